What follows belongs to an exercise in optimizing a design on an open flow for small area, a short achievable clock period and few clock cycles per item; a production flow would make more cautious choices.
In this exercise RTL edits were held to simulation tests only and were not proved equivalent to the original.
Runs are listed by start time; runs that overlapped did not see each other's results, and the first one shown may already differ from the original design.
Not every run is shown, and edits may drop behaviour that the tests do not exercise.

`run.sh`:
```
#!/bin/bash
# synth_recipe.tcl (not shown) runs the flow's synth.tcl, then flattens the netlist and writes it again
# the make line also repeats each setting of config.mk as NAME=value (left out here)
make -C /OpenROAD-flow-scripts/flow DESIGN_CONFIG=/design/flow/config.mk WORK_HOME=/design/flow/orfs CLKGATE_MAP_FILE= SYNTH_SCRIPT=/design/flow/synth_recipe.tcl finish
```
`config.mk`:
```
export PLATFORM = sky130hd
export DESIGN_NAME = slab_pool_chunk_allocator_unit
export DESIGN_NICKNAME = slab_pool_chunk_allocator_unit
export VERILOG_FILES = /design/flow/design.v
export SDC_FILE = /design/flow/constraint.sdc
export NUM_CORES = 8
export LEC_CHECK = 0
export CAP_MARGIN = 20
export CORE_MARGIN = 2
export CORE_UTILIZATION = 45
export SLEW_MARGIN = 20
export SYNTH_MEMORY_MAX_BITS = 8192
```
`constraint.sdc`:
```
create_clock -name core_clock -period 12.0 [get_ports {clk}]
set_input_delay 2.4000 -clock core_clock [delete_from_list [all_inputs] [get_ports {clk}]]
set_output_delay 2.4000 -clock core_clock [all_outputs]
set_load 0.01 [all_outputs]
```
`design.v`:
```
package spca_pkg;
  localparam int SLOT_W = 4;
  localparam int IDX_W = 6;
  localparam int HANDLE_W = 10;
  localparam int CNT_W = 7;
  localparam int NSLOT_W = 5;
  localparam logic [NSLOT_W-1:0] NONE_SLOT = 5'd16;
  localparam logic CMD_ALLOC = 1'b0;
  localparam logic CMD_FREE = 1'b1;
  localparam logic STATUS_OK = 1'b0;
  localparam logic STATUS_FULL = 1'b1;
  localparam logic [0:0] REG_CHUNKS = 1'b0;
  localparam logic [0:0] REG_LEVEL = 1'b1;
  typedef struct packed {
    logic cmd;
    logic [HANDLE_W-1:0] handle;
  } in_item_t;
  typedef struct packed {
    logic status;
    logic [HANDLE_W-1:0] alloc_handle;
  } out_item_t;
endpackage
import spca_pkg::*;
module spca_link_mem (
  input  logic clk,
  input  logic we,
  input  logic [spca_pkg::HANDLE_W-1:0] waddr,
  input  logic [spca_pkg::IDX_W-1:0] wdata,
  input  logic [spca_pkg::HANDLE_W-1:0] raddr,
  output logic [spca_pkg::IDX_W-1:0] rdata
);
  logic [IDX_W-1:0] mem [0:(1<<HANDLE_W)-1];
  always_ff @(posedge clk) begin
    if (we) begin
      mem[waddr] <= wdata;
    end
  end
  assign rdata = mem[raddr];
endmodule
import spca_pkg::*;
module slab_pool_chunk_allocator_unit (
  input  logic clk,
  input  logic rst_n,
  input  logic in_start,
  output logic in_busy,
  input  spca_pkg::in_item_t in_data,
  output logic out_strobe,
  output spca_pkg::out_item_t out_data,
  input  logic cfg_psel,
  input  logic cfg_penable,
  input  logic cfg_pwrite,
  input  logic [2:0] cfg_paddr,
  input  logic [31:0] cfg_pwdata,
  output logic [31:0] cfg_prdata,
  output logic cfg_pready
);
  localparam int NB = 16;
  logic [6:0] cpb_r;
  logic [5:0] lvl_r;
  logic [IDX_W-1:0] top_r [0:NB-1];
  logic [CNT_W-1:0] frd_r [0:NB-1];
  logic [CNT_W-1:0] unt_r [0:NB-1];
  logic [CNT_W-1:0] used_r [0:NB-1];
  logic [NSLOT_W-1:0] nxt_r [0:NB-1];
  logic [NSLOT_W-1:0] prv_r [0:NB-1];
  logic [NB-1:0] busy_r;
  logic [NSLOT_W-1:0] head_r, tail_r;
  logic [NSLOT_W-1:0] live_r;
  logic v_r;
  spca_pkg::in_item_t req_r;
  logic [CNT_W-1:0] eff;
  always_comb begin
    if (cpb_r == 7'd0) eff = 7'd1;
    else if (cpb_r > 7'd64) eff = 7'd64;
    else eff = cpb_r;
  end
  function automatic logic exh(input logic [CNT_W-1:0] u, f, t, e);
    exh = (u >= e) || (f == '0 && t == '0);
  endfunction
  logic [SLOT_W-1:0] hs;
  logic need_claim;
  logic [SLOT_W-1:0] low_free;
  logic any_free;
  assign hs = head_r[SLOT_W-1:0];
  always_comb begin
    low_free = '0;
    any_free = 1'b0;
    for (int i = NB-1; i >= 0; i--) begin
      if (!busy_r[i]) begin
        low_free = SLOT_W'(i);
        any_free = 1'b1;
      end
    end
    need_claim = head_r[NSLOT_W-1] || exh(used_r[hs], frd_r[hs], unt_r[hs], eff);
  end
  assign in_busy = 1'b0;
  logic lwe;
  logic [HANDLE_W-1:0] lwa, lra;
  logic [IDX_W-1:0] lwd, lrd;
  assign lra = {hs, top_r[hs]};
  spca_link_mem u_link (.clk(clk), .we(lwe), .waddr(lwa), .wdata(lwd),
                        .raddr(lra), .rdata(lrd));
  wire [SLOT_W-1:0] fs = req_r.handle[HANDLE_W-1:IDX_W];
  wire [IDX_W-1:0] fi = req_r.handle[IDX_W-1:0];
  assign lwe = v_r && req_r.cmd == CMD_FREE && busy_r[fs] && used_r[fs] != '0;
  assign lwa = req_r.handle;
  assign lwd = top_r[fs];
  always_ff @(posedge clk) begin
    if (!rst_n) begin
      cpb_r <= 7'd64;
      lvl_r <= 6'd47;
      busy_r <= '0;
      head_r <= NONE_SLOT;
      tail_r <= NONE_SLOT;
      live_r <= '0;
      v_r <= 1'b0;
      out_strobe <= 1'b0;
      for (int i = 0; i < NB; i++) begin
        frd_r[i] <= '0;
        unt_r[i] <= '0;
        used_r[i] <= '0;
      end
    end else begin
      out_strobe <= v_r;
      if (cfg_psel && cfg_penable && cfg_pwrite) begin
        if (cfg_paddr[2] == REG_CHUNKS) cpb_r <= cfg_pwdata[6:0];
        else lvl_r <= cfg_pwdata[5:0];
      end
      v_r <= in_start;
      if (in_start) req_r <= in_data;
      if (v_r) begin : exec
        logic [SLOT_W-1:0] s;
        logic [NSLOT_W-1:0] hd, tl, lv, nh, nx, pv, s5;
        logic [CNT_W-1:0] f, t, u;
        logic [IDX_W-1:0] idx;
        logic mv;
        spca_pkg::out_item_t o;
        hd = head_r; tl = tail_r; lv = live_r;
        o = '0;
        if (req_r.cmd == CMD_ALLOC) begin
          s = need_claim ? low_free : hs;
          s5 = {1'b0, s};
          if (need_claim && !any_free) begin
            o.status = STATUS_FULL;
          end else begin
            if (need_claim) begin
              busy_r[s] <= 1'b1;
              f = '0; t = eff; u = '0;
              if (lv == '0) tl = s5;
              lv = lv + 1'b1;
              pv = NONE_SLOT;
              nx = hd;
              nh = hd;
              hd = s5;
            end else begin
              f = frd_r[hs]; t = unt_r[hs]; u = used_r[hs];
              pv = prv_r[hs];
              nx = nxt_r[hs];
              nh = nx;
            end
            if (f != '0) begin
              idx = top_r[hs];
              top_r[s] <= lrd;
              f = f - 1'b1;
            end else begin
              t = t - 1'b1;
              idx = t[IDX_W-1:0];
            end
            u = u + 1'b1;
            frd_r[s] <= f; unt_r[s] <= t; used_r[s] <= u;
            o.alloc_handle = {s, idx};
            mv = exh(u, f, t, eff) && lv > 5'd1;
            if (mv) begin
              pv = tl;
              if (!tl[NSLOT_W-1]) nxt_r[tl[SLOT_W-1:0]] <= s5;
              tl = s5;
              hd = nh;
              nx = NONE_SLOT;
              if (!nh[NSLOT_W-1]) prv_r[nh[SLOT_W-1:0]] <= NONE_SLOT;
            end else if (need_claim && live_r != '0 && !nh[NSLOT_W-1]) begin
              prv_r[nh[SLOT_W-1:0]] <= s5;
            end
            prv_r[s] <= pv;
            nxt_r[s] <= nx;
          end
        end else if (lwe) begin
          s = fs;
          s5 = {1'b0, s};
          u = used_r[s] - 1'b1;
          top_r[s] <= fi;
          frd_r[s] <= frd_r[s] + 1'b1;
          used_r[s] <= u;
          if (s5 != hd && (u == '0 || u == {1'b0, lvl_r})) begin
            nx = nxt_r[s]; pv = prv_r[s];
            if (s5 == tl) tl = pv;
            else if (!nx[NSLOT_W-1]) prv_r[nx[SLOT_W-1:0]] <= pv;
            if (!pv[NSLOT_W-1]) nxt_r[pv[SLOT_W-1:0]] <= nx;
            if (u == '0) begin
              busy_r[s] <= 1'b0;
              if (lv != '0) lv = lv - 1'b1;
            end else begin
              prv_r[s] <= NONE_SLOT;
              if (!hd[NSLOT_W-1]) prv_r[hd[SLOT_W-1:0]] <= s5;
              nxt_r[s] <= hd;
              hd = s5;
            end
          end
        end
        out_data <= o;
        head_r <= hd; tail_r <= tl; live_r <= lv;
      end
    end
  end
  assign cfg_pready = 1'b1;
  assign cfg_prdata = (cfg_paddr[2] == REG_CHUNKS) ? {25'd0, cpb_r} : {26'd0, lvl_r};
endmodule
```
==> results.tsv, run 1 <==
metric	value	unit
Setup violations, final	0	
worst setup path category	reg2reg	
Post-synth EDFFs	6742	
via total after detailed routing	179000	
TritonCTS Sinks	6812	
setup bufs post-CTS	0	
DIE WIDTH	792	microns
Max FO, Critical Path	87	
Netlist Area Pre-Place	280000	sq um
status	finished clean	
RD Place Congestion	0.947	
Tot GR Track Use	0.320	
drt pass-1 iters	10	
placeable core area	619000	sq um
clk buf depth	4	
Layout Nets	18000	
most used cell, CP	nor2_1	
# rows	289	
max incr delay on CP	1.03	ns
Post-synth ARST share	0	
Clock Latency Late Sink	1.20	ns
cells after synthesis	17900	
CP cell instances	buf_12, mux4_2, mux4_2, inv_1, ha_1, nand2b_1, a21o_1, a21oi_1, o21a_1, o21ai_2, mux2i_1, ha_1, o21ai_0, nor2_1, nand4_1, xnor2_1, mux2i_1, buf_4, nor3b_1, a31oi_4, buf_4, nor2_1, nor2_1, o31ai_1	
Remaining Overflow, GRT	0	
Sum Neg Setup Slack	0	ns
CP max-delay cell	o31ai_1	
largest net degree at the start of global routing	213	
first-pass GRT wire length	1390000	microns
Max Cap Violations	0	
Final min period	9.48	ns
Yosys reg bits	6812	
DP Wirelength	636000	microns
I/O pin cnt	98	
RSZ-0062 raised after global routing	false	
Fillers	51000	
Seq/Total Area, Yosys	0.729	
Synth Warn #	2	
CP bufs+invs	4	
post-cts repair resize count	0	
slew at the pin closest to its max-slew limit	1.44	ns
Die Height	792	microns
CTS tree	done	
vias in the first global route	164000	
DRC	0	
initial antenna violation count	144	
drt total wl	1030000	microns
IO Port Bufs	43	
syn_area_per_cell	15.6	sq um
Worst Skew	0.0811	ns
CTS Buf Count	702	
ys flop type	edfxtp_1	
Tightest Hold Check Type	reg2reg	
fmax	105	MHz
Worst Path Required	12.80	ns
WP data arrival	10.29	ns
Final Cycle Share	0.790	
post-cts hold buffer count	0	
die area	628000	sq um
Yosys cell types	108	
Final Hold Fails	0	
Crit path max-delay family	compound AO/OA/AOI/OAI gates	
P&R area growth vs syn	12.4	%
Rel. slew slack	0.0289	
Worst setup EP type	flop	
Initial Util	0.452	
fraction of layout cells with a size suffix above 1	0.149	
Vias/cell	6.64	
Post-DRT Antenna Nets	0	
Pins Over Slew Limit	0	
startpoint types	flop	
Reg clk slew, reported paths	0.06	ns
average wire per standard cell	38.1	microns
Root Buffer	clkbuf_16	
H-tree depth	6	
Initial DRC Count	32800	
[cell families (layout without fill, tap and decap cells)]
kind of cell	after synthesis	in the layout	synth area share
DFF	6812	6812	0.729
muxes	1855	1855	0.110
and+or+nand+nor	5786	5786	0.0863
adders and majority gates	33	33	0.00148
AOI/OAI and AO/OA	2037	2037	0.0506
buffers and inverters	1306	1925	0.0206
other	2	240	0.0000269
xor gates and xnor gates	45	45	0.00151
[cells in the final DEF (no fill, tap or decap), types with 104 or more instances in the layout]
cell type,synthesis,final
buf_4,71,494
nand3_1,682,681
a32oi_1,170,170
a22oi_1,104,104
clkinv_1,5,165
mux2i_1,849,843
a31oi_1,231,227
diode_2,0,213
o221ai_1,156,155
nor3_1,107,105
nand4_1,179,179
clkbuf_16,0,706
a21oi_1,475,472
o21ai_0,210,205
nor2_1,1763,1693
mux4_2,979,968
clkinv_2,0,104
clkbuf_1,629,175
nand2_1,2741,2674
edfxtp_1,6742,6742
o22ai_1,147,145
[layout make-up]
type	count	area (sq um)	share of cell area
Sequential cell	6812	204000	0.649
Multi-Input combinational cell	9783	71200	0.227
Clock buffer	883	18400	0.0584
Tap cell	8293	10400	0.0330
Timing Repair Buffer	615	5690	0.0181
Clock inverter	383	3900	0.0124
Antenna cell	213	533	0.00170
Inverter	44	168	0.000534
[metal layers]
| layer | global-route usage | wire length (microns) |
|---|---|---|
| met1 | 0.414 | 360000 |
| met2 | 0.464 | 450000 |
| met3 | 0.109 | 147000 |
| met4 | 0.203 | 71900 |
| met5 | 0.00416 | 837 |
[synth_stat cells, types with 20 or more instances]
cell / instances / area, sq um
mux2_2: 25 / 282
a32o_1: 35 / 350
mux2i_1: 849 / 8500
a221oi_1: 62 / 543
ha_1: 33 / 413
o31ai_1: 24 / 180
o2111ai_1: 21 / 184
dfxtp_1: 70 / 1400
nand3_1: 682 / 3410
buf_2: 362 / 1810
o211ai_1: 47 / 353
a221o_1: 29 / 290
a32oi_1: 170 / 1490
nand2_1: 2741 / 10300
a31oi_1: 231 / 1450
a311oi_1: 31 / 272
clkbuf_1: 629 / 2360
a2111oi_0: 34 / 298
nor3_1: 107 / 536
nor2_1: 1763 / 6620
mux4_2: 979 / 22000
o221ai_1: 156 / 1370
a21oi_1: 475 / 2380
a211oi_1: 54 / 405
buf_1: 182 / 683
nand4_1: 179 / 1120
o21ai_0: 210 / 1050
edfxtp_1: 6742 / 202000
a22oi_1: 104 / 781
nor4_1: 62 / 388
inv_1: 35 / 131
nor2b_1: 45 / 282
xnor2_1: 32 / 280
o21ai_1: 20 / 100
and3_1: 76 / 475
o22ai_1: 147 / 920
buf_4: 71 / 533
and2_1: 27 / 169
[worst register-to-register path, delay by kind of cell (launching register included)]
| family | cells | cell delay (ns) |
|---|---|---|
| DFF | 1 | 0.87 |
| xor gates and xnor gates | 1 | 0.16 |
| and+or+nand+nor | 6 | 1.56 |
| AOI/OAI and AO/OA | 7 | 2.87 |
| buffers and inverters | 4 | 1.41 |
| adders and majority gates | 2 | 0.64 |
| muxes | 4 | 1.61 |
[through the flow]
step	cell area, sq um	hold slack (ns)	utilization	cells	worst slack, ns
floorplan	280000	0.454	-	17900	0.482
global placement	291000	0.495	0.470	25500	2.53
detailed placement	291000	0.512	0.470	25500	2.46
CTS	313000	0.521	0.506	26800	2.46
global route	314000	0.560	0.507	26800	1.91
finish	314000	0.519	0.507	27000	2.52
[path summary, 6_finish.rpt]
path	from	depth (start not counted)	endpoint	slack [ns]
min reg2reg	busy_r[10]$_SDFFE_PN0P_	2	busy_r[10]$_SDFFE_PN0P_	0.52
min	busy_r[10]$_SDFFE_PN0P_	2	busy_r[10]$_SDFFE_PN0P_	0.52
max reg2reg	flop	24	nxt_r[4][1]$_DFFE_PP_	2.52
max	flop	24	nxt_r[4][1]$_DFFE_PP_	2.52
[state kept, by name, summed over array words and instances, names as in the netlist, 11 cells and up, named ones only]
name	cells
u_link.mem	6144
frd_r	112
unt_r	112
used_r	112
top_r	96
nxt_r	80
prv_r	80
busy_r	16
out_data	11
req_r	11
Testbench counts, summed over its fixed seeds: cycles 12,016, items 12,000.
Power of run 1 is not shown: the default activity estimate is doubtful for this run.
==> inputs of run 2 (changes only) <==
==> design.v (replaced) <==
package spca_pkg;
  localparam int SLOT_W = 4;
  localparam int IDX_W = 6;
  localparam int HANDLE_W = 10;
  localparam int CNT_W = 7;
  localparam int NSLOT_W = 5;
  localparam logic [NSLOT_W-1:0] NONE_SLOT = 5'd16;
  localparam logic CMD_ALLOC = 1'b0;
  localparam logic CMD_FREE = 1'b1;
  localparam logic STATUS_OK = 1'b0;
  localparam logic STATUS_FULL = 1'b1;
  localparam logic [0:0] REG_CHUNKS = 1'b0;
  localparam logic [0:0] REG_LEVEL = 1'b1;
  typedef struct packed {
    logic cmd;
    logic [HANDLE_W-1:0] handle;
  } in_item_t;
  typedef struct packed {
    logic status;
    logic [HANDLE_W-1:0] alloc_handle;
  } out_item_t;
endpackage
import spca_pkg::*;
module spca_link_mem (
  input  logic clk,
  input  logic rst_n,
  input  logic [15:0] wrow_a,                
  input  logic [15:0] wrow_b,                
  input  logic [spca_pkg::IDX_W-1:0] widx,   
  input  logic [spca_pkg::IDX_W-1:0] wdata,
  input  logic [15:0] rrow,                  
  input  logic [spca_pkg::IDX_W-1:0] ridx,   
  output logic [spca_pkg::IDX_W-1:0] rdata
);
  logic [IDX_W-1:0] mem [0:15][0:63];
  logic ph;
  logic [15:0] wa_r, wb_r;
  logic [IDX_W-1:0] wi_r, wd_r;
  always_ff @(posedge clk) begin
    if (!rst_n) begin
      ph <= 1'b0;
      wa_r <= '0;
      wb_r <= '0;
    end else begin
      ph <= ~ph;
      wa_r <= wrow_a;
      wb_r <= wrow_b;
    end
    wi_r <= widx;
    wd_r <= wdata;
  end
  logic [63:0] wcol;
  assign wcol = 64'd1 << wi_r;
  logic [IDX_W-1:0] cdat [0:63];
  always_comb
    for (int i = 0; i < 64; i++) cdat[i] = (wd_r ^ {IDX_W{ph}}) & {IDX_W{wcol[i]}};
  always_ff @(posedge clk) begin
    for (int k = 0; k < 16; k++)
      for (int i = 0; i < 64; i++)
        mem[k][i] <= ~((mem[k][i] & {IDX_W{~(wa_r[k] & wcol[i])}}) |
                       (cdat[i] & {IDX_W{wb_r[k]}}));
  end
  logic [15:0] row;
  logic [63:0] col;
  assign row = rrow;
  assign col = 64'd1 << ridx;
  logic [IDX_W-1:0] part [0:15];
  logic [IDX_W-1:0] rsel;
  always_comb begin
    rsel = '0;
    for (int k = 0; k < 16; k++) begin
      part[k] = '0;
      for (int i = 0; i < 64; i++)
        part[k] = part[k] | (mem[k][i] & {IDX_W{col[i]}});
      rsel = rsel | (part[k] & {IDX_W{row[k]}});
    end
  end
  assign rdata = (|(wa_r & rrow) && wi_r == ridx) ? wd_r : rsel ^ {IDX_W{ph}};
endmodule
import spca_pkg::*;
module slab_pool_chunk_allocator_unit (
  input  logic clk,
  input  logic rst_n,
  input  logic in_start,
  output logic in_busy,
  input  spca_pkg::in_item_t in_data,
  output logic out_strobe,
  output spca_pkg::out_item_t out_data,
  input  logic cfg_psel,
  input  logic cfg_penable,
  input  logic cfg_pwrite,
  input  logic [2:0] cfg_paddr,
  input  logic [31:0] cfg_pwdata,
  output logic [31:0] cfg_prdata,
  output logic cfg_pready
);
  localparam int NB = 16;
  logic [6:0] cpb_r;
  logic [5:0] lvl_r;
  logic [IDX_W-1:0] top_r [0:NB-1];
  logic [CNT_W-1:0] frd_r [0:NB-1];
  logic [CNT_W-1:0] unt_r [0:NB-1];
  logic [CNT_W-1:0] used_r [0:NB-1];
  logic [NSLOT_W-1:0] nxt_r [0:NB-1];
  logic [NSLOT_W-1:0] prv_r [0:NB-1];
  logic [NB-1:0] busy_r;
  logic [NSLOT_W-1:0] head_r, tail_r;
  logic [NSLOT_W-1:0] live_r;
  logic v_r;
  spca_pkg::in_item_t req_r;
  logic [CNT_W-1:0] eff, effm1, lvlp1;
  logic [NB-1:0] head_oh;
  logic [IDX_W-1:0] h_top;
  logic h_exh, h_aex, h_frz;
  logic [CNT_W-1:0] eff_c;
  always_comb begin
    if (cpb_r == 7'd0) eff_c = 7'd1;
    else if (cpb_r > 7'd64) eff_c = 7'd64;
    else eff_c = cpb_r;
  end
  assign in_busy = 1'b0;
  logic is_alloc, is_free;
  assign is_alloc = v_r && req_r.cmd == CMD_ALLOC;
  assign is_free = v_r && req_r.cmd == CMD_FREE;
  wire [SLOT_W-1:0] fs = req_r.handle[HANDLE_W-1:IDX_W];
  wire [IDX_W-1:0] fi = req_r.handle[IDX_W-1:0];
  wire [NSLOT_W-1:0] fs5 = {1'b0, fs};
  wire [SLOT_W-1:0] hs = head_r[SLOT_W-1:0];
  wire hnone = head_r[NSLOT_W-1];
  logic [NB-1:0] fs_oh;     
  function automatic logic [NB-1:0] dec(input logic [NSLOT_W-1:0] x);
    for (int k = 0; k < NB; k++) dec[k] = x == NSLOT_W'(k);
  endfunction
  function automatic logic exh(input logic [CNT_W-1:0] u, f, t, e);
    exh = u >= e || (f == '0 && t == '0);
  endfunction
  function automatic logic aex(input logic [CNT_W-1:0] u, f, t, e);
    aex = CNT_W'(u + 1'b1) >= e || (f == '0 ? t == 7'd1 : (f == 7'd1 && t == '0));
  endfunction
  logic [NB-1:0] exh_k;     
  logic [NB-1:0] aex_k;     
  logic [NB-1:0] frz_k;     
  logic [NB-1:0] ufree_k;   
  always_comb
    for (int k = 0; k < NB; k++) begin
      frz_k[k] = frd_r[k] == '0;
      exh_k[k] = exh(used_r[k], frd_r[k], unt_r[k], eff_c);
      aex_k[k] = aex(used_r[k], frd_r[k], unt_r[k], eff_c);
      ufree_k[k] = busy_r[k] && used_r[k] != '0;
    end
  logic [CNT_W-1:0] h_unt;
  logic [NSLOT_W-1:0] h_nxt;
  logic c0_exh, c0_aex, c0_frz;
  always_comb begin
    h_unt = '0; h_nxt = '0;
    c0_exh = 1'b0; c0_aex = 1'b0; c0_frz = 1'b0;
    for (int k = 0; k < NB; k++) begin
      h_unt |= {CNT_W{head_oh[k]}} & unt_r[k];
      h_nxt |= {NSLOT_W{head_oh[k]}} & nxt_r[k];
      c0_exh |= head_oh[k] & exh_k[k];
      c0_aex |= head_oh[k] & aex_k[k];
      c0_frz |= head_oh[k] & frz_k[k];
    end
  end
  logic [IDX_W-1:0] n_top;
  logic c3_exh, c3_aex, c3_frz;
  always_comb begin
    n_top = '0;
    c3_exh = 1'b0; c3_aex = 1'b0; c3_frz = 1'b0;
    for (int k = 0; k < NB; k++) begin
      n_top |= {IDX_W{h_nxt == NSLOT_W'(k)}} & top_r[k];
      c3_exh |= h_nxt == NSLOT_W'(k) && exh_k[k];
      c3_aex |= h_nxt == NSLOT_W'(k) && aex_k[k];
      c3_frz |= h_nxt == NSLOT_W'(k) && frz_k[k];
    end
  end
  logic f_ok;
  logic [IDX_W-1:0] f_top;
  logic [NSLOT_W-1:0] f_nxt, f_prv;
  always_comb begin
    f_ok = 1'b0;
    f_top = '0; f_nxt = '0; f_prv = '0;
    for (int k = 0; k < NB; k++) begin
      f_ok |= fs_oh[k] & ufree_k[k];
      f_top |= {IDX_W{fs_oh[k]}} & top_r[k];
      f_nxt |= {NSLOT_W{fs_oh[k]}} & nxt_r[k];
      f_prv |= {NSLOT_W{fs_oh[k]}} & prv_r[k];
    end
  end
  logic [NB-1:0] x_oh;
  logic [CNT_W-1:0] x_used, x_frd, x_unt;
  always_comb begin
    x_oh = req_r.cmd ? fs_oh : head_oh;
    x_used = '0; x_frd = '0; x_unt = '0;
    for (int k = 0; k < NB; k++) begin
      x_used |= {CNT_W{x_oh[k]}} & used_r[k];
      x_frd |= {CNT_W{x_oh[k]}} & frd_r[k];
      x_unt |= {CNT_W{x_oh[k]}} & unt_r[k];
    end
  end
  logic [NB-1:0] lf_oh;
  logic [SLOT_W-1:0] low_free;
  logic any_free;
  always_comb begin
    low_free = '0;
    lf_oh = '0;
    any_free = 1'b0;
    for (int i = NB-1; i >= 0; i--) begin
      if (!busy_r[i]) begin
        low_free = SLOT_W'(i);
        lf_oh = NB'(1) << i;
        any_free = 1'b1;
      end
    end
  end
  logic need_claim, claim, keep, fail, pop, mv, alloc_ok;
  logic [NB-1:0] s_oh;
  logic [SLOT_W-1:0] s;
  logic [NSLOT_W-1:0] s5, nh;
  assign need_claim = hnone || h_exh;
  assign fail = is_alloc && need_claim && !any_free;
  assign claim = is_alloc && need_claim && any_free;
  assign keep = is_alloc && !need_claim;           
  assign alloc_ok = claim || keep;
  assign pop = keep && !h_frz;
  assign s = need_claim ? low_free : hs;
  assign s5 = {1'b0, s};
  assign s_oh = need_claim ? lf_oh : head_oh;
  assign nh = need_claim ? head_r : h_nxt;
  assign mv = claim ? (eff == 7'd1 && NSLOT_W'(live_r + 1'b1) > 5'd1)
                    : (keep && h_aex && live_r > 5'd1);
  logic [IDX_W-1:0] lrd;
  logic [IDX_W-1:0] a_idx;
  assign a_idx = claim ? effm1[IDX_W-1:0] : (!h_frz ? h_top : IDX_W'(h_unt - 1'b1));
  logic dofree, fmove, fz, ftail;
  assign dofree = is_free && f_ok;
  assign fz = x_used == 7'd1;                       
  assign fmove = dofree && fs5 != head_r && (fz || x_used == lvlp1);
  assign ftail = fs5 == tail_r;
  logic [NB-1:0] lwrow;
  logic [NB-1:0] wa_k, wf_k, we_used, we_frd, we_unt, we_top;
  assign lwrow = {NB{is_free}} & fs_oh & ufree_k;
  spca_link_mem u_link (.clk(clk), .rst_n(rst_n), .wrow_a(lwrow), .wrow_b(wf_k),
                        .widx(fi), .wdata(f_top),
                        .rrow(head_oh), .ridx(h_top), .rdata(lrd));
  logic [CNT_W-1:0] used_n, frd_n, unt_n;
  logic [IDX_W-1:0] top_n;
  assign used_n = req_r.cmd ? x_used - 1'b1 : (need_claim ? 7'd1 : x_used + 1'b1);
  assign frd_n = req_r.cmd ? x_frd + 1'b1 : (need_claim ? 7'd0 : x_frd - 1'b1);
  assign unt_n = need_claim ? effm1 : h_unt - 1'b1;
  assign top_n = req_r.cmd ? fi : lrd;
  assign wa_k = s_oh & {NB{alloc_ok}};
  assign wf_k = fs_oh & {NB{dofree}};
  assign we_used = wa_k | wf_k;
  assign we_frd = (wa_k & {NB{claim || !h_frz}}) | wf_k;
  assign we_unt = wa_k & {NB{claim || h_frz}};
  assign we_top = (wa_k & {NB{pop}}) | wf_k;
  logic [NB-1:0] pa_en, pb_en, pc_en, na_en, nb_en;
  logic [NSLOT_W-1:0] pa_d, pb_d, pc_d, na_d, nb_d;
  logic fmh;                                        
  assign fmh = fmove && !fz;
  always_comb begin
    pa_en = {NB{fmh}} & head_oh;
    pa_d = fs5;
    pb_en = is_alloc ? s_oh & {NB{claim || mv}} : fs_oh & {NB{fmh}};
    pb_d = (is_alloc && mv) ? tail_r : NONE_SLOT;
    if (is_alloc) begin
      pc_en = dec(nh) & {NB{mv || (claim && live_r != '0)}};
      pc_d = mv ? NONE_SLOT : s5;
    end else begin
      pc_en = dec(f_nxt) & {NB{fmove && !ftail}};
      pc_d = f_prv;
    end
    na_en = is_alloc ? s_oh & {NB{claim || mv}} : fs_oh & {NB{fmh}};
    na_d = (is_alloc && mv) ? NONE_SLOT : head_r;
    if (is_alloc) begin
      nb_en = dec(tail_r) & {NB{mv}};
      nb_d = s5;
    end else begin
      nb_en = dec(f_prv) & {NB{fmove}};
      nb_d = f_nxt;
    end
  end
  logic [NSLOT_W-1:0] head_n, tail_n, live_n;
  logic [NB-1:0] head_n_oh;
  logic [IDX_W-1:0] h_top_n;
  logic h_exh_n, h_aex_n, h_frz_n;
  logic [CNT_W-1:0] c1_used, c1_frd, c1_unt;
  assign c1_used = used_n;
  assign c1_frd = req_r.cmd ? frd_n : (h_frz ? x_frd : frd_n);
  assign c1_unt = req_r.cmd ? x_unt : (h_frz ? unt_n : x_unt);
  always_comb begin
    head_n = head_r; tail_n = tail_r; live_n = live_r;
    if (claim) begin
      live_n = live_r + 1'b1;
      if (mv) tail_n = s5;
      else begin
        head_n = s5;
        if (live_r == '0) tail_n = s5;
      end
    end else if (keep && mv) begin
      head_n = nh;
      tail_n = s5;
    end
    if (fmove) begin
      if (ftail) tail_n = f_prv;
      if (fz) begin
        if (live_r != '0) live_n = live_r - 1'b1;
      end else begin
        head_n = fs5;
      end
    end
    head_n_oh = dec(head_n);
    if (claim && !mv) begin                   
      h_exh_n = exh(7'd1, 7'd0, effm1, eff);
      h_aex_n = aex(7'd1, 7'd0, effm1, eff);
      h_frz_n = 1'b1;
    end else if (keep && mv) begin            
      h_exh_n = c3_exh; h_aex_n = c3_aex; h_frz_n = c3_frz;
    end else if (keep || (dofree && (fs5 == head_r || fmh))) begin
      h_exh_n = exh(c1_used, c1_frd, c1_unt, eff);    
      h_aex_n = aex(c1_used, c1_frd, c1_unt, eff);
      h_frz_n = c1_frd == '0;
    end else begin                            
      h_exh_n = c0_exh; h_aex_n = c0_aex; h_frz_n = c0_frz;
    end
    if (dofree && (fs5 == head_r || fmh)) h_top_n = fi;
    else if (keep && mv) h_top_n = n_top;
    else if (pop) h_top_n = lrd;
    else h_top_n = h_top;
  end
  always_ff @(posedge clk) begin
    if (!rst_n) begin
      cpb_r <= 7'd64;
      lvl_r <= 6'd47;
      eff <= 7'd64;
      effm1 <= 7'd63;
      lvlp1 <= 7'd48;
      busy_r <= '0;
      head_r <= NONE_SLOT;
      head_oh <= '0;
      h_exh <= 1'b0;
      h_aex <= 1'b0;
      h_frz <= 1'b0;
      tail_r <= NONE_SLOT;
      live_r <= '0;
      v_r <= 1'b0;
      out_strobe <= 1'b0;
      for (int i = 0; i < NB; i++) begin
        frd_r[i] <= '0;
        unt_r[i] <= '0;
        used_r[i] <= '0;
      end
    end else begin
      out_strobe <= v_r;
      eff <= eff_c;
      effm1 <= eff_c - 1'b1;
      lvlp1 <= {1'b0, lvl_r} + 1'b1;
      if (cfg_psel && cfg_penable && cfg_pwrite) begin
        if (cfg_paddr[2] == REG_CHUNKS) cpb_r <= cfg_pwdata[6:0];
        else lvl_r <= cfg_pwdata[5:0];
      end
      v_r <= in_start;
      if (in_start) begin
        req_r <= in_data;
        for (int k = 0; k < NB; k++)
          fs_oh[k] <= in_data.handle[HANDLE_W-1:IDX_W] == SLOT_W'(k);
      end
      for (int k = 0; k < NB; k++) begin
        if (we_used[k]) used_r[k] <= used_n;
        if (we_frd[k]) frd_r[k] <= frd_n;
        if (we_unt[k]) unt_r[k] <= unt_n;
        if (claim && s_oh[k]) busy_r[k] <= 1'b1;
        if (fmove && fz && fs_oh[k]) busy_r[k] <= 1'b0;
      end
      head_r <= head_n;
      head_oh <= head_n_oh;
      tail_r <= tail_n;
      live_r <= live_n;
      h_top <= h_top_n;
      h_exh <= h_exh_n;
      h_aex <= h_aex_n;
      h_frz <= h_frz_n;
      if (v_r) begin
        if (is_alloc) out_data <= fail ? {STATUS_FULL, 10'd0} : {STATUS_OK, s, a_idx};
        else out_data <= '0;
      end
    end
  end
  always_ff @(posedge clk)
    if (rst_n) for (int k = 0; k < NB; k++) begin
      if (we_top[k]) top_r[k] <= top_n;
      if (pa_en[k]) prv_r[k] <= pa_d;
      else if (pb_en[k]) prv_r[k] <= pb_d;
      else if (pc_en[k]) prv_r[k] <= pc_d;
      if (na_en[k]) nxt_r[k] <= na_d;
      else if (nb_en[k]) nxt_r[k] <= nb_d;
    end
  assign cfg_pready = 1'b1;
  assign cfg_prdata = (cfg_paddr[2] == REG_CHUNKS) ? {25'd0, cpb_r} : {26'd0, lvl_r};
endmodule
==> flow/run.sh (new file) <==
#!/bin/bash
# Own layout flow: the standard flow, unchanged (standard synthesis included),
# except that timing repair aims at a setup slack well above zero, so that the
# layout reaches a clock period near the input-to-output floor rather than
# stopping at the 12 ns the constraint asks for. Constraints are the standard flow's.
set -euo pipefail
bash standard.sh synth > synth.log 2>&1
bash standard.sh finish SETUP_SLACK_MARGIN=6.6 > layout.log 2>&1
==> standard.sh (new file) <==
#!/bin/bash
# synth_recipe.tcl (not shown) runs the flow's synth.tcl, then flattens the netlist and writes it again
# the make line also repeats each setting of config.mk as NAME=value (left out here)
make -C /OpenROAD-flow-scripts/flow DESIGN_CONFIG=/design/flow/config.mk WORK_HOME=/design/flow/orfs CLKGATE_MAP_FILE= SYNTH_SCRIPT=/design/flow/synth_recipe.tcl "${@:-finish}"
--- a/config.mk
+++ b/config.mk
@@ -8,5 +8,8 @@
 export CAP_MARGIN = 20
 export CORE_MARGIN = 2
 export CORE_UTILIZATION = 45
+export CTS_BUF_LIST = sky130_fd_sc_hd__clkbuf_16
+export CTS_CLUSTER_DIAMETER = 100
+export CTS_CLUSTER_SIZE = 24
 export SLEW_MARGIN = 20
 export SYNTH_MEMORY_MAX_BITS = 8192
removed: run.sh
==> run 2 against run 1 <==
  * First-iteration DRC count is 79% higher
  * Synthesized cell count rose by 42%
  * Final cell count grew 20%
  * Fmax increased by 58%
  * Clock-buffer cell count decreased by 545
  * Via count grew 44%
  * Highest routed layer unchanged
==> results.tsv, run 2 <==
metric	value	unit	change
xor/xnor cell area share of the yosys netlist	0.00539		+0.00388
IO Port Bufs	43		unchanged
WHS Path Cells	1		-1
syn_area_per_cell	10.2	sq um	-35%
RR Endpoint	top_r[1][5]$_DFFE_PP_		
Vias/cell	7.97		+20%
first-pass GRT wire length	1930000	microns	+39%
CP bufs+invs	4		unchanged
Die Height	764	microns	-3.6%
drt pass-1 iters	13		+3
Fillers	52900		+3.7%
worst setup path category	reg2reg		
largest net degree at the start of global routing	97		-54%
Worst setup EP type	flop		
RSZ-0062 raised after global routing	true		
DP Wirelength	895000	microns	+41%
Reg clk slew, reported paths	0.10	ns	+0.04 ns
Post-DRT Antenna Nets	0		unchanged
count leader, synth	a22oi_1		
Seq/Total Area, Yosys	0.544		-0.185
CTS tree	done		
simple-gate portion of the synthesized area	0.0832		-0.00307
Final min period	5.99	ns	-3.49 ns
Max Cap Violations	0		unchanged
commonest cells after routing, fill and taps aside	a22oi_1, dfxtp_1, nand2_1		
Setup violations, final	0		unchanged
WP data arrival	6.93	ns	-3.36 ns
Initial DRC Count	58500		+79%
max incr delay on CP	0.81	ns	-0.22 ns
Sequential Area	141000	sq um	-31%
P&R area growth vs syn	9.37	%	
Initial Util	0.451		-0.000666
Rel. slew slack	0.0733		+0.0444
Hold EP	u_link.mem[630][1]$_DFF_P_		
max reg flops	6144		unchanged
hold_ws	0.436	ns	-0.0826 ns
Reg2Reg Launch Point	h_top[1]$_DFFE_PP_		
Post-synth ARST share	0		unchanged
via total after detailed routing	258000		+44%
Crit path max-delay family	simple AND/OR/NAND/NOR gates		
main combinational cell family by area after synthesis	compound AO/OA/AOI/OAI gates		
multi-input combinational cell area	112000	sq um	+57%
CP cell instances	buf_4, nor2b_4, buf_12, and2_4, buf_12, a22oi_1, nand4_1, nor3_1, nand4_1, a22oi_1, nand3_1, or3_4, xnor2_4, o21ai_4, buf_2		
Max FO, Critical Path	67		-23%
R2R depth	15		-38%
Final Cycle Share	0.499		-0.291
Yosys cell types	100		-7.4%
most common cell after layout, fill and taps aside	a22oi_1		
Root Buffer	clkbuf_16		
slew at the pin closest to its max-slew limit	1.39	ns	-0.0530 ns
average wire per standard cell	45.3	microns	+19%
Sum Neg Setup Slack	0	ns	unchanged
Commonest cells post-synth	a22oi_1, dfxtp_1, clkbuf_1		
Netlist Area Pre-Place	260000	sq um	-7.0%
die area	584000	sq um	-7.0%
Tightest Hold Check Type	reg2reg		
Layout Nets	24600		+36%
Hold Startpoint	u_link.mem[630][1]$_DFF_P_		
initial antenna violation count	162		+13%
RD Place Congestion	1.02		+7.7%
top cell type's share of synthesized area	0.509		-0.215
Synth Warn #	11		+9
Final Hold Fails	0		unchanged
Compound-Gate Fraction of Synth Area	0.309		+0.258
mux contribution to synthesized area	0.00400		-0.106
placeable core area	576000	sq um	-6.9%
Remaining Overflow, GRT	0		unchanged
H-tree depth	5		-1
fmax	167	MHz	+58%
CP max-delay cell	nand4_1		
fraction of layout cells with a size suffix above 1	0.0909		-0.0585
startpoint types	flop		
vias in the first global route	225000		+37%
main area contributors after synthesis	dfxtp_1, a22oi_1, edfxtp_1		
TritonCTS Sinks	6911		+1.5%
Adder-Cell Fraction of Synth Area	0.0136		+0.0121
Clock Latency Late Sink	1.15	ns	-0.05 ns
clk buf depth	4		unchanged
I/O pin cnt	98		unchanged
Post-synth EDFFs	300		-96%
ys flop type	dfxtp_1		
area leader, netlist	dfxtp_1		
reg2reg setup slack	6.01	ns	+3.49 ns
Core Util, Final	0.493		-0.0143
DIE WIDTH	764	microns	-3.6%
post-cts hold buffer count	0		unchanged
CTS Buf Count	331		-53%
status	finished clean		
cells after synthesis	25400		+42%
Pins Over Slew Limit	0		unchanged
Tot GR Track Use	0.470		+0.150
Worst Skew	0.0872	ns	+0.00604 ns
drt total wl	1470000	microns	+42%
Worst Path Required	12.94	ns	+0.14 ns
Yosys reg bits	6911		+1.5%
most flop-heavy register	u_link.mem		
DRC	0		unchanged
# rows	279		-3.5%
-- run 2: cell types whose count changed in the layout (fill, tap and decap cells not counted), sizes merged, moves of 778 or more --
cell    before   now
a22oi      107  9151
nor2      1770   743
mux2i      851    73
edfxtp    6742   300
mux4       979     0
nand2     2744  1835
dfxtp       70  6611
-- run 2: kinds of logic after synthesis --
| group | count (synthesis) |
|---|---|
| compound gates | 10700 |
| flops | 6911 |
| simple gates | 4519 |
| buf+inv | 2756 |
| fa+ha+maj | 283 |
| xor+xnor | 160 |
| mux | 98 |
| other cells | 2 |
-- run 2: what timing repair did --
| action | CTS | global route |
|---|---|---|
| resized for setup | 356 | 294 |
| setup buffers | 146 | 98 |
| gates cloned | 28 | 20 |
| setup endpoints to repair | 464 | 150 |
| endpoints found under the hold margin | 0 | 0 |
| pin swaps | 72 | 91 |
-- run 2: how the worst max path moves through the flow --
| stage | cells past startpoint | end | start |
|---|---|---|---|
| floorplan | 2 | cfg_prdata[0] | cfg_paddr[2] |
| global placement | 16 | top_r[11][1]$_DFFE_PP_ | h_top[5]$_DFFE_PP_ |
| detailed placement | 15 | nxt_r[0][3]$_DFFE_PP_ | req_r[10]$_DFFE_PP_ |
| CTS | 15 | top_r[8][3]$_DFFE_PP_ | h_top[0]$_DFFE_PP_ |
| global route | 17 | top_r[10][3]$_DFFE_PP_ | h_top[4]$_DFFE_PP_ |
| finish | 15 | top_r[1][5]$_DFFE_PP_ | h_top[1]$_DFFE_PP_ |
-- run 2: area by class of cell --
class	instances	area share
antenna	245	0.00216
clock buffer	338	0.0298
clock inverter	62	0.00221
inverter	97	0.00131
multi-input combinational	15800	0.393
sequential	6911	0.498
tap	7727	0.0340
timing repair buffer	1148	0.0402
-- run 2: worst register-to-register path: stages (launching register included) --
cell and delay (ns):
edfxtp_1 0.42, buf_4 0.19, nor2b_4 0.13, buf_12 0.21, and2_4 0.65, buf_12 0.22
a22oi_1 1.04, nand4_1 0.17, nor3_1 0.20, nand4_1 0.81, a22oi_1 0.47, nand3_1 0.13
or3_4 0.51, xnor2_4 0.18, o21ai_4 0.26, buf_2 0.24
-- run 2: per-layer routing --
layer  vias up  share of wire  global-route usage
met5         -         0.0012             0.00410
met4        94          0.092               0.351
met3      6743           0.17               0.213
met2     27500           0.38               0.625
met1    126000           0.35               0.588
li1      97000              -                   -
-- run 2: stage by stage --
stage,cell area (sq um),instances,setup WS [ns]
4_1_cts,281000,32000,6.56
3_5_place_dp,268000,31400,4.35
3_3_place_gp,268000,31400,4.23
6_report,284000,32300,6.01
2_1_floorplan,260000,25400,6.65
5_1_grt,284000,32200,6.44
Testbench counts for the RTL of run 2, summed over its fixed seeds: cycles 12,016, items 12,000.
Power of run 2 is not shown: the default activity estimate is doubtful for this run.
==> inputs of run 3 (changes only) <==
==> run.sh (new file) <==
#!/bin/bash
# synth_recipe.tcl (not shown) runs the flow's synth.tcl, then flattens the netlist and writes it again
# the make line also repeats each setting of config.mk as NAME=value (left out here)
make -C /OpenROAD-flow-scripts/flow DESIGN_CONFIG=/design/flow/config.mk WORK_HOME=/design/flow/orfs CLKGATE_MAP_FILE= SYNTH_SCRIPT=/design/flow/synth_recipe.tcl finish
--- a/config.mk
+++ b/config.mk
@@ -11,5 +11,6 @@
 export CTS_BUF_LIST = sky130_fd_sc_hd__clkbuf_16
 export CTS_CLUSTER_DIAMETER = 100
 export CTS_CLUSTER_SIZE = 24
+export SETUP_SLACK_MARGIN = 5
 export SLEW_MARGIN = 20
 export SYNTH_MEMORY_MAX_BITS = 8192
removed: flow/run.sh
removed: standard.sh
==> run 3 against run 2 <==
  * Still clean on timing, DRC and antenna
  * Flip-flop and latch count unchanged
  * Wire length down 2.8%
  * Clock skew down 0.0062 ns
  * Sequential share of layout area up 1.1 points
  * Final cell count down 1.1%
  * Core utilization down 1.1 points
  * First-iteration DRC count down 5.7%
  * Die area unchanged
  * Non-clock buffer count down 275
  * Largest cell class unchanged
==> results.tsv, run 3 <==
metric	value	unit	change
R2R depth	17		+2
I/O pin cnt	98		unchanged
syn_area_per_cell	10.2	sq um	unchanged
Layout Nets	24300		-1.2%
drt total wl	1420000	microns	-2.8%
Sum Neg Setup Slack	0	ns	unchanged
RSZ-0062 raised after global routing	false		
Place WS	4.52	ns	+0.169 ns
max reg flops	6144		unchanged
Max FO, Critical Path	42		-37%
WHS Path Cells	1		unchanged
commonest cells after routing, fill and taps aside	a22oi_1, dfxtp_1, nand2_1		
setup ws final	4.49	ns	-1.52 ns
Remaining Overflow, GRT	0		unchanged
Rel. slew slack	0.0607		-0.0126
CTS tree	done		
IO Port Bufs	43		unchanged
CP max-delay cell	a21oi_1		
Post-synth EDFFs	300		unchanged
Post-DRT Antenna Nets	0		unchanged
DRC	0		unchanged
Reg clk slew, reported paths	0.11	ns	about the same
fraction of layout cells with a size suffix above 1	0.0691		-0.0218
DIE WIDTH	764	microns	unchanged
Yosys reg bits	6911		unchanged
Final min period	7.51	ns	+1.52 ns
vias in the first global route	224000		-0.51%
Final Hold Fails	0		unchanged
top cell type's share of synthesized area	0.509		unchanged
Worst setup EP type	flop		
Hold Startpoint	u_link.mem[824][4]$_DFF_P_		
max incr delay on CP	1.08	ns	+0.27 ns
area leader, netlist	dfxtp_1		
Commonest cells post-synth	a22oi_1, dfxtp_1, clkbuf_1		
Yosys cell types	100		unchanged
Final Cycle Share	0.626		+0.127
Tot GR Track Use	0.461		-0.00855
CP cell instances	buf_4, nor4b_4, buf_4, and2_4, buf_12, buf_4, a22oi_1, nand4_1, nor4_1, a21oi_1, nor4_4, buf_4, nand4_1, nor2_1, xor2_1, o21ai_0, buf_4		
clk buf depth	4		unchanged
Worst Path Required	12.83	ns	-0.11 ns
Synth Warn #	11		unchanged
Cell Count, Final, Fillers Out	32000		-1.1%
placeable core area	576000	sq um	unchanged
P&R area growth vs syn	7.03	%	
Tightest Hold Check Type	reg2reg		
Vias/cell	7.86		-1.3%
Reg2Reg Launch Point	h_top[4]$_DFFE_PP_		
Seq/Total Area, Yosys	0.544		unchanged
most used cell, CP	buf_4		
Root Buffer	clkbuf_16		
Clock Latency Late Sink	1.13	ns	-0.02 ns
DP Wirelength	895000	microns	about the same
Initial DRC Count	55200		-5.7%
# rows	279		unchanged
RD Place Congestion	1.02		+0.39%
Max Cap Violations	0		unchanged
cells after synthesis	25400		unchanged
CTS Buf Count	331		unchanged
fmax	133	MHz	-20%
setup bufs post-CTS	0		-100%
count leader, synth	a22oi_1		
worst setup path category	reg2reg		
TritonCTS Sinks	6911		unchanged
most flop-heavy register	u_link.mem		
average wire per standard cell	44.6	microns	-1.7%
drt pass-1 iters	11		-2
RR Endpoint	top_r[14][3]$_DFFE_PP_		
Die Height	764	microns	unchanged
WP data arrival	8.34	ns	+1.41 ns
status	finished clean		
Hold EP	u_link.mem[824][4]$_DFF_P_		
Netlist Area Pre-Place	260000	sq um	unchanged
most common cell after layout, fill and taps aside	a22oi_1		
reg2reg setup slack	4.49	ns	-1.52 ns
largest net degree at the start of global routing	142		+46%
startpoint types	flop		
Post-synth ARST share	0		unchanged
Pins Over Slew Limit	0		unchanged
main area contributors after synthesis	dfxtp_1, a22oi_1, edfxtp_1		
ys flop type	dfxtp_1		
Worst Skew	0.0810	ns	-0.00623 ns
die area	584000	sq um	unchanged
slew at the pin closest to its max-slew limit	1.39	ns	+0.00573 ns
Initial Util	0.451		unchanged
first-pass GRT wire length	1900000	microns	-1.4%
via total after detailed routing	251000		-2.4%
initial antenna violation count	145		-10%
dpl cells	31400		-0.016%
H-tree depth	5		unchanged
Setup violations, final	0		unchanged
[run 3: changes by cell type in the layout (fill, tap and decap cells not counted), moves of 17 or more]
cell,delta
buf_6,-73
nor4_1,+61
nor4_4,-26
a22oi_2,-71
nor3_1,+18
buf_16,-17
a2111oi_0,+23
and2_2,-20
buf_8,-19
buf_4,-101
a22oi_1,+71
nor4_2,-35
buf_12,-42
diode_2,-68
[run 3: how the worst max path moves through the flow]
stage | startpoint | endpoint | cells after the start
6_report | h_top[4]$_DFFE_PP_ | top_r[14][3]$_DFFE_PP_ | 17
5_1_grt | h_top[5]$_DFFE_PP_ | top_r[14][4]$_DFFE_PP_ | 15
4_1_cts | h_top[5]$_DFFE_PP_ | top_r[6][3]$_DFFE_PP_ | 17
3_5_place_dp | h_top[5]$_DFFE_PP_ | top_r[12][3]$_DFFE_PP_ | 17
3_3_place_gp | h_top[5]$_DFFE_PP_ | top_r[10][3]$_DFFE_PP_ | 17
2_1_floorplan | cfg_paddr[2] | cfg_prdata[0] | 2
[run 3: area by class of cell]
type | count | area, sq um
Clock buffer | 343 | 8580
Fill cell | 53400 | 298000
Clock inverter | 53 | 568
Antenna cell | 177 | 443
Sequential cell | 6911 | 141000
Multi-Input combinational cell | 15800 | 109000
Timing Repair Buffer | 873 | 7700
Tap cell | 7727 | 9670
Inverter | 97 | 372
[run 3: logic make-up after synthesis]
kind of cell / after synthesis / synth area share
adder cells (fa/ha/maj): 283 / 0.0136
flip-flops: 6911 / 0.544
XOR/XNOR: 160 / 0.00539
multiplexers: 98 / 0.00400
buffers and inverters: 2756 / 0.0410
other: 2 / 0.0000289
AO/OA/AOI/OAI: 10700 / 0.309
AND/OR/NAND/NOR: 4519 / 0.0832
[run 3: worst max-delay path, delay by kind of cell (launching register included)]
kind            cells  cell delay (ns)
simple gates        7             2.38
xor+xnor            1             0.26
flops               1             0.60
buf+inv             6             2.39
compound gates      3             1.53
[run 3: what timing repair did]
item	4_1_cts	5_1_grt
gates resized for setup	5	10
setup endpoints to repair	52	66
hold buffers	0	0
pin swaps	0	1
[run 3: per-stage QoR]
stage               cell area, sq um  utilization  hold WS, ns
global route                  278000        0.482        0.442
floorplan                     260000            -        0.370
finish                        278000        0.483        0.435
CTS                           278000        0.482        0.437
global placement              268000        0.466        0.419
detailed placement            268000        0.466        0.422
[run 3: metal layers]
layer | track usage | up-vias | part of all wire
li1 | - | 96300 | -
met1 | 0.582 | 123000 | 0.35
met2 | 0.625 | 25600 | 0.39
met3 | 0.190 | 6450 | 0.16
met4 | 0.343 | 98 | 0.093
met5 | 0.00279 | - | 0.00069
Power of run 3 is not shown: the default activity estimate is doubtful for this run.
==> inputs of run 4 (changes only) <==
--- a/design.v
+++ b/design.v
@@ -30,6 +30,7 @@
   input  logic [spca_pkg::IDX_W-1:0] wdata,
   input  logic [15:0] rrow,                  
   input  logic [spca_pkg::IDX_W-1:0] ridx,   
+  input  logic [63:0] rcol,                  
   output logic [spca_pkg::IDX_W-1:0] rdata
 );
   logic [IDX_W-1:0] mem [0:15][0:63];
@@ -63,7 +64,7 @@
   logic [15:0] row;
   logic [63:0] col;
   assign row = rrow;
-  assign col = 64'd1 << ridx;
+  assign col = rcol;
   logic [IDX_W-1:0] part [0:15];
   logic [IDX_W-1:0] rsel;
   always_comb begin
@@ -111,6 +112,7 @@
   logic [CNT_W-1:0] eff, effm1, lvlp1;
   logic [NB-1:0] head_oh;
   logic [IDX_W-1:0] h_top;
+  logic [63:0] h_col;       
   logic h_exh, h_aex, h_frz;
   logic [CNT_W-1:0] eff_c;
   always_comb begin
@@ -242,7 +244,7 @@
   assign lwrow = {NB{is_free}} & fs_oh & ufree_k;
   spca_link_mem u_link (.clk(clk), .rst_n(rst_n), .wrow_a(lwrow), .wrow_b(wf_k),
                         .widx(fi), .wdata(f_top),
-                        .rrow(head_oh), .ridx(h_top), .rdata(lrd));
+                        .rrow(head_oh), .ridx(h_top), .rcol(h_col), .rdata(lrd));
   logic [CNT_W-1:0] used_n, frd_n, unt_n;
   logic [IDX_W-1:0] top_n;
   assign used_n = req_r.cmd ? x_used - 1'b1 : (need_claim ? 7'd1 : x_used + 1'b1);
@@ -387,6 +389,7 @@
       end
     end
   end
+  always_ff @(posedge clk) h_col <= 64'd1 << h_top_n;
   always_ff @(posedge clk)
     if (rst_n) for (int k = 0; k < NB; k++) begin
       if (we_top[k]) top_r[k] <= top_n;
==> flow/run.sh (new file) <==
#!/bin/bash
# Own layout flow: the standard flow, unchanged (standard synthesis included),
# except that timing repair aims at a setup slack well above zero, so that the
# layout reaches a clock period near the input-to-output floor rather than
# stopping at the 12 ns the constraint asks for. Constraints are the standard flow's.
set -euo pipefail
bash standard.sh synth > synth.log 2>&1
bash standard.sh finish SETUP_SLACK_MARGIN=6.6 > layout.log 2>&1
==> standard.sh (new file) <==
#!/bin/bash
# synth_recipe.tcl (not shown) runs the flow's synth.tcl, then flattens the netlist and writes it again
# the make line also repeats each setting of config.mk as NAME=value (left out here)
make -C /OpenROAD-flow-scripts/flow DESIGN_CONFIG=/design/flow/config.mk WORK_HOME=/design/flow/orfs CLKGATE_MAP_FILE= SYNTH_SCRIPT=/design/flow/synth_recipe.tcl "${@:-finish}"
--- a/config.mk
+++ b/config.mk
@@ -11,6 +11,5 @@
 export CTS_BUF_LIST = sky130_fd_sc_hd__clkbuf_16
 export CTS_CLUSTER_DIAMETER = 100
 export CTS_CLUSTER_SIZE = 24
-export SETUP_SLACK_MARGIN = 5
 export SLEW_MARGIN = 20
 export SYNTH_MEMORY_MAX_BITS = 8192
removed: run.sh
==> run 4 against run 3 <==
  * Non-clock buffer count grew 81
  * Via count shrank 0.73%
  * Largest cell class unchanged
  * Sequential share of layout area is essentially flat
  * Clock-buffer cell count grew 2
  * Synthesized cell count shrank 3.1%
  * Critical path type unchanged
  * Worst setup slack gained 1.7 ns
  * Wire length grew 0.10%
==> results.tsv, run 4 <==
metric	value	unit	change
CP max-delay cell	a22oi_2		
startpoint types	flop		
CP bufs+invs	3		-3
Rel. slew slack	0.0972		+0.0365
Yosys cell types	96		-4.0%
count leader, synth	a22oi_1		
syn_area_per_cell	10.6	sq um	+3.5%
TritonCTS Sinks	6975		+0.93%
Post-DRT Antenna Nets	0		unchanged
Max FO, Critical Path	46		+9.5%
slew at the pin closest to its max-slew limit	1.35	ns	-0.0452 ns
Worst setup EP type	flop		
reg2reg setup slack	6.21	ns	+1.72 ns
DRC	0		unchanged
worst setup path category	reg2reg		
RSZ-0062 raised after global routing	true		
ys flop type	dfxtp_1		
CTS tree	done		
commonest cells after routing, fill and taps aside	a22oi_1, dfxtp_1, a22o_1		
Fillers	52900		-0.88%
Netlist Area Pre-Place	261000	sq um	+0.27%
R2R depth	14		-3
Initial DRC Count	54000		-2.1%
Yosys reg bits	6975		+0.93%
Hold Startpoint	u_link.mem[138][0]$_DFF_P_		
Initial Util	0.452		+0.000682
P&R area growth vs syn	7.82	%	
Final min period	5.79	ns	-1.72 ns
Reg2Reg Launch Point	h_col[18]$_SDFF_PP0_		
placeable core area	577000	sq um	+0.12%
Sum Neg Setup Slack	0	ns	unchanged
area leader, netlist	dfxtp_1		
most used cell, CP	nand4_1		
Pins Over Slew Limit	0		unchanged
drt total wl	1430000	microns	+0.10%
Vias/cell	7.99		+1.6%
Tot GR Track Use	0.459		-0.00212
Max Cap Violations	0		unchanged
Synth Warn #	11		unchanged
Final Hold Fails	0		unchanged
status	finished clean		
Post-synth ARST share	0		unchanged
Crit path max-delay family	compound AO/OA/AOI/OAI gates		
Hold EP	u_link.mem[138][0]$_DFF_P_		
max reg flops	6144		unchanged
Sequential Area	143000	sq um	+1.1%
most flop-heavy register	u_link.mem		
I/O pin cnt	98		unchanged
Seq/Total Area, Yosys	0.547		+0.00344
first-pass GRT wire length	1890000	microns	-0.38%
RR Endpoint	h_col[29]$_SDFF_PP0_		
Root Buffer	clkbuf_16		
largest net degree at the start of global routing	107		-25%
Commonest cells post-synth	a22oi_1, dfxtp_1, clkbuf_1		
Post-synth EDFFs	300		unchanged
Worst Path Required	12.95	ns	+0.12 ns
max incr delay on CP	0.63	ns	-0.45 ns
top cell type's share of synthesized area	0.513		+0.00353
fraction of layout cells with a size suffix above 1	0.0835		+0.0145
most common cell after layout, fill and taps aside	a22oi_1		
Setup violations, final	0		unchanged
average wire per standard cell	45.6	microns	+2.4%
Worst Skew	0.103	ns	+0.0218 ns
vias in the first global route	224000		-0.10%
Remaining Overflow, GRT	0		unchanged
CTS Buf Count	335		+1.2%
multi-input combinational cell area	110000	sq um	+0.30%
DP Wirelength	890000	microns	-0.55%
DIE WIDTH	765	microns	+0.14%
Clock Latency Late Sink	1.12	ns	about the same
WHS Path Cells	1		unchanged
Reg clk slew, reported paths	0.11	ns	about the same
main area contributors after synthesis	dfxtp_1, a22oi_1, a221oi_1		
Die Height	765	microns	+0.14%
drt pass-1 iters	10		-1
H-tree depth	5		unchanged
cells after synthesis	24600		-3.1%
fmax	173	MHz	+30%
Layout Nets	23600		-2.9%
clk buf depth	4		unchanged
CP cell instances	buf_12, buf_8, a22o_1, a221oi_1, nand4_1, or4_4, a22oi_2, nand4_1, buf_4, nor3_2, o21ai_1, a211oi_4, o211ai_2, nor3b_4		
die area	585000	sq um	+0.27%
Tightest Hold Check Type	reg2reg		
WP data arrival	6.74	ns	-1.60 ns
initial antenna violation count	121		-17%
# rows	279		unchanged
Final Cycle Share	0.483		-0.144
RD Place Congestion	1.01		-1.7%
via total after detailed routing	249000		-0.73%
IO Port Bufs	43		unchanged
[run 4: cell types whose count changed in the layout (fill, tap and decap cells not counted), sizes merged, moves of 72 or more]
| cell | before | now |
|---|---|---|
| mux2i | 73 | 161 |
| and3 | 243 | 69 |
| a22oi | 9151 | 6899 |
| a221oi | 186 | 1406 |
| nor3 | 263 | 113 |
| a2111oi | 75 | 3 |
| buf | 831 | 913 |
| a21oi | 151 | 242 |
| nor4 | 210 | 76 |
| nand2 | 1835 | 1345 |
| a22o | 203 | 1383 |
[run 4: layout make-up]
| cell class | count | area share |
|---|---|---|
| clock inverters | 58 | 0.00194 |
| flip-flops and latches | 6975 | 0.509 |
| clock buffers | 345 | 0.0307 |
| multi-input cells | 14900 | 0.391 |
| repair buffers | 954 | 0.0310 |
| repair inverters | 1 | 0.0000267 |
| inverters | 90 | 0.00129 |
| diodes | 150 | 0.00134 |
| well taps | 7727 | 0.0344 |
[run 4: how the worst max path moves through the flow]
stage,start,to,slack (ns),cells after the start
after CTS,h_col[50]$_SDFF_PN0_,h_col[29]$_SDFF_PP0_,6.46,15
after global routing,h_col[59]$_SDFF_PN0_,h_col[29]$_SDFF_PP0_,6.49,15
after detailed placement,h_col[8]$_SDFF_PP0_,h_col[29]$_SDFF_PP0_,5.16,12
after floorplan,cfg_paddr[2],cfg_prdata[0],6.65,2
after global placement,h_col[54]$_SDFF_PN0_,h_col[29]$_SDFF_PP0_,5.09,14
final,h_col[18]$_SDFF_PP0_,h_col[29]$_SDFF_PP0_,6.21,14
[run 4: metrics by stage]
step           instances  hold slack (ns)  setup WS, ns   util  instance area, sq um
3_3_place_gp       30600            0.427          5.09  0.466                269000
2_1_floorplan      24700            0.370          6.65      -                261000
4_1_cts            31000            0.445          6.46  0.484                279000
3_5_place_dp       30600            0.431          5.16  0.466                269000
6_report           31200            0.442          6.21  0.487                281000
5_1_grt            31100            0.453          6.49  0.486                281000
[run 4: cells by family after synthesis]
kind of cell | share of synthesized area
compound gates | 0.321
flops | 0.547
simple gates | 0.0628
buf+inv | 0.0407
fa+ha+maj | 0.0136
mux | 0.00958
xor+xnor | 0.00534
other cells | 0.0000288
[run 4: per-layer routing]
| metal | global-route usage | part of all wire | wire, microns | vias up |
|---|---|---|---|---|
| li1 | - | - | - | 94700 |
| met1 | 0.571 | 0.35 | 499000 | 123000 |
| met2 | 0.625 | 0.39 | 556000 | 25400 |
| met3 | 0.192 | 0.16 | 235000 | 6578 |
| met4 | 0.352 | 0.095 | 135000 | 66 |
| met5 | 0.00471 | 0.00062 | 885 | - |
[run 4: repair_timing]
action	in CTS	in global routing
setup buffers	31	37
hold endpoints to repair	0	0
gates cloned	1	4
gates resized for setup	175	145
hold buffers	0	0
setup endpoints to repair	476	216
pin swaps	24	25
[run 4: worst register-to-register path, delay by kind of cell, from the launching register on]
family                 cells  cell delay, ns
AOI/OAI and AO/OA          6            2.21
buffers and inverters      3            1.08
and+or+nand+nor            5            1.89
DFF                        1            0.50
Testbench counts for the RTL of run 4, summed over its fixed seeds: cycles 12,016, items 12,000.
Power of run 4 is not shown: the default activity estimate is doubtful for this run.
==> inputs of run 5 (changes only) <==
--- a/flow/run.sh
+++ b/flow/run.sh
@@ -5,4 +5,4 @@
 # stopping at the 12 ns the constraint asks for. Constraints are the standard flow's.
 set -euo pipefail
 bash standard.sh synth > synth.log 2>&1
-bash standard.sh finish SETUP_SLACK_MARGIN=6.6 > layout.log 2>&1
+bash standard.sh finish SETUP_SLACK_MARGIN=7.2 > layout.log 2>&1
==> run 5 against run 4 <==
  * Core utilization up 1.4 points
  * Clock skew is 0.0057 ns lower
  * Non-clock buffer count up 320
  * Flip-flop and latch count unchanged
  * Fmax up 8.4%
  * Cell area is 2.9% higher
  * Worst hold slack improved by 0.00069 ns
  * Synthesized area is the same
  * Sequential share of layout area decreased by 1.4 points
  * Synthesized cell count is the same
  * Critical path depth fell by 11
  * Worst setup slack better by 0.45 ns
  * Highest routed layer unchanged
==> results.tsv, run 5 <==
metric	value	unit	change
initial antenna violation count	109		-9.9%
Tot GR Track Use	0.461		+0.00213
Seq/Total Area, Yosys	0.547		unchanged
area leader, netlist	dfxtp_1		
most flop-heavy register	u_link.mem		
first-pass GRT wire length	1900000	microns	+0.52%
Post-synth EDFFs	300		unchanged
syn_area_per_cell	10.6	sq um	unchanged
Yosys reg bits	6975		unchanged
dpl cells	30600		-0.029%
met2 GRT Util	0.634		+0.00980
Tightest Hold Check Type	reg2reg		
Netlist Area Pre-Place	261000	sq um	unchanged
fraction of layout cells with a size suffix above 1	0.110		+0.0262
Initial DRC Count	53300		-1.3%
vias in the first global route	225000		+0.51%
DRC	0		unchanged
Cell Count, Final, Fillers Out	31600		+1.1%
CP bufs+invs	2		-1
gr busiest metal	met2		
max incr delay on CP	0.30	ns	-0.33 ns
Rel. slew slack	0.147		+0.0498
CP cell instances	buf_12, mux2_4, buf_6		
Worst Skew	0.0970	ns	-0.00574 ns
Max Cap Violations	0		unchanged
met1 usage	0.562		-0.00886
clk buf depth	4		unchanged
IO Port Bufs	43		unchanged
Crit path max-delay family	multiplexers		
Max FO, Critical Path	5		-89%
met3 Track Usage GR	0.178		-0.0141
Core Util, Final	0.501		+0.0140
fmax	187	MHz	+8.4%
count leader, synth	a22oi_1		
Remaining Overflow, GRT	0		unchanged
Final Hold Fails	0		unchanged
commonest cells after routing, fill and taps aside	a22oi_1, dfxtp_1, a22o_1		
Vias/cell	7.96		-0.33%
Pins Over Slew Limit	0		unchanged
Final min period	5.34	ns	-0.450 ns
Worst Path Required	9.60	ns	-3.35 ns
max reg flops	6144		unchanged
Initial Util	0.452		unchanged
H-tree depth	5		unchanged
top cell type's share of synthesized area	0.513		unchanged
ys flop type	dfxtp_1		
via total after detailed routing	251000		+0.77%
Synth Warn #	11		unchanged
Post-synth ARST share	0		unchanged
post-cts hold buffer count	0		unchanged
Setup violations, final	0		unchanged
Reg clk slew, reported paths	0.10	ns	about the same
TritonCTS Sinks	6975		unchanged
CTS tree	done		
RD Place Congestion	0.998		-0.79%
Fillers	52000		-1.7%
P&R area growth vs syn	10.9	%	
average wire per standard cell	46.0	microns	+0.70%
die area	585000	sq um	unchanged
startpoint types	primary input		
Layout Nets	23900		+1.4%
cells after synthesis	24600		unchanged
CP max-delay cell	mux2_4		
CTS Buf Count	335		unchanged
hold_ws	0.442	ns	+0.000689 ns
worst setup path category	in2out		
Post-DRT Antenna Nets	0		unchanged
RSZ-0062 raised after global routing	true		
I/O pin cnt	98		unchanged
Commonest cells post-synth	a22oi_1, dfxtp_1, clkbuf_1		
main area contributors after synthesis	dfxtp_1, a22oi_1, a221oi_1		
slew at the pin closest to its max-slew limit	1.28	ns	-0.0695 ns
WP data arrival	2.94	ns	-3.80 ns
placeable core area	577000	sq um	unchanged
Sum Neg Setup Slack	0	ns	unchanged
Final Cycle Share	0.445		-0.0375
Yosys cell types	96		unchanged
status	finished clean		
drt total wl	1450000	microns	+1.8%
drt pass-1 iters	10		unchanged
Worst setup EP type	primary output		
Root Buffer	clkbuf_16		
most common cell after layout, fill and taps aside	a22oi_1		
Die Height	765	microns	unchanged
DIE WIDTH	765	microns	unchanged
DP Wirelength	882000	microns	-0.85%
Clock Latency Late Sink	1.15	ns	+0.03 ns
# rows	279		unchanged
largest net degree at the start of global routing	177		+65%
[run 5: kinds of logic after synthesis]
group,Yosys count,synth area share
AO/OA/AOI/OAI,10800,0.321
XOR/XNOR,159,0.00534
adder cells (fa/ha/maj),283,0.0136
buffers and inverters,2756,0.0407
flip-flops,6975,0.547
multiplexers,237,0.00958
other,2,0.0000288
AND/OR/NAND/NOR,3447,0.0628
[run 5: what timing repair did]
| item | 4_1_cts | 5_1_grt |
|---|---|---|
| gates resized for setup | 715 | 459 |
| pin swaps | 96 | 169 |
| cloned | 19 | 33 |
| setup buffers | 145 | 208 |
| endpoints found under the setup margin | 691 | 543 |
[run 5: layout make-up]
cell class,instances,area (sq um),share of cell area
timing repair buffer,1274,14000,0.0484
tap,7727,9670,0.0334
clock inverter,64,687,0.00238
inverter,90,373,0.00129
timing repair inverter,1,11.3,0.0000390
sequential,6975,143000,0.494
multi-input combinational,14900,112000,0.389
antenna,169,423,0.00146
clock buffer,342,8560,0.0296
[run 5: stage by stage]
stage | setup WS (ns) | instance area [sq um]
floorplan | 6.75 | 261000
global placement | 4.67 | 269000
detailed placement | 4.85 | 269000
CTS | 6.66 | 284000
global route | 6.66 | 289000
finish | 6.66 | 289000
[run 5: final timing paths]
kind                                    from                    endpoint  slack (ns)  cells after the start
setup / recovery                cfg_paddr[2]               cfg_prdata[2]        6.66                      3
hold reg to reg   u_link.mem[442][0]$_DFF_P_  u_link.mem[442][0]$_DFF_P_        0.44                      1
hold / removal    u_link.mem[442][0]$_DFF_P_  u_link.mem[442][0]$_DFF_P_        0.44                      1
setup reg to reg        h_col[63]$_SDFF_PN0_        h_col[49]$_SDFF_PN0_        6.67                     14
[run 5: worst register-to-register path: cells and delay by family (launching register included)]
family	cells	cell delay, ns
AND/OR/NAND/NOR	4	1.47
buffers and inverters	4	1.11
AO/OA/AOI/OAI	6	2.15
flip-flops	1	0.44
[run 5: per-layer routing]
metal  up-vias  wire (microns)  share of wire
met5         -            1030        0.00071
met3      7006          232000           0.16
met4        62          155000           0.11
li1      95400               -              -
met2     25800          567000           0.39
met1    123000          497000           0.34
Power of run 5 is not shown: the default activity estimate is doubtful for this run.
==> inputs of run 6 (changes only) <==
--- a/design.v
+++ b/design.v
@@ -99,6 +99,9 @@
   logic [6:0] cpb_r;
   logic [5:0] lvl_r;
   logic [IDX_W-1:0] top_r [0:NB-1];
+  logic wb_v;
+  logic [NB-1:0] wb_oh;
+  logic [IDX_W-1:0] wb_val;
   logic [CNT_W-1:0] frd_r [0:NB-1];
   logic [CNT_W-1:0] unt_r [0:NB-1];
   logic [CNT_W-1:0] used_r [0:NB-1];
@@ -164,13 +167,16 @@
       c0_frz |= head_oh[k] & frz_k[k];
     end
   end
+  logic [IDX_W-1:0] e_top [0:NB-1];
+  always_comb
+    for (int k = 0; k < NB; k++) e_top[k] = (wb_v && wb_oh[k]) ? wb_val : top_r[k];
   logic [IDX_W-1:0] n_top;
   logic c3_exh, c3_aex, c3_frz;
   always_comb begin
     n_top = '0;
     c3_exh = 1'b0; c3_aex = 1'b0; c3_frz = 1'b0;
     for (int k = 0; k < NB; k++) begin
-      n_top |= {IDX_W{h_nxt == NSLOT_W'(k)}} & top_r[k];
+      n_top |= {IDX_W{h_nxt == NSLOT_W'(k)}} & e_top[k];
       c3_exh |= h_nxt == NSLOT_W'(k) && exh_k[k];
       c3_aex |= h_nxt == NSLOT_W'(k) && aex_k[k];
       c3_frz |= h_nxt == NSLOT_W'(k) && frz_k[k];
@@ -181,10 +187,10 @@
   logic [NSLOT_W-1:0] f_nxt, f_prv;
   always_comb begin
     f_ok = 1'b0;
-    f_top = '0; f_nxt = '0; f_prv = '0;
+    f_top = {IDX_W{|(fs_oh & head_oh)}} & h_top; f_nxt = '0; f_prv = '0;
     for (int k = 0; k < NB; k++) begin
       f_ok |= fs_oh[k] & ufree_k[k];
-      f_top |= {IDX_W{fs_oh[k]}} & top_r[k];
+      f_top |= {IDX_W{fs_oh[k] & !head_oh[k]}} & e_top[k];
       f_nxt |= {NSLOT_W{fs_oh[k]}} & nxt_r[k];
       f_prv |= {NSLOT_W{fs_oh[k]}} & prv_r[k];
     end
@@ -250,13 +256,13 @@
   assign used_n = req_r.cmd ? x_used - 1'b1 : (need_claim ? 7'd1 : x_used + 1'b1);
   assign frd_n = req_r.cmd ? x_frd + 1'b1 : (need_claim ? 7'd0 : x_frd - 1'b1);
   assign unt_n = need_claim ? effm1 : h_unt - 1'b1;
-  assign top_n = req_r.cmd ? fi : lrd;
+  assign top_n = fi;
   assign wa_k = s_oh & {NB{alloc_ok}};
   assign wf_k = fs_oh & {NB{dofree}};
   assign we_used = wa_k | wf_k;
   assign we_frd = (wa_k & {NB{claim || !h_frz}}) | wf_k;
   assign we_unt = wa_k & {NB{claim || h_frz}};
-  assign we_top = (wa_k & {NB{pop}}) | wf_k;
+  assign we_top = wf_k;
   logic [NB-1:0] pa_en, pb_en, pc_en, na_en, nb_en;
   logic [NSLOT_W-1:0] pa_d, pb_d, pc_d, na_d, nb_d;
   logic fmh;                                        
@@ -341,6 +347,7 @@
       busy_r <= '0;
       head_r <= NONE_SLOT;
       head_oh <= '0;
+      wb_v <= 1'b0;
       h_exh <= 1'b0;
       h_aex <= 1'b0;
       h_frz <= 1'b0;
@@ -380,6 +387,9 @@
       tail_r <= tail_n;
       live_r <= live_n;
       h_top <= h_top_n;
+      wb_v <= (claim && !mv) || (keep && mv) || fmh;
+      wb_oh <= head_oh;
+      wb_val <= (mv && pop) ? lrd : h_top;
       h_exh <= h_exh_n;
       h_aex <= h_aex_n;
       h_frz <= h_frz_n;
@@ -393,6 +403,7 @@
   always_ff @(posedge clk)
     if (rst_n) for (int k = 0; k < NB; k++) begin
       if (we_top[k]) top_r[k] <= top_n;
+      else if (wb_v && wb_oh[k]) top_r[k] <= wb_val;
       if (pa_en[k]) prv_r[k] <= pa_d;
       else if (pb_en[k]) prv_r[k] <= pb_d;
       else if (pc_en[k]) prv_r[k] <= pc_d;
--- a/flow/run.sh
+++ b/flow/run.sh
@@ -5,4 +5,4 @@
 # stopping at the 12 ns the constraint asks for. Constraints are the standard flow's.
 set -euo pipefail
 bash standard.sh synth > synth.log 2>&1
-bash standard.sh finish SETUP_SLACK_MARGIN=7.2 > layout.log 2>&1
+bash standard.sh finish SETUP_SLACK_MARGIN=6.6 > layout.log 2>&1
==> run 6 against run 5 <==
  * Synthesized area is 1.1% higher
  * Die area is 1.1% higher
  * Critical path depth is 12 higher
  * First-iteration DRC count is 3.8% lower
  * Critical endpoint is now h_col[62]$_SDFF_PN0_
  * Sequential share of layout area is 1.3 points higher
  * Largest cell class unchanged
  * Fmax is 9.0% lower
  * Global-route usage is 0.80 points lower
  * Wire length is 1.7% lower
==> results.tsv, run 6 <==
metric	value	unit	change
Reg clk slew, reported paths	0.11	ns	about the same
WP data arrival	6.80	ns	+3.86 ns
IO Port Bufs	43		unchanged
wire length on met2	563000	microns	-0.69%
DIE WIDTH	769	microns	+0.53%
Tot GR Track Use	0.453		-0.00801
RD Place Congestion	1.00		+0.57%
post-cts hold buffer count	0		unchanged
Final Hold Fails	0		unchanged
Initial Util	0.451		-0.000870
Post-synth EDFFs	322		+7.3%
syn_area_per_cell	10.5	sq um	-0.40%
status	finished clean		
worst setup path category	reg2reg		
Yosys cell types	104		+8.3%
# rows	281		+0.72%
Pins Over Slew Limit	0		unchanged
CP max-delay cell	or4_4		
initial antenna violation count	111		+1.8%
TritonCTS Sinks	6998		+0.33%
placeable core area	584000	sq um	+1.3%
most used cell, CP	nand4_1		
Synth Warn #	12		+1
M1 WL	507000	microns	+2.1%
CTS tree	done		
most flop-heavy register	u_link.mem		
Final min period	5.87	ns	+0.531 ns
max reg flops	6144		unchanged
slew at the pin closest to its max-slew limit	1.26	ns	-0.0176 ns
main area contributors after synthesis	dfxtp_1, a22oi_1, a221oi_1		
commonest cells after routing, fill and taps aside	a22oi_1, dfxtp_1, a22o_1		
fmax	170	MHz	-9.0%
Initial DRC Count	51300		-3.8%
average wire per standard cell	45.2	microns	-1.8%
DRC	0		unchanged
Worst setup EP type	flop		
count leader, synth	a22oi_1		
Remaining Overflow, GRT	0		unchanged
I/O pin cnt	98		unchanged
first-pass GRT wire length	1900000	microns	-0.17%
Worst Skew	0.0980	ns	+0.00103 ns
Worst Path Required	12.92	ns	+3.32 ns
drt total wl	1430000	microns	-1.7%
most common cell after layout, fill and taps aside	a22oi_1		
Sum Neg Setup Slack	0	ns	unchanged
Root Buffer	clkbuf_16		
Rel. slew slack	0.151		+0.00401
cells after synthesis	25000		+1.5%
Max Cap Violations	0		unchanged
startpoint types	flop		
met3 WL post-DR	224000	microns	-3.3%
clk buf depth	4		unchanged
Setup violations, final	0		unchanged
Commonest cells post-synth	a22oi_1, dfxtp_1, clkbuf_1		
Final Cycle Share	0.489		+0.0443
Yosys reg bits	6998		+0.33%
vias in the first global route	225000		+0.22%
Crit path max-delay family	simple AND/OR/NAND/NOR gates		
H-tree depth	5		unchanged
CP cell instances	buf_8, buf_12, a22o_1, a221oi_2, nand4_1, or4_4, a22oi_2, nand4_1, nor3_4, buf_4, mux2_2, a31oi_4, inv_2, nand4_4, nor3_1		
via total after detailed routing	250000		-0.53%
top cell type's share of synthesized area	0.507		-0.00535
Post-DRT Antenna Nets	0		unchanged
CP bufs+invs	4		+2
Die Height	769	microns	+0.53%
Seq/Total Area, Yosys	0.544		-0.00321
Layout Nets	23900		-0.058%
Tightest Hold Check Type	reg2reg		
Post-synth ARST share	0		unchanged
DP Wirelength	886000	microns	+0.40%
die area	591000	sq um	+1.1%
RSZ-0062 raised after global routing	true		
Vias/cell	7.92		-0.53%
CTS Buf Count	337		+0.60%
fraction of layout cells with a size suffix above 1	0.0833		-0.0264
area leader, netlist	dfxtp_1		
Netlist Area Pre-Place	263000	sq um	+1.1%
Clock Latency Late Sink	1.13	ns	-0.02 ns
hold_ws	0.442	ns	-0.0000650 ns
largest net degree at the start of global routing	126		-29%
max incr delay on CP	0.62	ns	+0.32 ns
Max FO, Critical Path	37		+32
drt pass-1 iters	13		+3
ys flop type	dfxtp_1		
P&R area growth vs syn	7.51	%	
DR top layer	met5		
run 6: timing repair:
| item | 4_1_cts | 5_1_grt |
|---|---|---|
| gates resized for setup | 202 | 119 |
| setup endpoints to repair | 308 | 148 |
| pin swaps | 32 | 35 |
| cloned | 1 | 0 |
| setup buffers | 22 | 58 |
run 6: routing by layer:
metal  vias to the layer above  GRT usage
met5                         -    0.00317
met1                    123000      0.572
met3                      6058      0.169
met2                     24700      0.626
met4                        73      0.339
li1                      95900          -
run 6: area by class of cell:
class	instances	area (sq um)
antenna	126	315
sequential	6998	144000
timing repair buffer	937	8500
inverter	113	432
tap	7782	9740
multi-input combinational	15200	111000
clock buffer	346	8660
clock inverter	66	589
fill	53800	301000
run 6: kinds of logic after synthesis:
| family | share of synthesized area |
|---|---|
| AOI/OAI and AO/OA | 0.319 |
| DFF | 0.544 |
| and+or+nand+nor | 0.0644 |
| buffers and inverters | 0.0421 |
| muxes | 0.0116 |
| adders and majority gates | 0.0134 |
| xor gates and xnor gates | 0.00539 |
| other | 0.0000285 |
run 6: through the flow:
stage          cells  instance area, sq um   util  setup slack (ns)
2_1_floorplan  25000                263000      -              6.65
3_3_place_gp   31000                271000  0.464              5.17
3_5_place_dp   31000                271000  0.464              5.12
4_1_cts        31400                282000  0.482              6.55
5_1_grt        31500                283000  0.484              6.49
6_report       31600                283000  0.485              6.13
run 6: worst reg2reg max path, cell delays in order, from the launching register on:
cell and delay, ns:
dfxtp_4 0.47, buf_8 0.31, buf_12 0.28, a22o_1 0.67
a221oi_2 0.39, nand4_1 0.29, or4_4 0.62, a22oi_2 0.59
nand4_1 0.43, nor3_4 0.26, buf_4 0.19, mux2_2 0.37
a31oi_4 0.29, inv_2 0.19, nand4_4 0.26, nor3_1 0.08
run 6: worst paths after layout:
path	from	endpoint	slack, ns	cells past startpoint
max reg2reg	h_col[51]$_SDFF_PN0_	h_col[62]$_SDFF_PN0_	6.13	15
max	h_col[51]$_SDFF_PN0_	h_col[62]$_SDFF_PN0_	6.13	15
min reg2reg	u_link.mem[26][3]$_DFF_P_	u_link.mem[26][3]$_DFF_P_	0.44	1
min	u_link.mem[26][3]$_DFF_P_	u_link.mem[26][3]$_DFF_P_	0.44	1
Testbench counts for the RTL of run 6, summed over its fixed seeds: cycles 12,016, items 12,000.
Power of run 6 is not shown: the default activity estimate is doubtful for this run.
==> inputs of run 7 (changes only) <==
--- a/flow/run.sh
+++ b/flow/run.sh
@@ -5,4 +5,4 @@
 # stopping at the 12 ns the constraint asks for. Constraints are the standard flow's.
 set -euo pipefail
 bash standard.sh synth > synth.log 2>&1
-bash standard.sh finish SETUP_SLACK_MARGIN=6.6 > layout.log 2>&1
+bash standard.sh finish SETUP_SLACK_MARGIN=7.2 > layout.log 2>&1
==> run 7 against run 6 <==
  * Die area unchanged
  * Core utilization increased by 1.7 points
  * Critical endpoint is now cfg_prdata[3]
  * Fmax increased by 9.8%
  * Sequential share of layout area decreased by 1.7 points
  * First-iteration DRC count increased by 13%
  * Worst setup slack improved by 0.53 ns
  * Wire length increased by 4.7%
  * Synthesized cell count unchanged
  * Flip-flop and latch count unchanged
  * Critical path depth decreased by 12
  * Worst hold slack got worse by 0.0011 ns
  * Clock skew increased by 0.0080 ns
==> results.tsv, run 7 <==
metric	value	unit	change
commonest cells after routing, fill and taps aside	a22oi_1, dfxtp_1, a22o_1		
Max FO, Critical Path	5		-86%
via total after detailed routing	259000		+3.6%
Tot GR Track Use	0.471		+0.0179
clk buf depth	4		unchanged
Initial Util	0.451		unchanged
Layout Nets	24400		+1.8%
most flop-heavy register	u_link.mem		
H-tree depth	5		unchanged
TritonCTS Sinks	6998		unchanged
Worst setup EP type	primary output		
DRC	0		unchanged
P&R area growth vs syn	11.3	%	
syn_area_per_cell	10.5	sq um	unchanged
DP Wirelength	891000	microns	+0.63%
die area	591000	sq um	unchanged
Commonest cells post-synth	a22oi_1, dfxtp_1, clkbuf_1		
Post-synth ARST share	0		unchanged
Final min period	5.35	ns	-0.526 ns
average wire per standard cell	46.5	microns	+2.9%
Synth Warn #	12		unchanged
Final Cycle Share	0.446		-0.0439
CP cell instances	buf_12, mux2_4, buf_6		
Root Buffer	clkbuf_16		
Max Cap Violations	0		unchanged
Sum Neg Setup Slack	0	ns	unchanged
Yosys cell types	104		unchanged
Post-synth EDFFs	322		unchanged
top cell type's share of synthesized area	0.507		unchanged
count leader, synth	a22oi_1		
Yosys reg bits	6998		unchanged
drt total wl	1490000	microns	+4.7%
CP max-delay cell	mux2_4		
Setup violations, final	0		unchanged
initial antenna violation count	162		+46%
Vias/cell	8.07		+1.9%
Netlist Area Pre-Place	263000	sq um	unchanged
# rows	281		unchanged
fmax	187	MHz	+9.8%
largest net degree at the start of global routing	251		+99%
Worst Path Required	9.60	ns	-3.32 ns
WP data arrival	2.95	ns	-3.85 ns
Initial DRC Count	57700		+13%
area leader, netlist	dfxtp_1		
CTS Buf Count	336		-0.30%
vias in the first global route	226000		+0.50%
Post-DRT Antenna Nets	0		unchanged
slew at the pin closest to its max-slew limit	1.35	ns	+0.0892 ns
RD Place Congestion	1.02		+1.4%
Final Hold Fails	0		unchanged
Reg clk slew, reported paths	0.08	ns	-0.03 ns
first-pass GRT wire length	1960000	microns	+3.1%
worst setup path category	in2out		
Remaining Overflow, GRT	0		unchanged
ys flop type	dfxtp_1		
Tightest Hold Check Type	reg2reg		
cells after synthesis	25000		unchanged
Rel. slew slack	0.0923		-0.0587
Worst Skew	0.106	ns	+0.00797 ns
fraction of layout cells with a size suffix above 1	0.114		+0.0310
Pins Over Slew Limit	0		unchanged
I/O pin cnt	98		unchanged
DIE WIDTH	769	microns	unchanged
post-cts hold buffer count	0		unchanged
startpoint types	primary input		
main area contributors after synthesis	dfxtp_1, a22oi_1, a221oi_1		
drt pass-1 iters	17		+4
max incr delay on CP	0.31	ns	-0.31 ns
Seq/Total Area, Yosys	0.544		unchanged
max reg flops	6144		unchanged
status	finished clean		
Die Height	769	microns	unchanged
Clock Latency Late Sink	1.14	ns	about the same
CTS tree	done		
RSZ-0062 raised after global routing	true		
placeable core area	584000	sq um	unchanged
IO Port Bufs	43		unchanged
most common cell after layout, fill and taps aside	a22oi_1		
==> run 7: cell types whose count changed in the layout (fill, tap and decap cells not counted), moves of 33 or more <==
cell,change
buf_6,+75
or4_4,+33
bufbuf_16,+36
a221oi_2,+168
buf_12,+91
diode_2,+107
buf_4,+137
a221oi_1,-205
a221oi_4,+37
buf_16,+53
or4_1,-33
==> run 7: what timing repair did <==
action | in CTS | in global routing
setup endpoints to repair | 483 | 213
hold endpoints to repair | 0 | 0
gates resized for setup | 809 | 342
pin swaps | 121 | 159
cloned | 46 | 15
setup buffers | 298 | 136
==> run 7: through the flow <==
| step | hold slack, ns | util | cells | worst slack [ns] | instance area [sq um] |
|---|---|---|---|---|---|
| floorplan | 0.346 | - | 25000 | 6.75 | 264000 |
| global route | 0.452 | 0.501 | 31900 | 6.65 | 293000 |
| finish | 0.441 | 0.502 | 32100 | 6.65 | 293000 |
| detailed placement | 0.431 | 0.465 | 31000 | 5.13 | 272000 |
| global placement | 0.428 | 0.465 | 31000 | 5.07 | 272000 |
| CTS | 0.445 | 0.495 | 31700 | 6.66 | 289000 |
==> run 7: routing by layer <==
layer,global-route usage,routed length [microns]
met2,0.625,567000
met5,0.0179,2890
met4,0.366,148000
met1,0.577,518000
met3,0.226,258000
==> run 7: critical path, delay by kind of cell <==
kind | cells | cell delay [ns]
buf+inv | 2 | 0.23
mux | 1 | 0.31
==> run 7: area by class of cell <==
| type | count | area [sq um] |
|---|---|---|
| flip-flops and latches | 6998 | 144000 |
| well taps | 7782 | 9740 |
| fillers | 52600 | 291000 |
| clock buffers | 344 | 8610 |
| diodes | 233 | 583 |
| multi-input cells | 15200 | 114000 |
| clock inverters | 64 | 618 |
| inverters | 113 | 447 |
| repair buffers | 1362 | 15600 |
==> run 7: logic make-up after synthesis <==
| family | after synthesis | synth area share |
|---|---|---|
| adder cells (fa/ha/maj) | 283 | 0.0134 |
| AO/OA/AOI/OAI | 10900 | 0.319 |
| XOR/XNOR | 162 | 0.00539 |
| buffers and inverters | 2820 | 0.0421 |
| flip-flops | 6998 | 0.544 |
| AND/OR/NAND/NOR | 3580 | 0.0644 |
| other | 2 | 0.0000285 |
| multiplexers | 290 | 0.0116 |
==> run 7: final timing paths <==
check                                  from                   endpoint  slack (ns)  cells after the start
hold reg to reg   u_link.mem[27][1]$_DFF_P_  u_link.mem[27][1]$_DFF_P_        0.44                      1
setup / recovery               cfg_paddr[2]              cfg_prdata[3]        6.65                      3
setup reg to reg       h_col[31]$_SDFF_PP0_        h_col[4]$_SDFF_PP0_        6.66                     18
hold / removal    u_link.mem[27][1]$_DFF_P_  u_link.mem[27][1]$_DFF_P_        0.44                      1
Power of run 7 is not shown: the default activity estimate is doubtful for this run.

-- static timing again, ports no longer ideal --
The results above use ideal ports. As a check the final layouts listed here were re-extracted and re-timed, cells and wires unchanged. Step 1 assumes that a clkbuf_16 drives the clock port and a buf_2 every other input. Step 2 adds t to the input delays and takes it off the output delays; t is the mean of the earliest and latest rising clock arrival at the registers after step 1. Input paths then give back, and output paths get back, about the clock's delay inside the block. a / b / c = ideal / step 1 / step 2; a / b = the first two.
run | t (ns) | setup WS [ns] | worst hold slack (ns) | slew at the worst register clock pin (ns) | cell pins on the clock port's net
run 1 | 1.301 | 2.516 / 2.516 / 2.516 | 0.519 / 0.519 / 0.519 | 0.07 / 0.07 | 1
run 2 | 1.254 | 6.010 / 6.010 / 6.010 | 0.436 / 0.436 / 0.436 | 0.11 / 0.11 | 1
run 3 | 1.232 | 4.486 / 4.486 / 4.486 | 0.435 / 0.435 / 0.435 | 0.11 / 0.11 | 1
run 4 | 1.215 | 6.209 / 6.209 / 6.209 | 0.442 / 0.442 / 0.442 | 0.11 / 0.11 | 1
run 5 | 1.230 | 6.659 / 6.535 / 6.535 | 0.442 / 0.442 / 0.442 | 0.12 / 0.12 | 1
run 6 | 1.223 | 6.128 / 6.128 / 6.128 | 0.442 / 0.442 / 0.442 | 0.12 / 0.12 | 1
run 7 | 1.229 | 6.654 / 6.535 / 6.535 | 0.441 / 0.441 / 0.441 | 0.12 / 0.12 | 1
After both steps setup and hold are still met in every run listed. The setup slack of run 5, which loses most, moves by -0.124 ns with the drivers and by -0.124 ns with both steps.
